Source: an optimization exercise on an open RTL-to-GDS flow (aim: small area). Production flows keep margins and buffers that such runs may drop.
At most, simulation tests tie the RTL to the original design; equivalence was not proved.
Order is by start time. A run may have started before the one above it ended, and the first run may already hold edits.
The series may have gaps, and a smaller design here may also do less where the tests do not look.
Function not checked in runs 2 and 3: the RTL went through the layout flow alone.
Power and IR drop assume default switching activity.

==> flow/design.v <==
module sifh_hist_peak #(
    parameter int unsigned NP       = 12,
    parameter int unsigned NB       = 6,
    parameter int unsigned PIXELS   = 4,
    parameter int unsigned DATA_NUM = 4,
    parameter int unsigned ACQ_NUM  = 8,
    parameter int unsigned CNT_W    = 8
) (
    input  logic                 clk,
    input  logic                 res,
    input  logic                 in_valid,
    output logic                 in_ready,
    input  logic [NP-1:0]        in_data,
    output logic                 out_valid,
    output logic [NP*PIXELS-1:0] out_result,
    output logic                 pass_id
);
    localparam int unsigned NG = ACQ_NUM - 1;    
    localparam int unsigned EW = NB + 1;         
    logic [7:0] idx_q;
    logic       out_valid_q;
    logic [1:0] smp;
    logic [1:0] pix;
    logic [2:0] acq;
    logic       fine;
    assign smp  = idx_q[1:0];
    assign pix  = idx_q[3:2];
    assign acq  = idx_q[6:4];
    assign fine = idx_q[7];
    always_ff @(posedge clk) begin
        if (res) begin
            idx_q       <= '0;
            out_valid_q <= 1'b0;
        end else begin
            out_valid_q <= in_valid && (idx_q == 8'hff);
            if (in_valid) begin
                idx_q <= idx_q + 8'd1;
            end
        end
    end
    assign in_ready  = 1'b1;
    assign pass_id   = fine;
    assign out_valid = out_valid_q;
    logic [5:0]  max_q  [PIXELS];
    logic [NB-1:0] peak_q [PIXELS];
    logic [NB-1:0] c_q    [PIXELS];
    logic [NB-1:0] cur_c;
    logic          valid;
    logic [NB-1:0] bin;
    logic [EW-1:0] ent;
    assign cur_c = c_q[pix];
    assign valid = !fine || (in_data[NP-1 -: NB] == cur_c);
    assign bin   = fine ? in_data[NB-1:0] : in_data[NP-1 -: NB];
    assign ent   = {valid, bin};
    logic [EW-1:0] w_q [3];
    logic [EW-1:0] ring_q [PIXELS][NG][DATA_NUM];
    logic          rot;
    assign rot = in_valid && (smp == 2'd3);
    always_ff @(posedge clk) begin
        if (in_valid) begin
            w_q[0] <= ent;
            w_q[1] <= w_q[0];
            w_q[2] <= w_q[1];
        end
    end
    always_ff @(posedge clk) begin
        if (rot) begin
            for (int b = 0; b < PIXELS - 1; b++) begin
                for (int g = 0; g < NG; g++) begin
                    for (int e = 0; e < DATA_NUM; e++) begin
                        ring_q[b][g][e] <= ring_q[b+1][g][e];
                    end
                end
            end
            ring_q[PIXELS-1][0][0] <= ent;
            ring_q[PIXELS-1][0][1] <= w_q[0];
            ring_q[PIXELS-1][0][2] <= w_q[1];
            ring_q[PIXELS-1][0][3] <= w_q[2];
            for (int g = 1; g < NG; g++) begin
                for (int e = 0; e < DATA_NUM; e++) begin
                    ring_q[PIXELS-1][g][e] <= ring_q[0][g-1][e];
                end
            end
        end
    end
    logic [NG*DATA_NUM+2:0] hit;
    always_comb begin
        for (int g = 0; g < NG; g++) begin
            for (int e = 0; e < DATA_NUM; e++) begin
                hit[g*DATA_NUM+e] = (3'(g) < acq) && ring_q[0][g][e][NB]
                                  && (ring_q[0][g][e][NB-1:0] == bin);
            end
        end
        for (int k = 0; k < 3; k++) begin
            hit[NG*DATA_NUM+k] = (2'(k) < smp) && w_q[k][NB] && (w_q[k][NB-1:0] == bin);
        end
    end
    logic [4:0] pop;
    always_comb begin
        pop = '0;
        for (int i = 0; i < NG*DATA_NUM+3; i++) begin
            pop = pop + 5'(hit[i]);
        end
    end
    logic       first, upd;
    logic [5:0] new_max;
    logic [NB-1:0] new_peak;
    assign first    = (acq == 3'd0) && (smp == 2'd0);
    assign upd      = first || (valid && ({1'b0, pop} >= max_q[pix]));
    assign new_max  = valid ? ({1'b0, pop} + 6'd1) : 6'd0;
    assign new_peak = valid ? bin : NB'(1 << (NB - 1));
    always_ff @(posedge clk) begin
        for (int p = 0; p < PIXELS; p++) begin
            if (in_valid && upd && (pix == 2'(p))) begin
                max_q[p]  <= new_max;
                peak_q[p] <= new_peak;
            end
        end
    end
    always_ff @(posedge clk) begin
        if (in_valid && (idx_q == 8'h7f)) begin
            for (int p = 0; p < PIXELS - 1; p++) begin
                c_q[p] <= peak_q[p];
            end
            c_q[PIXELS-1] <= upd ? new_peak : peak_q[PIXELS-1];
        end
    end
    always_comb begin
        for (int p = 0; p < PIXELS; p++) begin
            out_result[p*NP +: NP] = {c_q[p], peak_q[p]};
        end
    end
endmodule
==> flow/run.sh <==
#!/bin/bash
# synth_recipe.tcl (not shown) runs the flow's synth.tcl, then flattens the netlist and writes it again
# the make line also repeats each setting of config.mk as NAME=value (left out here)
make -C /OpenROAD-flow-scripts/flow DESIGN_CONFIG=/design/flow/config.mk WORK_HOME=/design/flow/orfs CLKGATE_MAP_FILE= SYNTH_SCRIPT=/design/flow/synth_recipe.tcl finish
==> flow/config.mk <==
export PLATFORM = sky130hd
export DESIGN_NAME = sifh_hist_peak
export DESIGN_NICKNAME = sifh_hist_peak
export VERILOG_FILES = /design/flow/design.v
export SDC_FILE = /design/flow/constraint.sdc
export NUM_CORES = 4
export LEC_CHECK = 0
export CAP_MARGIN = 20
export CORE_MARGIN = 2
export CORE_UTILIZATION = 40
export SLEW_MARGIN = 20
==> flow/constraint.sdc <==
create_clock -name core_clock -period 10.0 [get_ports {clk}]
set_input_delay 2.0000 -clock core_clock [delete_from_list [all_inputs] [get_ports {clk}]]
set_output_delay 2.0000 -clock core_clock [all_outputs]
set_load 0.01 [all_outputs]
==> Implementation_results.wiki, run 1 <==
{| class="wikitable"
! Metric !! Value
|-
| Vias after detailed routing || 12400
|-
| Fraction of the yosys area taken by sequential cells || 0.869
|-
| Share of post-route cells with drive strength above 1 || 0.113
|-
| Slew at the pin closest to its max-slew limit || 1.11 ns
|-
| Inserted Clock Buffers || 84
|-
| Number of nets in the finished design || approximately 1600
|-
| Detailed-router iteration count before antenna repair || 5
|-
| CP Launch Point || in_data[8]
|-
| Overall die height || 280 µm
|-
| Fraction of synthesized cell area taken by the top area cell type || 0.863
|-
| Number of flops mapped to enable cells by yosys || about 880
|-
| R2r setup slk || 1.67 ns
|-
| Final critical-path required period || between 9 and 10 ns
|-
| Result of the run || timing/DRC/antenna clean
|-
| Starting density of the core || 0.403
|-
| Fin Clk Skew || between 0.02 and 0.03 ns
|-
| DP HPWL || 30500 µm
|-
| Cts repair resizes || 0
|-
| Static leakage || 11.3 nW
|-
| Data arrival time at the worst-slack endpoint || 9.69 ns
|-
| Capture point of the worst path || peak_q[2][3]
|-
| Unique masters post-synth || 38
|-
| Fin cells || 2587
|-
| Largest net degree at the start of global routing || 203
|-
| Average vias per placed instance || ~4.8
|-
| Terminus of the critical flop-to-flop path || peak_q[2][3]
|-
| Cell area power density || around 210 mW/mm²
|-
| Global-route wire length before repair || 75100 µm
|-
| Startpoint class of the critical path || input pin
|-
| Post-Synthesis Net Count || 1434
|-
| Worst slew margin relative to its limit || 0.263
|-
| Reg2Reg Launch Point || idx_q[6]
|-
| Highest achievable clock rate || 108 MHz
|-
| Kind of critical path || input pin to register
|-
| Final number of setup-violating endpoints || 0
|-
| Crit path capture type || register
|-
| Number of antenna violations at the first check in global routing || 0
|-
| Depth of the most critical reg-to-reg path || 21
|-
| Library cell with the largest summed area after synthesis || edfxtp_1
|-
| Sink count of the clock tree || 886
|-
| Sum of negative setup slack || 0 ns
|-
| Total length of routed wires || about 50000 µm
|-
| RSZ-0062 raised after global routing || false
|-
| Leftover overflow at the end of global routing || 0
|-
| Worst voltage drop across the vdd grid || 0.000168 V
|-
| Post-DRT Antenna Nets || 0
|-
| Share of synthesized flip-flops with an asynchronous set or reset || 0
|-
| Cell types occupying the most area after synthesis || edfxtp_1, xor2_1, xnor2_1, fa_1, mux4_2
|-
| Final Cycle Share || 0.929
|-
| Die Span X || 280 µm
|-
| FP Rows || 101
|-
| Drc violations || 0
|-
| Clock tree buffer depth || 3
|-
| Post-synthesis sequential element count || between 800 and 900
|-
| Final slew viol count || 0
|-
| Mean instance size in the synthesized netlist || 22.1 µm²
|-
| H-tree levels || 3
|-
| DRC marker count from the first detailed-route iteration || 1276
|-
| Number of buffer cells added on primary ports || 64
|-
| HP Start || ring_q[59][3]
|-
| Vias in the first global route || about 12000
|-
| Final hold viol count || 0
|-
| Area growth from synthesis to layout || 16.4%
|-
| Diode insertion count for antenna repair || 0
|-
| Placed cells || 2433
|-
| Area after detailed placement || 0.0327 mm²
|-
| Required time at the endpoint of the critical path || 10.40 ns
|-
| Source-to-sink clock delay at the later pin of the worst-skew pair || 0.64 ns
|-
| Cell area after synthesis || 0.0305 mm²
|-
| Most used flip-flop cell after synthesis || edfxtp_1
|-
| Total track usage || 0.128
|-
| Number of standard cells after synthesis || ~1400
|-
| Die Area || between 0.07 and 0.08 mm²
|-
| Count of maximum capacitance violations || 0
|-
| Placeable core region || 0.0757 mm²
|-
| Wire per inst || 19.5 µm
|-
| Final weighted congestion in routability-driven placement || ~0.80
|-
| Worst min-delay path category || register to register
|-
| I/O pin total || 66
|-
| Crit-path max FO || 23
|-
| CTS tree || done
|-
| Post-route cell area || 0.0355 mm²
|-
| Number of warnings issued by yosys || 6
|-
| Root buffer selected by CTS || clkbuf_16
|-
| Minimum hold slack || 0.394 ns
|-
| Hold buffer count at cts || 0
|-
| Post-CTS clock slew at the launch and capture registers of the worst setup and hold paths || 0.06 ns
|-
| Post-CTS setup buffer count || 0
|}
cells by family after synthesis:
family / synth area share
buffers and inverters: 0.00980
other: 0.000123
adders and majority gates: 0.0217
DFF: 0.869
and+or+nand+nor: 0.0243
muxes: 0.0113
xor gates and xnor gates: 0.0586
AOI/OAI and AO/OA: 0.00513
cells in the final DEF (no fill, tap or decap), drive strengths merged, types with 9 or more instances in the layout:
| cell type | Yosys | layout |
|---|---|---|
| nor2 | 22 | 22 |
| clkinv | 0 | 31 |
| nor3 | 24 | 24 |
| bufinv | 0 | 9 |
| clkdlybuf4s50 | 0 | 64 |
| clkbuf | 12 | 106 |
| ha | 16 | 16 |
| nand4 | 30 | 30 |
| edfxtp | 877 | 877 |
| dfxtp | 9 | 9 |
| xnor2 | 90 | 90 |
| mux4 | 12 | 12 |
| fa | 23 | 23 |
| nor4 | 10 | 10 |
| nand3 | 32 | 32 |
| buf | 21 | 44 |
| inv | 36 | 41 |
| xor2 | 114 | 114 |
report_power, final:
group	switching (mW)	leakage [nW]	total, mW	internal [mW]
combinational	0.0906	2.00	0.147	0.0559
sequential	0.0210	7.99	4.11	4.09
clock	1.33	1.34	3.16	1.83
sequential cells by signal (all words and copies together), names as in the netlist:
name / flops
ring_q: 784
c_q: 24
max_q: 24
peak_q: 24
w_q: 21
idx_q: 8
out_valid_q: 1
cell type report:
type,instances,area [µm²]
clock buffer,106,2230
tap,978,1220
clock inverter,48,536
multi-input combinational,425,3770
inverter,36,135
sequential,886,26500
fill,6150,40200
timing repair buffer,108,1100
per-layer routing:
| layer | vias up | GRT usage | part of all wire |
|---|---|---|---|
| met3 | 81 | 0.0289 | 0.044 |
| li1 | 5630 | - | - |
| met4 | 0 | 0.0431 | 0.023 |
| met1 | 6424 | 0.185 | 0.46 |
| met5 | - | 0 | 0 |
| met2 | 230 | 0.193 | 0.47 |
cells in the mapped netlist (12+ instances only):
master,instances
nor2_1,22
xor2_1,114
ha_1,16
xnor2_1,90
edfxtp_1,877
nand3_1,32
fa_1,23
nand4_1,30
inv_1,36
nor3_1,24
buf_2,17
mux4_2,12
clkbuf_1,12
critical path: stages:
cell and delay, ns:
clkdlybuf4s50_1 0.47, mux2i_4 0.21, buf_12 0.26, xor2_1 0.17, nand3_1 0.09, nor3_1 0.19
nand4_1 0.20, fa_1 0.54, fa_1 0.53, fa_1 0.52, fa_1 0.55, fa_1 0.55
inv_1 0.06, fa_1 0.50, fa_1 0.47, fa_1 0.41, xor2_1 0.27, ha_1 0.27
o21ai_0 0.16, a21oi_1 0.06, o31ai_1 0.46, o21a_1 0.29, and4bb_1 0.28, buf_12 0.16
per-stage QoR:
| step | setup WS [ns] | power, mW | utilization |
|---|---|---|---|
| after floorplan | 0.194 | 4.27 | - |
| after global placement | 0.122 | 4.33 | 0.433 |
| after detailed placement | 0.0519 | 4.34 | 0.433 |
| final | 0.710 | 7.42 | 0.469 |
| after CTS | 0.702 | 7.50 | 0.469 |
| after global routing | 0.343 | 7.66 | 0.469 |
worst min-delay path by stage:
stage / slack (ns) / endpoint / cells after the start
2_1_floorplan: 0.40 / ring_q[0][0] / 0
3_3_place_gp: 0.40 / ring_q[41][5] / 0
3_5_place_dp: 0.40 / ring_q[0][4] / 0
4_1_cts: 0.39 / ring_q[31][3] / 0
5_1_grt: 0.40 / ring_q[9][5] / 0
6_report: 0.39 / ring_q[31][3] / 0
==> inputs of run 2 (changes only) <==
--- a/flow/design.v
+++ b/flow/design.v
@@ -17,5 +17,4 @@
 );
     localparam int unsigned NG = ACQ_NUM - 1;    
-    localparam int unsigned EW = NB + 1;         
     logic [7:0] idx_q;
     logic       out_valid_q;
@@ -48,18 +47,25 @@
     logic          valid;
     logic [NB-1:0] bin;
-    logic [EW-1:0] ent;
     assign cur_c = c_q[pix];
     assign valid = !fine || (in_data[NP-1 -: NB] == cur_c);
     assign bin   = fine ? in_data[NB-1:0] : in_data[NP-1 -: NB];
-    assign ent   = {valid, bin};
-    logic [EW-1:0] w_q [3];
-    logic [EW-1:0] ring_q [PIXELS][NG][DATA_NUM];
+    localparam int unsigned GW = 4*NB + 3;       
+    logic [NB-1:0] w_q [3];
+    logic [1:0]    nw_q;
+    logic [GW-1:0] ring_q [PIXELS][NG];
     logic          rot;
     assign rot = in_valid && (smp == 2'd3);
     always_ff @(posedge clk) begin
-        if (in_valid) begin
-            w_q[0] <= ent;
+        if (in_valid && valid) begin
+            w_q[0] <= bin;
             w_q[1] <= w_q[0];
             w_q[2] <= w_q[1];
+        end
+    end
+    always_ff @(posedge clk) begin
+        if (res) begin
+            nw_q <= '0;
+        end else if (in_valid) begin
+            nw_q <= (smp == 2'd3) ? 2'd0 : nw_q + 2'(valid);
         end
     end
@@ -68,17 +74,10 @@
             for (int b = 0; b < PIXELS - 1; b++) begin
                 for (int g = 0; g < NG; g++) begin
-                    for (int e = 0; e < DATA_NUM; e++) begin
-                        ring_q[b][g][e] <= ring_q[b+1][g][e];
-                    end
+                    ring_q[b][g] <= ring_q[b+1][g];
                 end
             end
-            ring_q[PIXELS-1][0][0] <= ent;
-            ring_q[PIXELS-1][0][1] <= w_q[0];
-            ring_q[PIXELS-1][0][2] <= w_q[1];
-            ring_q[PIXELS-1][0][3] <= w_q[2];
+            ring_q[PIXELS-1][0] <= {nw_q, valid, w_q[0], w_q[1], w_q[2], bin};
             for (int g = 1; g < NG; g++) begin
-                for (int e = 0; e < DATA_NUM; e++) begin
-                    ring_q[PIXELS-1][g][e] <= ring_q[0][g-1][e];
-                end
+                ring_q[PIXELS-1][g] <= ring_q[0][g-1];
             end
         end
@@ -87,19 +86,50 @@
     always_comb begin
         for (int g = 0; g < NG; g++) begin
-            for (int e = 0; e < DATA_NUM; e++) begin
-                hit[g*DATA_NUM+e] = (3'(g) < acq) && ring_q[0][g][e][NB]
-                                  && (ring_q[0][g][e][NB-1:0] == bin);
+            logic [1:0] gn;
+            logic       gl;
+            gn = ring_q[0][g][GW-1 -: 2];
+            gl = ring_q[0][g][GW-3];
+            for (int e = 0; e < 3; e++) begin
+                hit[g*DATA_NUM+e] = (3'(g) < acq) && (2'(e) < gn)
+                                  && (ring_q[0][g][(3-e)*NB +: NB] == bin);
             end
+            hit[g*DATA_NUM+3] = (3'(g) < acq) && gl && (ring_q[0][g][NB-1:0] == bin);
         end
         for (int k = 0; k < 3; k++) begin
-            hit[NG*DATA_NUM+k] = (2'(k) < smp) && w_q[k][NB] && (w_q[k][NB-1:0] == bin);
+            hit[NG*DATA_NUM+k] = (2'(k) < nw_q) && (w_q[k] == bin);
         end
     end
+    function automatic logic [1:0] fa(input logic a, input logic b, input logic c);
+        fa = {(a & b) | (a & c) | (b & c), a ^ b ^ c};
+    endfunction
+    function automatic logic [2:0] pop7(input logic [6:0] x);
+        logic [1:0] u, v, w, y;
+        u = fa(x[0], x[1], x[2]);
+        v = fa(x[3], x[4], x[5]);
+        w = fa(u[0], v[0], x[6]);
+        y = fa(u[1], v[1], w[1]);
+        pop7 = {y, w[0]};
+    endfunction
+    function automatic logic [3:0] pop15(input logic [14:0] x);
+        logic [2:0] a, b;
+        logic [1:0] k0, k1, k2;
+        a  = pop7(x[6:0]);
+        b  = pop7(x[13:7]);
+        k0 = fa(a[0], b[0], x[14]);
+        k1 = fa(a[1], b[1], k0[1]);
+        k2 = fa(a[2], b[2], k1[1]);
+        pop15 = {k2, k1[0], k0[0]};
+    endfunction
     logic [4:0] pop;
     always_comb begin
-        pop = '0;
-        for (int i = 0; i < NG*DATA_NUM+3; i++) begin
-            pop = pop + 5'(hit[i]);
-        end
+        logic [3:0] a, b;
+        logic [1:0] k0, k1, k2, k3;
+        a   = pop15(hit[14:0]);
+        b   = pop15(hit[29:15]);
+        k0  = fa(a[0], b[0], hit[30]);
+        k1  = fa(a[1], b[1], k0[1]);
+        k2  = fa(a[2], b[2], k1[1]);
+        k3  = fa(a[3], b[3], k2[1]);
+        pop = {k3, k2[0], k1[0], k0[0]};
     end
     logic       first, upd;
--- a/flow/config.mk
+++ b/flow/config.mk
@@ -6,6 +6,8 @@
 export NUM_CORES = 4
 export LEC_CHECK = 0
-export CAP_MARGIN = 20
+export CAP_MARGIN = 0
 export CORE_MARGIN = 2
 export CORE_UTILIZATION = 40
-export SLEW_MARGIN = 20
+export CTS_BUF_LIST = sky130_fd_sc_hd__clkbuf_8
+export CTS_CLUSTER_SIZE = 30
+export SLEW_MARGIN = 0
==> Implementation_results.wiki, run 2 <==
{| class="wikitable"
! Metric !! Value
|-
| Multi-input gate area in the final layout || 0.00378 mm²
|-
| Most used standard cells in the synthesized netlist || edfxtp_1, xnor2_1, xor2_1
|-
| Final hold viol count || 0
|-
| Mean instance size in the synthesized netlist || 22.1 µm²
|-
| Worst voltage drop across the vdd grid || 0.000111 V
|-
| Final critical-path required period || 9.04 ns
|-
| Fin Clk Skew || between 0.02 and 0.03 ns
|-
| Cell types occupying the most area after synthesis || edfxtp_1, xnor2_1, xor2_1, fa_1, mux4_2
|-
| Die Area || 0.0763 mm²
|-
| Crit-path max FO || 14
|-
| H-tree levels || 4
|-
| Largest net degree at the start of global routing || 206
|-
| Worst slew margin relative to its limit || 0.176
|-
| Kind of critical path || input pin to register
|-
| Share of synthesized flip-flops with an asynchronous set or reset || 0
|-
| Unique masters post-synth || 43
|-
| Global-route wire length before repair || 75200 µm
|-
| Highest achievable clock rate || 111 MHz
|-
| Share of post-route cells with drive strength above 1 || 0.140
|-
| Post-Synthesis Net Count || between 1000 and 1500
|-
| Sequential cell area || 0.0256 mm²
|-
| Drc violations || 0
|-
| Number of warnings issued by yosys || 6
|-
| Leftover overflow at the end of global routing || 0
|-
| Post-DRT Antenna Nets || 0
|-
| Result of the run || timing/DRC/antenna clean
|-
| Vias in the first global route || 12900
|-
| Hold buffer count at cts || 0
|-
| Final number of setup-violating endpoints || 0
|-
| Worst Hold Depth || 0
|-
| Number of flops mapped to enable cells by yosys || 846
|-
| Fraction of synthesized cell area taken by the top area cell type || 0.857
|-
| Sum of negative setup slack || 0 ns
|-
| Crit path capture type || register
|-
| Post-CTS clock slew at the launch and capture registers of the worst setup and hold paths || 0.06 ns
|-
| Cts repair resizes || 0
|-
| Number of antenna violations at the first check in global routing || 0
|-
| Final weighted congestion in routability-driven placement || 0.782
|-
| CTS tree || done
|-
| Sink count of the clock tree || 857
|-
| DRC marker count from the first detailed-route iteration || 1017
|-
| Leading cell types in the layout, fill and taps excluded || edfxtp_1, clkbuf_8, xnor2_1
|-
| Register name with the most flops || ring_q
|-
| Data arrival time at the worst-slack endpoint || about 9.4 ns
|-
| Vias after detailed routing || 12200
|-
| Post-CTS setup buffer count || 0
|-
| Most repeated cell in the gate-level netlist after synthesis || edfxtp_1
|-
| Cell area after synthesis || 0.0296 mm²
|-
| Detailed-router iteration count before antenna repair || 5
|-
| Total track usage || 0.131
|-
| FP Rows || 99
|-
| Inserted Clock Buffers || 130
|-
| Flip-flop count of the largest register, all copies and words added || 756
|-
| Number of standard cells after synthesis || 1341
|-
| Worst min-delay path category || register to register
|-
| Area after detailed placement || 0.0318 mm²
|-
| Final slew viol count || 0
|-
| HP Start || ring_q[24][1]
|-
| Source-to-sink clock delay at the later pin of the worst-skew pair || 0.75 ns
|-
| Cell area power density || 197 mW/mm²
|-
| Leading cell type in the layout, fill and taps excluded || edfxtp_1
|-
| Placeable core region || 0.0732 mm²
|-
| Final Cycle Share || 0.904
|-
| Die Span X || roughly 280 µm
|-
| Fraction of the yosys area taken by sequential cells || 0.865
|-
| Overall die height || 276 µm
|-
| Most used flip-flop cell after synthesis || edfxtp_1
|-
| Depth of the most critical reg-to-reg path || 18
|-
| Slew at the pin closest to its max-slew limit || 1.23 ns
|-
| Post-synthesis sequential element count || roughly 860
|-
| Fillers || 6063
|-
| RSZ-0062 raised after global routing || false
|-
| Reg2Reg Launch Point || idx_q[7]
|-
| I/O pin total || 66
|-
| Clock tree buffer depth || 3
|-
| Static leakage || between 10 and 15 nW
|-
| Count of maximum capacitance violations || 0
|-
| Total length of routed wires || 49200 µm
|-
| Diode insertion count for antenna repair || 0
|-
| Required time at the endpoint of the critical path || 10.35 ns
|-
| Starting density of the core || 0.405
|-
| CP Launch Point || in_data[8]
|-
| DP HPWL || 30100 µm
|-
| Wire per inst || 18.9 µm
|-
| Number of buffer cells added on primary ports || 64
|-
| Post-route cell area || approximately 0.034 mm²
|-
| Number of nets in the finished design || 1599
|-
| Average vias per placed instance || 4.67
|-
| Library cell with the largest summed area after synthesis || edfxtp_1
|-
| Root buffer selected by CTS || clkbuf_8
|-
| Area growth from synthesis to layout || 15.3%
|-
| Startpoint class of the critical path || input pin
|}
[run 2: changes by cell type after synthesis, moves of 5 or more]
cell and delta:
nor4_1 +20, inv_1 -7, buf_4 +7, or4_1 +6
nand4_1 -20, buf_2 -5, nor3_1 -15, xor2_1 -36
xnor2_1 +33, edfxtp_1 -31, ha_1 -7
[run 2: worst max-delay path: stages]
cell,delay (ns)
clkdlybuf4s50_1,0.47
mux2i_4,0.34
buf_4,0.39
xnor2_1,0.10
or4_1,0.42
nor4_1,0.38
fa_1,0.58
fa_1,0.52
fa_1,0.43
fa_1,0.49
fa_1,0.42
fa_1,0.40
fa_1,0.57
ha_1,0.33
o21ai_0,0.09
a21oi_1,0.15
o31ai_1,0.10
o21a_1,0.23
nor2_1,0.93
[run 2: final cells by class]
type	count	share of cell area
Multi-Input combinational cell	422	0.111
Clock buffer	134	0.0540
Clock inverter	92	0.0152
Sequential cell	857	0.750
Tap cell	959	0.0351
Timing Repair Buffer	109	0.0319
Inverter	29	0.00319
[run 2: power breakdown]
part | internal (mW) | switching (mW) | leakage (nW)
clock network | 1.35 | 1.27 | 1.33
registers | 3.96 | 0.0211 | 7.72
logic | 0.0591 | 0.0909 | 1.89
total | 5.37 | 1.38 | 10.9
[run 2: path summary, 6_finish.rpt]
check             slack [ns]       endpoint
setup / recovery        0.96   peak_q[3][5]
hold / removal          0.40  ring_q[17][1]
hold reg to reg         0.40  ring_q[17][1]
setup reg to reg        1.59   peak_q[3][5]
[run 2: routing by layer]
layer,part of all wire,vias up,track usage
li1,-,5596,-
met1,0.43,6247,0.163
met2,0.51,230,0.219
met3,0.039,81,0.0292
met4,0.025,0,0.0649
met5,0,-,0
[run 2: through the flow]
step                      total power [mW]  setup WS (ns)  cells   util  hold WS (ns)
after detailed placement              4.21          0.270   2376  0.434         0.405
final                                 6.74          0.964   2602  0.467         0.400
after CTS                             6.85           1.05   2602  0.467         0.406
after global placement                4.20          0.439   2376  0.434         0.400
after global routing                  7.02          0.621   2602  0.467         0.407
after floorplan                       4.15          0.426   1341      -         0.400
[run 2: logic make-up (layout without fill, tap and decap cells)]
logic type               count (synthesis)  after routing  share of synthesized area
other                                    1              1                   0.000127
flip-flops                             857            857                      0.865
adder cells (fa/ha/maj)                 35             35                     0.0214
multiplexers                            19             19                     0.0121
buffers and inverters                   62            364                     0.0101
AND/OR/NAND/NOR                        137            137                     0.0257
XOR/XNOR                               201            201                     0.0594
AO/OA/AOI/OAI                           29             29                    0.00650
==> inputs of run 3 (changes only) <==
==> flow/flow/run.sh (new file) <==
#!/bin/bash
# Standard ORFS layout, with CTS told not to add dummy loads and port buffers of the
# smallest buffer. Each tool's output goes to the ORFS logs; make's own output to make.log.
set -euo pipefail
export CTS_ARGS="-sink_clustering_enable -repair_clock_nets -dont_use_dummy_load -buf_list sky130_fd_sc_hd__clkbuf_8 -sink_clustering_size 30"
export BUFFER_PORTS_ARGS="-buffer_cell sky130_fd_sc_hd__buf_1"
bash standard.sh > make.log 2>&1
==> flow/standard.sh (new file) <==
#!/bin/bash
# synth_recipe.tcl (not shown) runs the flow's synth.tcl, then flattens the netlist and writes it again
# the make line also repeats each setting of config.mk as NAME=value (left out here)
make -C /OpenROAD-flow-scripts/flow DESIGN_CONFIG=/design/flow/config.mk WORK_HOME=/design/flow/orfs CLKGATE_MAP_FILE= SYNTH_SCRIPT=/design/flow/synth_recipe.tcl "${@:-finish}"
removed: flow/run.sh
==> Implementation_results.wiki, run 3 <==
{| class="wikitable"
! Metric !! Value
|-
| Result of the run || timing/DRC/antenna clean
|-
| Global-route wire length before repair || 74200 µm
|-
| Leftover overflow at the end of global routing || 0
|-
| Post-synthesis sequential element count || 857
|-
| Fillers || 6085
|-
| Wire per inst || 19.7 µm
|-
| Root buffer selected by CTS || clkbuf_8
|-
| Post-CTS setup buffer count || 0
|-
| Area growth from synthesis to layout || 11.8%
|-
| GR Util met2 || 0.208
|-
| Number of warnings issued by yosys || 6
|-
| Final slew viol count || 0
|-
| Post-DRT Antenna Nets || 0
|-
| Endpoint of the worst hold path || ring_q[19][7]
|-
| Count of maximum capacitance violations || 0
|-
| Fraction of synthesized cell area taken by the top area cell type || 0.857
|-
| Die Area || 0.0763 mm²
|-
| Starting density of the core || 0.405
|-
| Die Span X || around 280 µm
|-
| Worst voltage drop across the vdd grid || between 0.0001 and 0.00015 V
|-
| Diode insertion count for antenna repair || 0
|-
| Required time at the endpoint of the critical path || 10.35 ns
|-
| Clock tree buffer depth || 3
|-
| CTS tree || done
|-
| Share of post-route cells with drive strength above 1 || 0.125
|-
| Depth of the most critical reg-to-reg path || 20
|-
| Global Route met3 Usage || 0.0354
|-
| Most repeated cell in the gate-level netlist after synthesis || edfxtp_1
|-
| Number of standard cells after synthesis || 1341
|-
| Final weighted congestion in routability-driven placement || 0.792
|-
| Final number of setup-violating endpoints || 0
|-
| I/O pin total || 66
|-
| Fraction of the yosys area taken by sequential cells || 0.865
|-
| Post-Synthesis Net Count || 1391
|-
| Unique masters post-synth || 43
|-
| Total track usage || 0.130
|-
| Overall die height || approximately 280 µm
|-
| DP HPWL || approximately 30000 µm
|-
| Final critical-path required period || 8.58 ns
|-
| Crit-path max FO || 12
|-
| Inserted Clock Buffers || roughly 130
|-
| Final hold viol count || 0
|-
| Number of buffer cells added on primary ports || 64
|-
| Worst min-delay path category || register to register
|-
| Number of nets in the finished design || 1594
|-
| RSZ-0062 raised after global routing || false
|-
| Cell area after synthesis || 0.0296 mm²
|-
| Final Cycle Share || 0.858
|-
| Number of antenna violations at the first check in global routing || 0
|-
| Kind of critical path || input pin to register
|-
| Most used flip-flop cell after synthesis || edfxtp_1
|-
| Library cell with the largest summed area after synthesis || edfxtp_1
|-
| Cell types occupying the most area after synthesis || edfxtp_1, xnor2_1, xor2_1, fa_1, mux4_2
|-
| Sink count of the clock tree || 857
|-
| Sequential cell area || between 0.02 and 0.03 mm²
|-
| Multi-input gate area in the final layout || approximately 0.0038 mm²
|-
| Mean instance size in the synthesized netlist || 22.1 µm²
|-
| Vias after detailed routing || about 12000
|-
| Hold buffer count at cts || 0
|-
| Sum of negative setup slack || 0 ns
|-
| Post-CTS clock slew at the launch and capture registers of the worst setup and hold paths || 0.05 ns
|-
| Reg2Reg Launch Point || idx_q[7]
|-
| HP Start || ring_q[26][7]
|-
| Most used standard cells in the synthesized netlist || edfxtp_1, xnor2_1, xor2_1
|-
| Most heavily used metal layer in global routing || met2
|-
| Leading cell type in the layout, fill and taps excluded || edfxtp_1
|-
| Fin cells || roughly 2500
|-
| Share of synthesized flip-flops with an asynchronous set or reset || 0
|-
| Total length of routed wires || between 40000 and 50000 µm
|-
| Source-to-sink clock delay at the later pin of the worst-skew pair || 0.75 ns
|-
| R2r setup slk || approximately 1.7 ns
|-
| Data arrival time at the worst-slack endpoint || 8.93 ns
|-
| Terminus of the critical flop-to-flop path || max_q[1][0]
|-
| Slew at the pin closest to its max-slew limit || 1.38 ns
|-
| Placed cells || roughly 2400
|-
| Worst slew margin relative to its limit || 0.0736
|-
| Number of flops mapped to enable cells by yosys || roughly 850
|-
| Detailed-router iteration count before antenna repair || 5
|-
| Highest achievable clock rate || 116 MHz
|-
| Register name with the most flops || ring_q
|-
| FP Rows || 99
|-
| Met1 track demand over resource || 0.166
|-
| Cell area power density || 193 mW/mm²
|-
| DRC marker count from the first detailed-route iteration || 1169
|-
| Placeable core region || 0.0732 mm²
|-
| Flip-flop count of the largest register, all copies and words added || 756
|-
| Static leakage || 10.3 nW
|-
| Worst Hold Depth || 0
|-
| Cts repair resizes || 0
|-
| Startpoint class of the critical path || input pin
|-
| Drc violations || 0
|-
| Vias in the first global route || 12600
|-
| Largest net degree at the start of global routing || 211
|-
| Leading cell types in the layout, fill and taps excluded || edfxtp_1, clkbuf_8, xnor2_1
|-
| Average vias per placed instance || 4.81
|-
| Fin Clk Skew || 0.0486 ns
|-
| H-tree levels || 4
|-
| Crit path capture type || register
|}
## run 3: layout make-up
| class | instances | area share |
|---|---|---|
| sequential | 857 | 0.773 |
| multi-input combinational | 422 | 0.114 |
| clock buffer | 131 | 0.0544 |
| tap | 959 | 0.0362 |
| timing repair buffer | 103 | 0.0187 |
| inverter | 29 | 0.00329 |
## run 3: cell families after synthesis
kind of cell               synth area share
DFF                                   0.865
xor gates and xnor gates             0.0594
and+or+nand+nor                      0.0257
buffers and inverters                0.0101
adders and majority gates            0.0214
AOI/OAI and AO/OA                   0.00650
muxes                                0.0121
other                              0.000127
## run 3: per-stage QoR
stage | utilization | hold WS (ns) | area (µm²) | setup slack (ns) | total power [mW]
floorplan | - | 0.400 | 29600 | 0.426 | 4.15
global placement | 0.428 | 0.400 | 31300 | 0.799 | 4.19
detailed placement | 0.428 | 0.405 | 31300 | 0.622 | 4.20
CTS | 0.453 | 0.372 | 33100 | 1.48 | 6.49
global route | 0.453 | 0.377 | 33100 | 1.06 | 6.64
finish | 0.453 | 0.373 | 33100 | 1.42 | 6.40
## run 3: report_power, final
part / leakage (nW) / switching (mW) / total (mW) / internal [mW]
Clock: 0.942 / 1.12 / 2.28 / 1.15
Sequential: 7.72 / 0.0227 / 3.98 / 3.96
Combinational: 1.67 / 0.0878 / 0.139 / 0.0512
Total: 10.3 / 1.23 / 6.40 / 5.16
## run 3: critical path: stages
cell	delay, ns
buf_1	0.11
mux2i_4	0.35
buf_4	0.33
xnor2_1	0.10
or4_1	0.52
nor4_1	0.28
fa_1	0.47
inv_1	0.08
fa_1	0.48
fa_1	0.55
inv_1	0.05
fa_1	0.44
fa_1	0.39
fa_1	0.40
fa_1	0.59
ha_1	0.33
o21ai_0	0.09
a21oi_1	0.13
o31ai_1	0.10
o21a_1	0.22
nor3_2	0.91
## run 3: how the worst max path moves through the flow
stage | to | cells after the start | slack, ns | start
floorplan | c_q[0][0] | 4 | 0.43 | in_valid
global placement | peak_q[3][2] | 21 | 0.80 | in_data[9]
detailed placement | peak_q[3][2] | 20 | 0.62 | in_data[11]
CTS | max_q[1][0] | 20 | 1.48 | in_data[11]
global route | peak_q[3][3] | 19 | 1.06 | in_data[11]
finish | max_q[1][0] | 21 | 1.42 | in_data[11]
## run 3: layer usage
metal,vias to the layer above,wire length (µm)
li1,5480,-
met1,6175,21400
met2,269,24200
met3,113,2220
met4,0,1560
met5,-,0
==> inputs of run 4 (changes only) <==
--- a/flow/design.v
+++ b/flow/design.v
@@ -41,5 +41,5 @@
     assign pass_id   = fine;
     assign out_valid = out_valid_q;
-    logic [5:0]  max_q  [PIXELS];
+    logic [4:0]    max_q  [PIXELS];
     logic [NB-1:0] peak_q [PIXELS];
     logic [NB-1:0] c_q    [PIXELS];
@@ -134,9 +134,11 @@
     end
     logic       first, upd;
-    logic [5:0] new_max;
+    logic [4:0] cur_max;
+    logic [4:0] new_max;
     logic [NB-1:0] new_peak;
     assign first    = (acq == 3'd0) && (smp == 2'd0);
-    assign upd      = first || (valid && ({1'b0, pop} >= max_q[pix]));
-    assign new_max  = valid ? ({1'b0, pop} + 6'd1) : 6'd0;
+    assign cur_max  = max_q[pix];
+    assign upd      = first || (valid && ((pop > cur_max) || (&cur_max)));
+    assign new_max  = valid ? pop : 5'h1f;
     assign new_peak = valid ? bin : NB'(1 << (NB - 1));
     always_ff @(posedge clk) begin
==> flow/flow/run.sh (replaced) <==
#!/bin/bash
# Standard ORFS layout, with CTS told not to add dummy loads and port buffers of the
# smallest buffer. Each tool's output goes to the ORFS logs; make's own output to make.log.
set -euo pipefail
export CTS_ARGS="-sink_clustering_enable -repair_clock_nets -dont_use_dummy_load -buf_list sky130_fd_sc_hd__clkbuf_8 -sink_clustering_size 20 -sink_clustering_max_diameter 80"
export BUFFER_PORTS_ARGS="-buffer_cell sky130_fd_sc_hd__buf_1"
bash standard.sh > make.log 2>&1
--- a/flow/config.mk
+++ b/flow/config.mk
@@ -8,5 +8,5 @@
 export CAP_MARGIN = 0
 export CORE_MARGIN = 2
-export CORE_UTILIZATION = 40
+export CORE_UTILIZATION = 70
 export CTS_BUF_LIST = sky130_fd_sc_hd__clkbuf_8
 export CTS_CLUSTER_SIZE = 30
==> Implementation_results.wiki, run 4 <==
{| class="wikitable"
! Metric !! Value
|-
| Largest net degree at the start of global routing || between 150 and 200
|-
| Inserted Clock Buffers || 48
|-
| Share of post-route cells with drive strength above 1 || 0.0799
|-
| Kind of critical path || input pin to register
|-
| Clock tree buffer depth || 3
|-
| Starting density of the core || 0.707
|-
| Sum of negative setup slack || 0 ns
|-
| DP HPWL || 28600 µm
|-
| Detailed-router iteration count before antenna repair || 5
|-
| Wire per inst || roughly 23 µm
|-
| Vias in the first global route || 11900
|-
| Most repeated cell in the gate-level netlist after synthesis || edfxtp_1
|-
| FP Rows || 75
|-
| Final number of setup-violating endpoints || 0
|-
| Global-route wire length before repair || 68800 µm
|-
| Average vias per placed instance || about 5.8
|-
| Slew at the pin closest to its max-slew limit || 1.24 ns
|-
| Cell area after synthesis || between 0.02 and 0.03 mm²
|-
| Required time at the endpoint of the critical path || ~10 ns
|-
| Die Area || between 0.04 and 0.05 mm²
|-
| Top Registers || ring_q x756, c_q x24, peak_q x24
|-
| Final slew viol count || 0
|-
| Root buffer selected by CTS || clkbuf_8
|-
| Cts repair resizes || 0
|-
| Minimum hold slack || 0.404 ns
|-
| Drc violations || 0
|-
| Worst Hold Depth || 0
|-
| Setup slack after placement || 0.416 ns
|-
| Unique masters post-synth || 47
|-
| Worst slew margin relative to its limit || 0.175
|-
| Post-DRT Antenna Nets || 0
|-
| Post-CTS clock slew at the launch and capture registers of the worst setup and hold paths || ~0.11 ns
|-
| Cell area power density || 173 mW/mm²
|-
| Number of nets in the finished design || approximately 1500
|-
| Slack of the critical path || 1.14 ns
|-
| Most used standard cells in the synthesized netlist || edfxtp_1, xnor2_1, xor2_1
|-
| Crit path capture type || register
|-
| Number of antenna violations at the first check in global routing || 0
|-
| Most used cell, CP || fa_1
|-
| Worst voltage drop across the vdd grid || about 0.00014 V
|-
| H-tree levels || 2
|-
| Final Core Density || 0.753
|-
| Post-synthesis sequential element count || 853
|-
| Post-Synthesis Net Count || 1383
|-
| I/O pin total || 66
|-
| Register name with the most flops || ring_q
|-
| Leading cell types in the layout, fill and taps excluded || edfxtp_1, xnor2_1, xor2_1
|-
| Placeable core region || 0.0418 mm²
|-
| Static leakage || 9.78 nW
|-
| Share of synthesized flip-flops with an asynchronous set or reset || 0
|-
| Final critical-path required period || 8.86 ns
|-
| Final weighted congestion in routability-driven placement || between 0.8 and 0.9
|-
| Number of buffer cells added on primary ports || 64
|-
| CP Launch Point || in_data[10]
|-
| Slowest cell delay on critical path || 0.79 ns
|-
| Number of standard cells after synthesis || 1334
|-
| R2r setup slk || 1.45 ns
|-
| Fraction of the yosys area taken by sequential cells || 0.864
|-
| Number of flops mapped to enable cells by yosys || 842
|-
| Depth of the most critical reg-to-reg path || 23
|-
| Startpoint class of the critical path || input pin
|-
| CTS tree || done
|-
| Final hold viol count || 0
|-
| Cell types occupying the most area after synthesis || edfxtp_1, xnor2_1, xor2_1, fa_1, dfxtp_1
|-
| Count of maximum capacitance violations || 0
|-
| Overall die height || 209 µm
|-
| HP Start || ring_q[21][21]
|-
| Hold buffer count at cts || 0
|-
| Mean instance size in the synthesized netlist || 22.1 µm²
|-
| Post-CTS setup buffer count || 0
|-
| Leading cell type in the layout, fill and taps excluded || edfxtp_1
|-
| Area growth from synthesis to layout || 6.50%
|-
| Most used flip-flop cell after synthesis || edfxtp_1
|-
| Critical-path cell with the highest stage delay || nor2_1
|-
| Reg2Reg Launch Point || idx_q[7]
|-
| RSZ-0062 raised after global routing || false
|-
| Cell-by-cell listing of the critical path || buf_1 > mux2i_4 > buf_4 > xnor2_1 > or4_1 > nor4_1 > buf_4 > fa_1 > fa_1 > fa_1 > inv_1 > fa_1 > inv_1 > fa_1 > inv_1 > fa_1 > fa_1 > inv_1 > ha_1 > nand3_1 > o22ai_1 > o211ai_1 > o21ai_4 > nor2_1
|-
| Library cell with the largest summed area after synthesis || edfxtp_1
|-
| Total length of routed wires || 45600 µm
|-
| Total track usage || 0.215
|-
| Data arrival time at the worst-slack endpoint || between 9 and 10 ns
|-
| Fin Clk Skew || 0.0266 ns
|-
| Flip-flop count of the largest register, all copies and words added || 756
|-
| Fraction of synthesized cell area taken by the top area cell type || 0.856
|-
| Diode insertion count for antenna repair || 0
|-
| Worst min-delay path category || register to register
|-
| Vias after detailed routing || 11600
|-
| Post-layout total power || roughly 5.5 mW
|-
| Endpoint of the worst hold path || ring_q[14][21]
|-
| Crit-path max FO || 11
|-
| Die Span X || 209 µm
|-
| Highest achievable clock rate || 113 MHz
|-
| Terminus of the critical flop-to-flop path || peak_q[2][2]
|-
| Number of warnings issued by yosys || 6
|-
| Sink count of the clock tree || 853
|-
| Result of the run || timing/DRC/antenna clean
|-
| Source-to-sink clock delay at the later pin of the worst-skew pair || about 0.65 ns
|-
| Leftover overflow at the end of global routing || 0
|-
| Final Cycle Share || 0.886
|-
| DRC marker count from the first detailed-route iteration || 1133
|}
-- run 4: cell count changes after synthesis, sizes merged, moves of 5 or more --
cell / change
o2bb2ai: +5
inv: +6
xnor2: -6
a22o: -5
nor2: -13
and2: +5
-- run 4: through the flow --
step | area, µm² | instances
floorplan | 29500 | 1334
global placement | 30800 | 1955
detailed placement | 30800 | 1955
CTS | 31400 | 2003
global route | 31400 | 2003
finish | 31400 | 2003
-- run 4: worst max-delay path: cells and delay by family --
family	cells	cell delay, ns
adders and majority gates	8	3.26
and+or+nand+nor	4	1.61
buffers and inverters	7	0.92
AOI/OAI and AO/OA	3	0.62
muxes	1	0.62
xor gates and xnor gates	1	0.08
-- run 4: cell families (layout without fill, tap and decap cells) --
| family | count (synthesis) | after routing | share of synthesized area |
|---|---|---|---|
| and+or+nand+nor | 135 | 135 | 0.0264 |
| adders and majority gates | 34 | 34 | 0.0210 |
| other | 1 | 1 | 0.000127 |
| muxes | 18 | 18 | 0.0118 |
| buffers and inverters | 66 | 196 | 0.0105 |
| DFF | 853 | 853 | 0.864 |
| xor gates and xnor gates | 197 | 197 | 0.0584 |
| AOI/OAI and AO/OA | 30 | 30 | 0.00776 |
-- run 4: worst max-delay path by stage --
| stage | end | slack, ns | cells after the start |
|---|---|---|---|
| 3_3_place_gp | peak_q[2][2] | 0.67 | 23 |
| 6_report | peak_q[2][2] | 1.14 | 24 |
| 4_1_cts | peak_q[2][5] | 1.05 | 23 |
| 5_1_grt | peak_q[3][3] | 0.74 | 24 |
| 2_1_floorplan | c_q[0][0] | 0.43 | 4 |
| 3_5_place_dp | peak_q[2][2] | 0.42 | 23 |
-- run 4: final cells by class --
| cell class | instances | area, µm² |
|---|---|---|
| clock buffers | 48 | 661 |
| fillers | 2250 | 10300 |
| inverters | 35 | 131 |
| multi-input cells | 415 | 3770 |
| flip-flops and latches | 853 | 25500 |
| well taps | 539 | 674 |
| repair buffers | 113 | 696 |
-- run 4: layer usage --
layer / track usage / wire length, µm / vias up
met5: 0 / 0 / -
met4: 0.0786 / 1360 / 0
met3: 0.0328 / 1630 / 85
met2: 0.354 / 22700 / 213
met1: 0.303 / 19900 / 5997
li1: - / - / 5307
-- run 4: report_power, final --
group | switching, mW | total, mW | internal (mW)
combinational | 0.0946 | 0.148 | 0.0533
clock | 0.918 | 1.35 | 0.434
sequential | 0.0211 | 3.95 | 3.93
total | 1.03 | 5.45 | 4.42
==> inputs of run 5 (changes only) <==
==> flow/flow/run.sh (replaced) <==
#!/bin/bash
# Standard ORFS layout, with CTS told not to add dummy loads and port buffers of the
# smallest buffer. Each tool's output goes to the ORFS logs; make's own output to make.log.
set -euo pipefail
export CTS_ARGS="-sink_clustering_enable -repair_clock_nets -dont_use_dummy_load -buf_list sky130_fd_sc_hd__clkbuf_8 -sink_clustering_size 16 -sink_clustering_max_diameter 80"
export BUFFER_PORTS_ARGS="-buffer_cell sky130_fd_sc_hd__buf_1"
bash standard.sh > make.log 2>&1
==> Implementation_results.wiki, run 5 <==
{| class="wikitable"
! Metric !! Value
|-
| R2r setup slk || 1.47 ns
|-
| Mux contribution to synthesized area || 0.0118
|-
| Worst voltage drop across the vdd grid || 0.000160 V
|-
| Leftover overflow at the end of global routing || 0
|-
| Number of warnings issued by yosys || 6
|-
| Required time at the endpoint of the critical path || 10.28 ns
|-
| RSZ-0062 raised after global routing || false
|-
| Post-CTS clock slew at the launch and capture registers of the worst setup and hold paths || 0.09 ns
|-
| Vias in the first global route || 12000
|-
| DP HPWL || 28600 µm
|-
| DRC marker count from the first detailed-route iteration || 1107
|-
| Library cell with the largest summed area after synthesis || edfxtp_1
|-
| Final weighted congestion in routability-driven placement || 0.843
|-
| Final number of setup-violating endpoints || 0
|-
| Kind of critical path || input pin to register
|-
| Fraction of synthesized cell area taken by the top area cell type || 0.856
|-
| Global-route wire length before repair || 69600 µm
|-
| Average vias per placed instance || 5.82
|-
| Placeable core region || 0.0418 mm²
|-
| Total track usage || 0.217
|-
| Leading cell types in the layout, fill and taps excluded || edfxtp_1, xnor2_1, xor2_1
|-
| Final slew viol count || 0
|-
| Starting density of the core || 0.707
|-
| Fin Clk Skew || 0.0378 ns
|-
| Worst slew margin relative to its limit || 0.179
|-
| Mean instance size in the synthesized netlist || 22.1 µm²
|-
| Number of buffer cells added on primary ports || 64
|-
| Highest achievable clock rate || 113 MHz
|-
| Count of maximum capacitance violations || 0
|-
| Data arrival time at the worst-slack endpoint || 9.13 ns
|-
| Total length of routed wires || between 40000 and 50000 µm
|-
| Most repeated cell in the gate-level netlist after synthesis || edfxtp_1
|-
| Top Registers || ring_q x756, c_q x24, peak_q x24
|-
| Hold buffer count at cts || 0
|-
| Number of antenna violations at the first check in global routing || 0
|-
| CTS tree || done
|-
| Crit-path max FO || 11
|-
| Static leakage || 9.86 nW
|-
| Worst min-delay path category || register to register
|-
| Routed wl met2 || 22900 µm
|-
| Final critical-path required period || approximately 8.9 ns
|-
| Combinational family with the most area after synthesis || XOR/XNOR gates
|-
| Share of synthesized flip-flops with an asynchronous set or reset || 0
|-
| Synthesized-area fraction occupied by adder cells || 0.0210
|-
| Crit path capture type || register
|-
| Post-layout total power || about 5.6 mW
|-
| Die Area || around 0.044 mm²
|-
| Unique masters post-synth || 47
|-
| Most used flip-flop cell after synthesis || edfxtp_1
|-
| Top Metal Used || met4
|-
| Cell area power density || 176 mW/mm²
|-
| Routed metal-1 wirelength || about 20000 µm
|-
| Result of the run || timing/DRC/antenna clean
|-
| Vias after detailed routing || 11700
|-
| Detailed-router iteration count before antenna repair || 5
|-
| Simple-gate share of the synthesized area || 0.0264
|-
| Routed wl met3 || 1820 µm
|-
| Most used standard cells in the synthesized netlist || edfxtp_1, xnor2_1, xor2_1
|-
| Overall die height || 209 µm
|-
| Post-DRT Antenna Nets || 0
|-
| Die Span X || 209 µm
|-
| Number of nets in the finished design || 1526
|-
| FP Rows || 75
|-
| Inserted Clock Buffers || 59
|-
| Drc violations || 0
|-
| I/O pin total || 66
|-
| H-tree levels || 2
|-
| Startpoint class of the critical path || input pin
|-
| Number of standard cells after synthesis || 1334
|-
| Root buffer selected by CTS || clkbuf_8
|-
| Leading cell type in the layout, fill and taps excluded || edfxtp_1
|-
| Cell area after synthesis || 0.0295 mm²
|-
| Share of post-route cells with drive strength above 1 || 0.0868
|-
| Clock tree buffer depth || 3
|-
| Minimum hold slack || 0.374 ns
|-
| Final hold viol count || 0
|-
| Sum of negative setup slack || 0 ns
|-
| Post-CTS setup buffer count || 0
|-
| Diode insertion count for antenna repair || 0
|-
| Cts repair resizes || 0
|-
| Register name with the most flops || ring_q
|-
| Flip-flop count of the largest register, all copies and words added || 756
|-
| Fraction of the yosys area taken by sequential cells || 0.864
|-
| Wire per inst || 22.8 µm
|-
| Sink count of the clock tree || 853
|-
| Share of the synthesized area in compound gates (AO/OA/AOI/OAI) || 0.00776
|-
| Cell types occupying the most area after synthesis || edfxtp_1, xnor2_1, xor2_1, fa_1, dfxtp_1
|-
| Largest net degree at the start of global routing || 153
|-
| XOR/XNOR Fraction of Synth Area || 0.0584
|-
| Post-synthesis sequential element count || 853
|-
| Area growth from synthesis to layout || 7.01%
|-
| Post-Synthesis Net Count || 1383
|-
| Final Cycle Share || 0.885
|-
| Number of flops mapped to enable cells by yosys || 842
|-
| Source-to-sink clock delay at the later pin of the worst-skew pair || ~0.67 ns
|-
| Slew at the pin closest to its max-slew limit || around 1.2 ns
|}
-- run 5: cell counts after synthesis --
No cell type changed its count.
-- run 5: per-layer routing --
metal | GRT usage | vias to the layer above
met5 | 0 | -
met4 | 0.0734 | 0
met3 | 0.0301 | 77
met2 | 0.359 | 244
met1 | 0.309 | 6070
li1 | - | 5330
-- run 5: path summary, 6_finish.rpt --
kind,start,endpoint,depth (start not counted)
worst max-delay path,in_data[10],peak_q[2][5],24
worst min-delay path,ring_q[21][21],ring_q[14][21],0
worst max register to register,idx_q[7],peak_q[2][5],23
worst min register to register,ring_q[21][21],ring_q[14][21],0
-- run 5: final cells by class --
type | count | area, µm²
tap | 539 | 674
sequential | 853 | 25500
inverter | 35 | 131
timing repair buffer | 113 | 696
fill | 2248 | 10200
clock buffer | 59 | 812
multi-input combinational | 415 | 3770
-- run 5: power breakdown --
group / internal (mW) / switching [mW]
sequential: 3.93 / 0.0213
clock: 0.527 / 0.946
combinational: 0.0533 / 0.0943
-- run 5: through the flow --
| stage | std cells | cell area, µm² | setup WS (ns) | util |
|---|---|---|---|---|
| 2_1_floorplan | 1334 | 29500 | 0.426 | - |
| 3_3_place_gp | 1955 | 30800 | 0.668 | 0.737 |
| 3_5_place_dp | 1955 | 30800 | 0.416 | 0.737 |
| 4_1_cts | 2014 | 31600 | 1.06 | 0.756 |
| 5_1_grt | 2014 | 31600 | 0.737 | 0.756 |
| 6_report | 2014 | 31600 | 1.15 | 0.756 |
-- run 5: kinds of logic after synthesis --
kind of cell    count (synthesis)
simple gates                  135
mux                            18
xor+xnor                      197
other cells                     1
fa+ha+maj                      34
flops                         853
compound gates                 30
buf+inv                        66
-- run 5: worst max-delay path: stages --
cell and delay (ns):
buf_1 0.12, mux2i_4 0.63, buf_4 0.33, xnor2_1 0.08, or4_1 0.50, nor4_1 0.23
buf_4 0.19, fa_1 0.43, fa_1 0.41, fa_1 0.44, inv_1 0.10, fa_1 0.18
inv_1 0.05, fa_1 0.48, inv_1 0.06, fa_1 0.44, fa_1 0.56, inv_1 0.05
ha_1 0.32, nand3_1 0.09, o22ai_1 0.10, o211ai_1 0.33, o21ai_4 0.18, nor2_1 0.79
==> inputs of run 6 (changes only) <==
--- a/flow/design.v
+++ b/flow/design.v
@@ -50,10 +50,15 @@
     assign valid = !fine || (in_data[NP-1 -: NB] == cur_c);
     assign bin   = fine ? in_data[NB-1:0] : in_data[NP-1 -: NB];
-    localparam int unsigned GW = 4*NB + 3;       
+    localparam int unsigned GW = 4*NB + 1;
     logic [NB-1:0] w_q [3];
     logic [1:0]    nw_q;
     logic [GW-1:0] ring_q [PIXELS][NG];
     logic          rot;
-    assign rot = in_valid && (smp == 2'd3);
+    logic          g_full;
+    logic [NB-1:0] g_e2, g_e3;
+    assign rot    = in_valid && (smp == 2'd3);
+    assign g_full = valid && (nw_q == 2'd3);
+    assign g_e2   = (nw_q == 2'd3) ? w_q[2] : bin;
+    assign g_e3   = g_full ? bin : {bin[NB-1:3], valid, nw_q};
     always_ff @(posedge clk) begin
         if (in_valid && valid) begin
@@ -77,5 +82,5 @@
                 end
             end
-            ring_q[PIXELS-1][0] <= {nw_q, valid, w_q[0], w_q[1], w_q[2], bin};
+            ring_q[PIXELS-1][0] <= {g_full, w_q[0], w_q[1], g_e2, g_e3};
             for (int g = 1; g < NG; g++) begin
                 ring_q[PIXELS-1][g] <= ring_q[0][g-1];
@@ -86,13 +91,17 @@
     always_comb begin
         for (int g = 0; g < NG; g++) begin
-            logic [1:0] gn;
-            logic       gl;
-            gn = ring_q[0][g][GW-1 -: 2];
-            gl = ring_q[0][g][GW-3];
-            for (int e = 0; e < 3; e++) begin
-                hit[g*DATA_NUM+e] = (3'(g) < acq) && (2'(e) < gn)
+            logic       gf;
+            logic [2:0] gm;
+            logic [3:0] gv;
+            gf = ring_q[0][g][GW-1];
+            gm = ring_q[0][g][2:0];
+            gv[0] = gf || (gm[1:0] != 2'd0);
+            gv[1] = gf || gm[1];
+            gv[2] = gf || (gm[1:0] == 2'd3) || gm[2];
+            gv[3] = gf;
+            for (int e = 0; e < 4; e++) begin
+                hit[g*DATA_NUM+e] = (3'(g) < acq) && gv[e]
                                   && (ring_q[0][g][(3-e)*NB +: NB] == bin);
             end
-            hit[g*DATA_NUM+3] = (3'(g) < acq) && gl && (ring_q[0][g][NB-1:0] == bin);
         end
         for (int k = 0; k < 3; k++) begin
==> Implementation_results.wiki, run 6 <==
{| class="wikitable"
! Metric !! Value
|-
| Leading cell type in the layout, fill and taps excluded || edfxtp_1
|-
| Cell area power density || around 180 mW/mm²
|-
| Final Cycle Share || 0.831
|-
| Sum of negative setup slack || 0 ns
|-
| Crit path capture type || register
|-
| Number of warnings issued by yosys || 6
|-
| Fin Clk Skew || 0.0518 ns
|-
| Fin cells || 1943
|-
| Cts repair resizes || 0
|-
| Post-route cell area || ~0.030 mm²
|-
| R2r setup slk || 1.86 ns
|-
| Total track usage || 0.217
|-
| Average vias per placed instance || 5.88
|-
| Drc violations || 0
|-
| Number of antenna violations at the first check in global routing || 0
|-
| Clock tree buffer depth || 3
|-
| Worst Hold Depth || 0
|-
| Diode insertion count for antenna repair || 0
|-
| Net Sw Power || 1.01 mW
|-
| Worst slew margin relative to its limit || 0.207
|-
| Share of post-route cells with drive strength above 1 || 0.0733
|-
| Cell-by-cell listing of the critical path || buf_1 > mux2i_4 > buf_12 > xnor2_1 > or4_1 > nor4_1 > fa_1 > inv_1 > fa_1 > fa_1 > fa_1 > inv_1 > fa_1 > inv_1 > fa_1 > fa_1 > inv_1 > ha_1 > nand3_1 > o22ai_1 > o21ai_0 > o21ai_2 > nor4b_2 > buf_4
|-
| Kind of critical path || input pin to register
|-
| Fillers || 2140
|-
| Final weighted congestion in routability-driven placement || 0.800
|-
| Result of the run || timing/DRC/antenna clean
|-
| Post-synthesis sequential element count || 797
|-
| Area after detailed placement || 0.0290 mm²
|-
| Register share of total power || 0.708
|-
| RSZ-0062 raised after global routing || false
|-
| Mean instance size in the synthesized netlist || 21.4 µm²
|-
| Share of synthesized flip-flops with an asynchronous set or reset || 0
|-
| Depth of the most critical reg-to-reg path || 23
|-
| Cell types occupying the most area after synthesis || edfxtp_1, xnor2_1, xor2_1, fa_1, mux4_2
|-
| Most repeated cell in the gate-level netlist after synthesis || edfxtp_1
|-
| Data arrival time at the worst-slack endpoint || 8.66 ns
|-
| Final hold viol count || 0
|-
| Root buffer selected by CTS || clkbuf_8
|-
| Simple-gate share of the synthesized area || 0.0264
|-
| FP Rows || 73
|-
| Required time at the endpoint of the critical path || 10.35 ns
|-
| Global-route wire length before repair || ~65000 µm
|-
| DRC marker count from the first detailed-route iteration || 1057
|-
| Placeable core region || 0.0395 mm²
|-
| Worst min-delay path category || register to register
|-
| Switching fraction of total power || 0.193
|-
| DP HPWL || 26400 µm
|-
| Inserted Clock Buffers || 55
|-
| Vias after detailed routing || approximately 11000
|-
| Synthesized-area fraction occupied by adder cells || 0.0222
|-
| Worst voltage drop across the vdd grid || 0.000142 V
|-
| Number of standard cells after synthesis || 1307
|-
| Most used cell, CP || fa_1
|-
| Internal || 4.21 mW
|-
| CTS tree || done
|-
| Register name with the most flops || ring_q
|-
| Top Registers || ring_q x700, c_q x24, peak_q x24
|-
| H-tree levels || 2
|-
| Flip-flop count of the largest register, all copies and words added || 700
|-
| XOR/XNOR Fraction of Synth Area || 0.0605
|-
| Fraction of the yosys area taken by sequential cells || 0.853
|-
| Library cell with the largest summed area after synthesis || edfxtp_1
|-
| Share of the synthesized area in compound gates (AO/OA/AOI/OAI) || 0.0155
|-
| Wire per inst || 22.6 µm
|-
| Minimum hold slack || ~0.38 ns
|-
| Vias in the first global route || 11500
|-
| Source-to-sink clock delay at the later pin of the worst-skew pair || 0.69 ns
|-
| Number of flops mapped to enable cells by yosys || 786
|-
| Hold buffer count at cts || 0
|-
| Multi-input gate area in the final layout || 0.00389 mm²
|-
| Static leakage || 9.24 nW
|-
| Number of buffer cells added on primary ports || 64
|-
| Post-CTS setup buffer count || 0
|-
| Highest achievable clock rate || 120 MHz
|-
| Fraction of synthesized cell area taken by the top area cell type || 0.845
|-
| Final critical-path required period || 8.31 ns
|-
| Placed cells || 1888
|-
| Leftover overflow at the end of global routing || 0
|-
| Leading cell types in the layout, fill and taps excluded || edfxtp_1, xnor2_1, xor2_1
|-
| Most used standard cells in the synthesized netlist || edfxtp_1, xnor2_1, xor2_1
|-
| Final slew viol count || 0
|-
| Final number of setup-violating endpoints || 0
|-
| Mux contribution to synthesized area || 0.0121
|-
| Post-Synthesis Net Count || approximately 1400
|-
| Die Area || just over 0.04 mm²
|-
| Starting density of the core || 0.706
|-
| Most used flip-flop cell after synthesis || edfxtp_1
|-
| Critical-path cell with the highest stage delay || nor4_1
|-
| Combinational family with the most area after synthesis || XOR/XNOR gates
|-
| Overall die height || 204 µm
|-
| Unique masters post-synth || 50
|-
| Largest net degree at the start of global routing || 222
|-
| Sequential cell area || 0.0238 mm²
|-
| Total length of routed wires || around 44000 µm
|-
| Detailed-router iteration count before antenna repair || 5
|-
| Post-CTS clock slew at the launch and capture registers of the worst setup and hold paths || approximately 0.1 ns
|-
| Crit-path max FO || 38
|-
| Number of nets in the finished design || 1469
|-
| Combinational cell fraction of total power || 0.027
|-
| Cell area after synthesis || 0.0279 mm²
|-
| Count of maximum capacitance violations || 0
|-
| Power share of the clock group || 0.265
|-
| Sink count of the clock tree || 797
|-
| Startpoint class of the critical path || input pin
|-
| Post-DRT Antenna Nets || 0
|-
| Die Span X || roughly 200 µm
|-
| Slew at the pin closest to its max-slew limit || 1.19 ns
|-
| I/O pin total || 66
|-
| Area growth from synthesis to layout || 6.63%
|-
| Slowest cell delay on critical path || 0.65 ns
|-
| Post-layout total power || between 5 and 6 mW
|}
run 6: power by group through the flow:
stage | sequential (mW) | clock, mW | combinational [mW]
after detailed placement | 3.77 | 0 | 0.142
after CTS | 3.70 | 1.44 | 0.142
final | 3.69 | 1.39 | 0.141
after global routing | 3.70 | 1.54 | 0.152
after floorplan | 3.77 | 0 | 0.0927
after global placement | 3.77 | 0 | 0.138
run 6: final timing paths:
kind | startpoint | to
max | in_data[7] | peak_q[0][3]
min | ring_q[23][5] | ring_q[16][5]
max reg2reg | idx_q[7] | peak_q[0][3]
min reg2reg | ring_q[23][5] | ring_q[16][5]
run 6: area by class of cell:
type | instances | area share
clock buffer | 55 | 0.0254
inverter | 37 | 0.00466
multi-input combinational | 441 | 0.131
sequential | 797 | 0.800
tap | 525 | 0.0221
timing repair buffer | 88 | 0.0175
run 6: worst max-delay path: cells and delay by family:
family	cells	cell delay [ns]
muxes	1	0.20
buffers and inverters	7	0.99
adders and majority gates	8	3.27
and+or+nand+nor	4	1.49
AOI/OAI and AO/OA	3	0.56
xor gates and xnor gates	1	0.10
run 6: cell families (layout without fill, tap and decap cells):
logic type	after synthesis	count (layout)
AO/OA/AOI/OAI	61	61
flip-flops	797	797
other	1	1
adder cells (fa/ha/maj)	34	34
AND/OR/NAND/NOR	132	132
multiplexers	20	20
buffers and inverters	69	180
XOR/XNOR	193	193
run 6: metrics by stage:
step,worst slack [ns],utilization
final,1.69,0.753
after global placement,1.05,0.734
after floorplan,0.851,-
after global routing,1.37,0.753
after CTS,1.64,0.753
after detailed placement,0.935,0.734
run 6: metal layers:
metal  wire length [µm]  GRT usage  share of wire  vias to the layer above
li1                   -          -              -                     5160
met3               2090     0.0344          0.048                       91
met2              22400      0.361           0.51                      297
met5                  0          0              0                        -
met1              18100      0.296           0.41                     5876
met4               1400     0.0863          0.032                        0
==> inputs of run 7 (changes only) <==
==> flow/flow/run.sh (replaced) <==
#!/bin/bash
# Standard ORFS layout, with CTS told not to add dummy loads and port buffers of the
# smallest buffer. Each tool's output goes to the ORFS logs; make's own output to make.log.
set -euo pipefail
export CTS_ARGS="-sink_clustering_enable -repair_clock_nets -dont_use_dummy_load -buf_list sky130_fd_sc_hd__clkbuf_16 -sink_clustering_size 30 -sink_clustering_max_diameter 60"
export BUFFER_PORTS_ARGS="-buffer_cell sky130_fd_sc_hd__buf_1"
bash standard.sh > make.log 2>&1
--- a/flow/config.mk
+++ b/flow/config.mk
@@ -9,5 +9,3 @@
 export CORE_MARGIN = 2
 export CORE_UTILIZATION = 70
-export CTS_BUF_LIST = sky130_fd_sc_hd__clkbuf_8
-export CTS_CLUSTER_SIZE = 30
 export SLEW_MARGIN = 0
==> Implementation_results.wiki, run 7 <==
{| class="wikitable"
! Metric !! Value
|-
| Reg2Reg Launch Point || idx_q[7]
|-
| Clock tree buffer depth || 3
|-
| Diode insertion count for antenna repair || 0
|-
| DRC marker count from the first detailed-route iteration || roughly 1200
|-
| I/O pin total || 66
|-
| Detailed-router iteration count before antenna repair || 5
|-
| Final Core Density || 0.759
|-
| Final Cycle Share || 0.844
|-
| Crit-path max FO || 38
|-
| Crit path capture type || register
|-
| Fin Clk Skew || 0.0401 ns
|-
| Mux contribution to synthesized area || 0.0121
|-
| RSZ-0062 raised after global routing || false
|-
| Worst Hold Depth || 0
|-
| Drc violations || 0
|-
| Hold buffer count at cts || 0
|-
| Placeable core region || 0.0395 mm²
|-
| Static leakage || 9.33 nW
|-
| Mean instance size in the synthesized netlist || 21.4 µm²
|-
| Worst slew margin relative to its limit || 0.165
|-
| Cell area after synthesis || between 0.02 and 0.03 mm²
|-
| Count of maximum capacitance violations || 0
|-
| Overall die height || about 200 µm
|-
| Leading cell type in the layout, fill and taps excluded || edfxtp_1
|-
| Source-to-sink clock delay at the later pin of the worst-skew pair || 0.59 ns
|-
| FP Rows || 73
|-
| Leftover overflow at the end of global routing || 0
|-
| Register name with the most flops || ring_q
|-
| Vias in the first global route || around 11000
|-
| R2r setup slk || between 1.5 and 2 ns
|-
| Result of the run || timing/DRC/antenna clean
|-
| Final weighted congestion in routability-driven placement || 0.800
|-
| Final number of setup-violating endpoints || 0
|-
| Most repeated cell in the gate-level netlist after synthesis || edfxtp_1
|-
| Die Area || 0.0415 mm²
|-
| Worst voltage drop across the vdd grid || 0.000138 V
|-
| Leading cell types in the layout, fill and taps excluded || edfxtp_1, xnor2_1, xor2_1
|-
| DP HPWL || 26400 µm
|-
| Depth of the most critical reg-to-reg path || 23
|-
| Cts repair resizes || 0
|-
| Required time at the endpoint of the critical path || roughly 10 ns
|-
| Number of nets in the finished design || 1453
|-
| Post-CTS setup buffer count || 0
|-
| Data arrival time at the worst-slack endpoint || slightly below 9 ns
|-
| Post-synthesis sequential element count || 797
|-
| Share of the synthesized area in compound gates (AO/OA/AOI/OAI) || 0.0155
|-
| Total length of routed wires || 43800 µm
|-
| Final slew viol count || 0
|-
| Share of post-route cells with drive strength above 1 || 0.0628
|-
| Most used standard cells in the synthesized netlist || edfxtp_1, xnor2_1, xor2_1
|-
| Placed cells || 1888
|-
| Post-Synthesis Net Count || 1356
|-
| Root buffer selected by CTS || clkbuf_16
|-
| Multi-input gate area in the final layout || 0.00389 mm²
|-
| Simple-gate share of the synthesized area || 0.0264
|-
| Flip-flop count of the largest register, all copies and words added || 700
|-
| Highest achievable clock rate || 118 MHz
|-
| Total track usage || 0.217
|-
| Fillers || 2121
|-
| Sequential cell area || 0.0238 mm²
|-
| Final critical-path required period || 8.44 ns
|-
| Vias after detailed routing || 11300
|-
| Synthesized-area fraction occupied by adder cells || 0.0222
|-
| Post-CTS clock slew at the launch and capture registers of the worst setup and hold paths || 0.10 ns
|-
| Largest net degree at the start of global routing || 222
|-
| XOR/XNOR Fraction of Synth Area || 0.0605
|-
| Number of warnings issued by yosys || 6
|-
| HP Start || ring_q[15][10]
|-
| Global-route wire length before repair || approximately 65000 µm
|-
| Wire per inst || 22.7 µm
|-
| Average vias per placed instance || 5.87
|-
| CTS tree || done
|-
| Kind of critical path || input pin to register
|-
| Share of synthesized flip-flops with an asynchronous set or reset || 0
|-
| Library cell with the largest summed area after synthesis || edfxtp_1
|-
| Startpoint class of the critical path || input pin
|-
| Fin cells || roughly 1900
|-
| Sink count of the clock tree || roughly 800
|-
| Top Registers || ring_q x700, c_q x24, peak_q x24
|-
| Post-DRT Antenna Nets || 0
|-
| Endpoint of the worst hold path || ring_q[8][10]
|-
| Number of buffer cells added on primary ports || 64
|-
| Fraction of the yosys area taken by sequential cells || 0.853
|-
| Most used flip-flop cell after synthesis || edfxtp_1
|-
| Starting density of the core || 0.706
|-
| H-tree levels || 2
|-
| Cell area power density || approximately 180 mW/mm²
|-
| Number of standard cells after synthesis || 1307
|-
| Inserted Clock Buffers || 39
|-
| Fraction of synthesized cell area taken by the top area cell type || 0.845
|-
| Number of antenna violations at the first check in global routing || 0
|-
| Slew at the pin closest to its max-slew limit || 1.25 ns
|-
| Die Span X || 204 µm
|-
| Cell types occupying the most area after synthesis || edfxtp_1, xnor2_1, xor2_1, fa_1, mux4_2
|-
| Terminus of the critical flop-to-flop path || max_q[0][0]
|-
| Unique masters post-synth || 50
|-
| Minimum hold slack || 0.382 ns
|-
| Sum of negative setup slack || 0 ns
|-
| Worst min-delay path category || register to register
|-
| Area growth from synthesis to layout || 7.42%
|-
| Final hold viol count || 0
|-
| Number of flops mapped to enable cells by yosys || 786
|-
| Combinational family with the most area after synthesis || XOR/XNOR gates
|}
-- run 7: cell counts after synthesis --
No cell type changed its count.
-- run 7: critical path: stages --
cell	delay (ns)
buf_1	0.12
mux2i_4	0.19
buf_12	0.34
xnor2_1	0.10
or4_1	0.48
nor4_1	0.70
fa_1	0.56
inv_1	0.10
fa_1	0.44
fa_1	0.45
fa_1	0.43
inv_1	0.10
fa_1	0.18
inv_1	0.05
fa_1	0.37
fa_1	0.55
inv_1	0.06
ha_1	0.31
nand3_1	0.09
o22ai_1	0.06
o21ai_0	0.26
o21ai_2	0.23
nor4b_2	0.27
buf_4	0.24
-- run 7: report_power, final --
group | leakage, nW | internal, mW | switching, mW | total, mW
Combinational | 1.66 | 0.0485 | 0.0922 | 0.141
Sequential | 7.18 | 3.67 | 0.0217 | 3.70
Clock | 0.481 | 0.699 | 0.902 | 1.60
Total | 9.33 | 4.42 | 1.02 | 5.44
-- run 7: layout make-up --
| type | count | area share |
|---|---|---|
| inverters | 37 | 0.00463 |
| clock buffers | 39 | 0.0325 |
| flip-flops and latches | 797 | 0.794 |
| multi-input cells | 441 | 0.130 |
| well taps | 525 | 0.0219 |
| repair buffers | 88 | 0.0173 |
-- run 7: kinds of logic (layout without fill, tap and decap cells) --
kind of cell	Yosys count	after routing
flops	797	797
xor+xnor	193	193
simple gates	132	132
buf+inv	69	164
compound gates	61	61
fa+ha+maj	34	34
mux	20	20
other cells	1	1
-- run 7: metal layers --
metal / part of all wire / wire length [µm] / track usage / vias to the layer above
li1: - / - / - / 5142
met1: 0.42 / 18300 / 0.298 / 5809
met2: 0.51 / 22400 / 0.366 / 275
met3: 0.042 / 1840 / 0.0305 / 84
met4: 0.029 / 1270 / 0.0751 / 0
met5: 0 / 0 / 0 / -
-- run 7: how the worst max path moves through the flow --
stage / start / endpoint / slack, ns
after CTS: in_data[7] / max_q[0][3] / 1.45
after global placement: in_data[7] / max_q[0][2] / 1.05
after global routing: in_data[7] / peak_q[2][4] / 1.17
final: in_data[7] / max_q[0][0] / 1.56
after floorplan: in_valid / c_q[0][0] / 0.85
after detailed placement: in_data[7] / peak_q[1][1] / 0.94
-- run 7: per-stage QoR --
stage	setup slack, ns	cell area (µm²)	total power, mW
global route	1.17	30000	5.60
global placement	1.05	29000	3.91
finish	1.56	30000	5.44
detailed placement	0.935	29000	3.91
CTS	1.45	30000	5.49
floorplan	0.851	27900	3.86
==> inputs of run 8 (changes only) <==
==> flow/flow/run.sh (replaced) <==
#!/bin/bash
# Standard ORFS layout, with CTS told not to add dummy loads and port buffers of the
# smallest buffer. Each tool's output goes to the ORFS logs; make's own output to make.log.
set -euo pipefail
export CTS_ARGS="-sink_clustering_enable -repair_clock_nets -dont_use_dummy_load -buf_list sky130_fd_sc_hd__clkbuf_8 -sink_clustering_size 20 -sink_clustering_max_diameter 60"
export BUFFER_PORTS_ARGS="-buffer_cell sky130_fd_sc_hd__buf_1"
bash standard.sh > make.log 2>&1
--- a/flow/config.mk
+++ b/flow/config.mk
@@ -9,3 +9,4 @@
 export CORE_MARGIN = 2
 export CORE_UTILIZATION = 70
+export GPL_TIMING_DRIVEN = 0
 export SLEW_MARGIN = 0
==> Implementation_results.wiki, run 8 <==
{| class="wikitable"
! Metric !! Value
|-
| Slew at the pin closest to its max-slew limit || 1.32 ns
|-
| DRC marker count from the first detailed-route iteration || approximately 1100
|-
| Library cell with the largest summed area after synthesis || edfxtp_1
|-
| Share of post-route cells with drive strength above 1 || 0.0749
|-
| Depth of the most critical reg-to-reg path || 23
|-
| Post-DRT Antenna Nets || 0
|-
| Final weighted congestion in routability-driven placement || 0.812
|-
| Vias in the first global route || 11500
|-
| Placed cells || 1905
|-
| Number of antenna violations at the first check in global routing || 1
|-
| Number of flops mapped to enable cells by yosys || 786
|-
| Unique masters post-synth || 50
|-
| Cell-by-cell listing of the critical path || buf_1 > mux2i_1 > buf_2 > buf_2 > xor2_1 > nand3_1 > nor4_1 > fa_1 > fa_1 > fa_1 > fa_1 > fa_1 > inv_1 > fa_1 > fa_1 > inv_1 > ha_1 > nand3_1 > o22ai_1 > o21ai_0 > o21ai_2 > nor3_2 > buf_6
|-
| Final critical-path required period || around 9.6 ns
|-
| Setup slack after placement || -1.26 ns
|-
| Flip-flop count of the largest register, all copies and words added || 700
|-
| Fraction of the yosys area taken by sequential cells || 0.853
|-
| Worst voltage drop across the vdd grid || 0.000150 V
|-
| Clock tree buffer depth || 3
|-
| Fraction of synthesized cell area taken by the top area cell type || 0.845
|-
| Total length of routed wires || 48200 µm
|-
| Most used cell, CP || fa_1
|-
| R2r setup slk || 0.97 ns
|-
| Share of synthesized flip-flops with an asynchronous set or reset || 0
|-
| Critical-path cell with the highest stage delay || nor4_1
|-
| Root buffer selected by CTS || clkbuf_8
|-
| CTS tree || done
|-
| Worst slew margin relative to its limit || 0.123
|-
| Sink count of the clock tree || 797
|-
| Most used standard cells in the synthesized netlist || edfxtp_1, xnor2_1, xor2_1
|-
| Post-synthesis sequential element count || 797
|-
| Top Registers || ring_q x700, c_q x24, peak_q x24
|-
| Mean instance size in the synthesized netlist || 21.4 µm²
|-
| Fin Clk Skew || 0.0609 ns
|-
| Static leakage || 9.24 nW
|-
| Most repeated cell in the gate-level netlist after synthesis || edfxtp_1
|-
| Slowest cell delay on critical path || ~0.65 ns
|-
| Total track usage || 0.237
|-
| Post-Synthesis Net Count || 1356
|-
| H-tree levels || 2
|-
| Global-route wire length before repair || between 60000 and 70000 µm
|-
| Endpoint of the worst hold path || ring_q[7][20]
|-
| Result of the run || timing/DRC/antenna clean
|-
| DP HPWL || 30800 µm
|-
| Final slew viol count || 0
|-
| Slack of the critical path || approximately 0.44 ns
|-
| Crit path capture type || register
|-
| RSZ-0062 raised after global routing || false
|-
| Final number of setup-violating endpoints || 0
|-
| Reg2Reg Launch Point || idx_q[7]
|-
| Kind of critical path || input pin to register
|-
| Required time at the endpoint of the critical path || 10.33 ns
|-
| Average vias per placed instance || 5.97
|-
| HP Start || ring_q[14][20]
|-
| Leftover overflow at the end of global routing || 0
|-
| I/O pin total || 66
|-
| Cell area power density || 173 mW/mm²
|-
| Cell types occupying the most area after synthesis || edfxtp_1, xnor2_1, xor2_1, fa_1, mux4_2
|-
| Worst Hold Depth || 0
|-
| Final hold viol count || 0
|-
| Terminus of the critical flop-to-flop path || peak_q[1][5]
|-
| Fin cells || about 2000
|-
| Source-to-sink clock delay at the later pin of the worst-skew pair || 0.66 ns
|-
| Leading cell type in the layout, fill and taps excluded || edfxtp_1
|-
| Data arrival time at the worst-slack endpoint || 9.89 ns
|-
| Highest achievable clock rate || 105 MHz
|-
| Diode insertion count for antenna repair || 0
|-
| Die Area || 0.0415 mm²
|-
| FP Rows || 73
|-
| Final Cycle Share || 0.956
|-
| Inserted Clock Buffers || 47
|-
| Most used flip-flop cell after synthesis || edfxtp_1
|-
| Die Span X || 204 µm
|-
| Count of buffering cells on the critical path with inverters included || 6
|-
| Dominant delay contributor by cell family on the critical path || adder cells
|-
| Largest net degree at the start of global routing || 170
|-
| Crit-path max FO || 10
|-
| Starting density of the core || 0.706
|-
| Count of maximum capacitance violations || 0
|-
| Overall die height || roughly 200 µm
|-
| Startpoint class of the critical path || input pin
|-
| Placeable core region || 0.0395 mm²
|-
| Fillers || 2172
|-
| Number of nets in the finished design || 1479
|-
| Number of buffer cells added on primary ports || 64
|-
| Number of warnings issued by yosys || 6
|-
| Register name with the most flops || ring_q
|-
| Worst min-delay path category || register to register
|-
| Vias after detailed routing || ~12000
|-
| Post-layout total power || ~5.2 mW
|-
| Wire per inst || between 20 and 25 µm
|-
| Post-CTS clock slew at the launch and capture registers of the worst setup and hold paths || 0.10 ns
|-
| Drc violations || 0
|-
| Area growth from synthesis to layout || 6.55%
|-
| Cell area after synthesis || 0.0279 mm²
|-
| Number of standard cells after synthesis || 1307
|-
| Detailed-router iteration count before antenna repair || 5
|-
| Leading cell types in the layout, fill and taps excluded || edfxtp_1, xnor2_1, xor2_1
|}
==> run 8: logic make-up after synthesis <==
| group | count (synthesis) | share of synthesized area |
|---|---|---|
| AO/OA/AOI/OAI | 61 | 0.0155 |
| XOR/XNOR | 193 | 0.0605 |
| adder cells (fa/ha/maj) | 34 | 0.0222 |
| buffers and inverters | 69 | 0.0103 |
| flip-flops | 797 | 0.853 |
| multiplexers | 20 | 0.0121 |
| other | 1 | 0.000134 |
| AND/OR/NAND/NOR | 132 | 0.0264 |
==> run 8: layer usage <==
metal,global-route usage,part of all wire
met4,0.104,0.036
met3,0.0391,0.061
met2,0.387,0.49
met5,0,0
met1,0.325,0.41
==> run 8: repair_timing <==
item / 4_1_cts / 5_1_grt
gates resized for setup: 4 / 8
hold buffers: 0 / 0
setup buffers: 0 / 1
pin swaps: 0 / 1
setup endpoints to repair: 30 / 33
==> run 8: area by class of cell <==
| cell class | count | area [µm²] | area share |
|---|---|---|---|
| sequential | 797 | 23800 | 0.800 |
| multi-input combinational | 441 | 3890 | 0.131 |
| tap | 525 | 657 | 0.0221 |
| clock buffer | 47 | 647 | 0.0217 |
| timing repair buffer | 74 | 434 | 0.0146 |
| buffer | 32 | 175 | 0.00589 |
| inverter | 37 | 139 | 0.00467 |
==> run 8: worst max path at each step <==
stage          slack [ns]      endpoint  depth (start not counted)  startpoint
2_1_floorplan        0.85     c_q[0][0]                          4    in_valid
3_3_place_gp        -1.95  peak_q[1][0]                         20  in_data[4]
3_5_place_dp        -1.26   max_q[2][1]                         22  in_data[8]
4_1_cts             0.008  peak_q[3][3]                         20  in_data[9]
5_1_grt              0.11  peak_q[0][5]                         23  in_data[7]
6_report             0.44  peak_q[1][5]                         23  in_data[7]
==> run 8: metrics by stage <==
step                hold WS (ns)  TNS, ns  area (µm²)   util
global placement           0.400  -113.49       28800  0.729
global route               0.361        0       29800  0.753
CTS                        0.358        0       29700  0.751
floorplan                  0.400        0       27900      -
finish                     0.359        0       29800  0.753
detailed placement         0.405   -38.42       29100  0.735
==> run 8: power by group <==
part           switching, mW  leakage [nW]  internal [mW]
Combinational          0.106          1.72         0.0484
Sequential            0.0203          7.18           3.67
Clock                  0.881         0.338          0.425
==> inputs of run 9 (changes only) <==
--- a/flow/config.mk
+++ b/flow/config.mk
@@ -9,4 +9,3 @@
 export CORE_MARGIN = 2
 export CORE_UTILIZATION = 70
-export GPL_TIMING_DRIVEN = 0
 export SLEW_MARGIN = 0
==> Implementation_results.wiki, run 9 <==
{| class="wikitable"
! Metric !! Value
|-
| Result of the run || timing/DRC/antenna clean
|-
| Wire per inst || 22.4 µm
|-
| Inserted Clock Buffers || 47
|-
| Most used flip-flop cell after synthesis || edfxtp_1
|-
| Fin cells || about 1900
|-
| Starting density of the core || 0.706
|-
| Fin Clk Skew || around 0.084 ns
|-
| Worst Hold Depth || 0
|-
| Sum of negative setup slack || 0 ns
|-
| Required time at the endpoint of the critical path || roughly 10 ns
|-
| Final number of setup-violating endpoints || 0
|-
| Post-CTS setup buffer count || 0
|-
| Data arrival time at the worst-slack endpoint || between 8 and 9 ns
|-
| Post-layout total power || slightly above 5 mW
|-
| RSZ-0062 raised after global routing || false
|-
| Leading cell type in the layout, fill and taps excluded || edfxtp_1
|-
| Top Registers || ring_q x700, c_q x24, peak_q x24
|-
| Flip-flop count of the largest register, all copies and words added || 700
|-
| Slew at the pin closest to its max-slew limit || 1.25 ns
|-
| Library cell with the largest summed area after synthesis || edfxtp_1
|-
| Startpoint class of the critical path || input pin
|-
| Post-route cell area || 0.0297 mm²
|-
| Final hold viol count || 0
|-
| Cell area power density || 173 mW/mm²
|-
| Depth of the most critical reg-to-reg path || 23
|-
| Area growth from synthesis to layout || 6.24%
|-
| Number of flops mapped to enable cells by yosys || 786
|-
| Post-Synthesis Net Count || roughly 1400
|-
| Overall die height || 204 µm
|-
| Kind of critical path || input pin to register
|-
| Crit path capture type || register
|-
| Detailed-router iteration count before antenna repair || 5
|-
| Drc violations || 0
|-
| Slack of the critical path || 1.64 ns
|-
| Vias in the first global route || 11400
|-
| Fraction of synthesized cell area taken by the top area cell type || 0.845
|-
| Leftover overflow at the end of global routing || 0
|-
| Leading cell types in the layout, fill and taps excluded || edfxtp_1, xnor2_1, xor2_1
|-
| Die Area || 0.0415 mm²
|-
| Post-synthesis sequential element count || 797
|-
| FP Rows || between 70 and 80
|-
| Share of synthesized flip-flops with an asynchronous set or reset || 0
|-
| I/O pin total || between 60 and 70
|-
| Placed cells || 1888
|-
| Final Core Density || 0.750
|-
| Highest achievable clock rate || 120 MHz
|-
| Area after detailed placement || just under 0.03 mm²
|-
| Cell area after synthesis || 0.0279 mm²
|-
| Total track usage || 0.215
|-
| Share of post-route cells with drive strength above 1 || 0.0681
|-
| Number of nets in the finished design || 1461
|-
| Root buffer selected by CTS || clkbuf_8
|-
| Final critical-path required period || approximately 8.4 ns
|-
| Crit-path max FO || 38
|-
| Worst voltage drop across the vdd grid || ~0.00012 V
|-
| Total length of routed wires || roughly 43000 µm
|-
| Post-CTS clock slew at the launch and capture registers of the worst setup and hold paths || 0.11 ns
|-
| Number of standard cells after synthesis || 1307
|-
| Count of maximum capacitance violations || 0
|-
| Cts repair resizes || 0
|-
| Mean instance size in the synthesized netlist || 21.4 µm²
|-
| Final Cycle Share || 0.836
|-
| H-tree levels || 2
|-
| Post-DRT Antenna Nets || 0
|-
| Die Span X || about 200 µm
|-
| Largest net degree at the start of global routing || 222
|-
| Placeable core region || 0.0395 mm²
|-
| CTS tree || done
|-
| Minimum hold slack || 0.392 ns
|-
| Static leakage || a little over 9 nW
|-
| Global-route wire length before repair || 64900 µm
|-
| Number of antenna violations at the first check in global routing || 0
|-
| Worst slew margin relative to its limit || 0.164
|-
| Cell types occupying the most area after synthesis || edfxtp_1, xnor2_1, xor2_1, fa_1, mux4_2
|-
| Hold buffer count at cts || 0
|-
| Vias after detailed routing || 11300
|-
| Number of buffer cells added on primary ports || 64
|-
| Average vias per placed instance || 5.86
|-
| Sink count of the clock tree || 797
|-
| Register name with the most flops || ring_q
|-
| Source-to-sink clock delay at the later pin of the worst-skew pair || 0.66 ns
|-
| Final weighted congestion in routability-driven placement || 0.800
|-
| Fillers || 2160
|-
| Most repeated cell in the gate-level netlist after synthesis || edfxtp_1
|-
| Worst min-delay path category || register to register
|-
| Diode insertion count for antenna repair || 0
|-
| Clock tree buffer depth || 3
|-
| Unique masters post-synth || 50
|-
| DRC marker count from the first detailed-route iteration || about 1100
|-
| Fraction of the yosys area taken by sequential cells || 0.853
|-
| DP HPWL || 26400 µm
|-
| Final slew viol count || 0
|-
| Number of warnings issued by yosys || 6
|-
| Most used standard cells in the synthesized netlist || edfxtp_1, xnor2_1, xor2_1
|-
| Setup slack after placement || between 0.9 and 1 ns
|}
-- run 9: cell types whose count changed in the layout (fill, tap and decap cells not counted), moves of 3 or more --
cell      previous run  this run
buf_4                2        16
buf_2               18         0
buf_12               1         8
clkbuf_1             7         0
mux2i_4              3         6
buf_16               4         0
clkbuf_2             3         0
buf_6                3         0
-- run 9: cell families after synthesis --
logic type                 after synthesis  synth area share
AOI/OAI and AO/OA                       61            0.0155
DFF                                    797             0.853
muxes                                   20            0.0121
buffers and inverters                   69            0.0103
adders and majority gates               34            0.0222
other                                    1          0.000134
and+or+nand+nor                        132            0.0264
xor gates and xnor gates               193            0.0605
-- run 9: worst paths after layout --
path                 start       endpoint  slack (ns)
max             in_data[7]   peak_q[1][3]        1.64
min          ring_q[25][0]  ring_q[18][0]        0.39
max reg2reg       idx_q[7]   peak_q[1][3]        1.83
min reg2reg  ring_q[25][0]  ring_q[18][0]        0.39
-- run 9: critical path, cell delays in order --
cell	delay, ns
buf_1	0.12
mux2i_4	0.20
buf_12	0.33
xnor2_1	0.10
or4_1	0.48
nor4_1	0.65
fa_1	0.54
inv_1	0.09
fa_1	0.44
fa_1	0.45
fa_1	0.43
inv_1	0.09
fa_1	0.18
inv_1	0.05
fa_1	0.37
fa_1	0.55
inv_1	0.06
ha_1	0.31
nand3_1	0.09
o22ai_1	0.06
o21ai_0	0.26
o21ai_2	0.24
nor3_1	0.27
buf_4	0.25
-- run 9: layout make-up --
cell class                 count  area, µm²  share of cell area
inverter                      37        139             0.00468
timing repair buffer          88        520              0.0175
sequential                   797      23800               0.803
clock buffer                  47        647              0.0218
tap                          525        657              0.0221
multi-input combinational    441       3890               0.131
-- run 9: power breakdown --
| group | internal, mW | switching (mW) |
|---|---|---|
| logic | 0.0485 | 0.0922 |
| registers | 3.67 | 0.0215 |
| clock network | 0.425 | 0.870 |
-- run 9: per-layer routing --
layer | share of wire | track usage | vias to the layer above
met4 | 0.025 | 0.0641 | 0
met1 | 0.41 | 0.296 | 5859
met2 | 0.51 | 0.361 | 261
met5 | 0 | 0 | -
met3 | 0.045 | 0.0377 | 81
li1 | - | - | 5146

==> afterwards: timing with drivers on the ports <==
How much do the figures lean on ideal ports? The routed layouts below were timed once more, with nothing changed but the port constraints.
Step 1 (the two cells are an assumption about what drives the block):
set clk [get_ports {clk}]
set_driving_cell -lib_cell sky130_fd_sc_hd__clkbuf_16 $clk
set_driving_cell -lib_cell sky130_fd_sc_hd__buf_2 [delete_from_list [all_inputs] $clk]
Step 2, shift: input delay + t, output delay - t, t = (earliest + latest rising clock arrival at the registers) / 2. This alone moves slack from input paths to output paths.
Three values: ideal ports, drivers, drivers and shift; two values: the first two.
| run | t (ns) | slack for setup (ns) | hold slack, ns | slew at the worst register clock pin (ns) |
|---|---|---|---|---|
| run 1 | 0.685 | 0.710 / 0.743 / 0.057 | 0.394 / 0.394 / 0.394 | 0.07 / 0.07 |
| run 2 | 0.786 | 0.964 / 0.985 / 0.198 | 0.400 / 0.400 / 0.400 | 0.07 / 0.07 |
| run 3 | 0.778 | 1.416 / 1.447 / 0.670 | 0.373 / 0.373 / 0.373 | 0.07 / 0.07 |
| run 4 | 0.688 | 1.143 / 1.173 / 0.485 | 0.404 / 0.404 / 0.404 | 0.12 / 0.12 |
| run 5 | 0.705 | 1.150 / 1.179 / 0.475 | 0.374 / 0.374 / 0.374 | 0.10 / 0.10 |
| run 6 | 0.710 | 1.686 / 1.715 / 1.005 | 0.378 / 0.378 / 0.378 | 0.10 / 0.10 |
| run 7 | 0.626 | 1.561 / 1.595 / 0.969 | 0.382 / 0.382 / 0.382 | 0.11 / 0.11 |
| run 8 | 0.683 | 0.443 / 0.464 / -0.219 | 0.359 / 0.359 / 0.359 | 0.12 / 0.12 |
| run 9 | 0.674 | 1.638 / 1.668 / 0.994 | 0.392 / 0.392 / 0.392 | 0.12 / 0.12 |
Met with ideal ports but missed after step 2: setup timing in run 8. The setup slack of run 2, which loses most, moves by +0.021 ns with the drivers and by -0.766 ns with both steps.
